Context: an optimization exercise on an open-source flow, tuned for small area. The choices shown serve that exercise and are no tape-out recipe. RTL that was checked went through simulation tests only; none was proved equivalent to the original. The runs stand in the order in which they began. Some may have run side by side, so a run need not build on the results above it, and the first need not be the original design. Not every run is shown, and edits may drop behaviour that the tests do not exercise. Only the layout flow was run in run 2; the RTL was not checked for function there. Power is estimated from default activity; no workload was simulated. The clock port is modelled as an ideal driver; clocking choices that lean on that would not hold on a real chip.

===== design/flow/config.mk =====
export PLATFORM = sky130hd
export DESIGN_NAME = branch_predictor
export DESIGN_NICKNAME = branch_predictor
export VERILOG_FILES = /design/flow/design.v
export SDC_FILE = /design/flow/constraint.sdc
export NUM_CORES = 4
export LEC_CHECK = 0
export CAP_MARGIN = 20
export CORE_MARGIN = 2
export CORE_UTILIZATION = 40
export SETUP_SLACK_MARGIN = 1.0
export SLEW_MARGIN = 20
export SYNTH_HIERARCHICAL = 1

===== design/flow/constraint.sdc =====
create_clock -name core_clock -period 12.0 [get_ports {clk}]
set_input_delay 2.4000 -clock core_clock [delete_from_list [all_inputs] [get_ports {clk}]]
set_output_delay 2.4000 -clock core_clock [all_outputs]
set_load 0.01 [all_outputs]

===== design/flow/design.v =====
module bp_ao222n (
   input  logic a1, b1, a2, b2, a3, b3,
   output logic y
);
   assign y = ~((a1 & b1) | (a2 & b2) | (a3 & b3));
endmodule
module bp_ao22n (
   input  logic a1, b1, a2, b2,
   output logic y
);
   assign y = ~((a1 & b1) | (a2 & b2));
endmodule
module bp_nand4 (
   input  logic a, b, c, d,
   output logic y
);
   assign y = ~(a & b & c & d);
endmodule
module bp_nand3 (
   input  logic a, b, c,
   output logic y
);
   assign y = ~(a & b & c);
endmodule
module bp_nor3 (
   input  logic a, b, c,
   output logic y
);
   assign y = ~(a | b | c);
endmodule
module bp_or3and (
   input  logic a, b, c, e,
   output logic y
);
   assign y = (a | b | c) & e;
endmodule
module bp_sel32 (
   input  logic [31:0] sel,
   input  logic [31:0] d,
   output logic [2:0]  p
);
   logic [10:0] g;
   for (genvar k = 0; k < 10; k++) begin : g_ao
      bp_ao222n u_ao (
         .a1(sel[3*k]),   .b1(d[3*k]),
         .a2(sel[3*k+1]), .b2(d[3*k+1]),
         .a3(sel[3*k+2]), .b3(d[3*k+2]),
         .y(g[k])
      );
   end
   bp_ao22n u_ao_last (.a1(sel[30]), .b1(d[30]), .a2(sel[31]), .b2(d[31]), .y(g[10]));
   bp_nand4 u_p0 (.a(g[0]), .b(g[1]), .c(g[2]),  .d(g[3]), .y(p[0]));
   bp_nand4 u_p1 (.a(g[4]), .b(g[5]), .c(g[6]),  .d(g[7]), .y(p[1]));
   bp_nand3 u_p2 (.a(g[8]), .b(g[9]), .c(g[10]), .y(p[2]));
endmodule
module bp_sel32n (
   input  logic [31:0] sel,
   input  logic [31:0] d,
   output logic        yn
);
   logic [2:0] p;
   bp_sel32 u_sel (.sel(sel), .d(d), .p(p));
   bp_nor3  u_or  (.a(p[0]), .b(p[1]), .c(p[2]), .y(yn));
endmodule
module branch_predictor #(
   parameter  int unsigned DATA_LEN = 32,
   parameter  int unsigned ENTRIES  = 32,
   localparam int unsigned IDX_LEN  = $clog2(ENTRIES),
   localparam int unsigned TAG_LEN  = DATA_LEN - IDX_LEN - 2
) (
   input  logic                clk,
   input  logic                reset,
   input  logic [DATA_LEN-1:0] if_pc,
   output logic                pred_taken,
   output logic [DATA_LEN-1:0] pred_target,
   input  logic                flush,
   input  logic                upd_valid,
   input  logic [DATA_LEN-1:0] upd_pc,
   input  logic                upd_is_jal,
   input  logic                upd_taken,
   input  logic [DATA_LEN-1:0] upd_target,
   input  logic                upd_pred_taken,
   input  logic [DATA_LEN-1:0] upd_pred_target
);
   logic [ENTRIES-1:0]  valid_q;
   logic [TAG_LEN-1:0]  tag_q    [ENTRIES];
   logic [1:0]          ctr_q    [ENTRIES];
   logic [DATA_LEN-1:0] target_q [ENTRIES];
   logic [IDX_LEN-1:0]  lk_idx;
   logic [TAG_LEN-1:0]  lk_tag;
   logic                lk_hit;
   logic [IDX_LEN-1:0]  up_idx;
   logic [TAG_LEN-1:0]  up_tag;
   logic                up_hit;
   logic                up_en;
   logic                wr_all;
   logic                wr_ctr;
   logic [1:0]          ctr_cur;
   logic [1:0]          ctr_next;
   logic                unused_bits;
   assign unused_bits = ^{if_pc[1:0], upd_pc[1:0], upd_pred_taken, upd_pred_target};
   assign lk_idx = if_pc[IDX_LEN+1:2];
   assign lk_tag = if_pc[DATA_LEN-1:IDX_LEN+2];
   assign up_idx = upd_pc[IDX_LEN+1:2];
   assign up_tag = upd_pc[DATA_LEN-1:IDX_LEN+2];
   logic [ENTRIES-1:0]  lk_sel;
   logic [ENTRIES-1:0]  up_sel;
   always_comb begin
      for (int i = 0; i < int'(ENTRIES); i++) begin
         lk_sel[i] = (lk_idx == IDX_LEN'(i));
         up_sel[i] = (up_idx == IDX_LEN'(i));
      end
   end
   logic [ENTRIES-1:0]  tag_col    [TAG_LEN];
   logic [ENTRIES-1:0]  target_col [DATA_LEN];
   logic [ENTRIES-1:0]  ctr_col    [2];
   always_comb begin
      for (int i = 0; i < int'(ENTRIES); i++) begin
         for (int j = 0; j < int'(TAG_LEN); j++)  tag_col[j][i]    = tag_q[i][j];
         for (int j = 0; j < int'(DATA_LEN); j++) target_col[j][i] = target_q[i][j];
         for (int j = 0; j < 2; j++)              ctr_col[j][i]    = ctr_q[i][j];
      end
   end
   logic [TAG_LEN-1:0]  lk_tag_n;
   logic                lk_valid_n;
   logic                lk_ctr_n;
   logic [TAG_LEN-1:0]  up_tag_n;
   logic                up_valid_n;
   logic [1:0]          up_ctr_n;
   for (genvar j = 0; j < TAG_LEN; j++) begin : g_lk_tag
      bp_sel32n u_lk (.sel(lk_sel), .d(tag_col[j]), .yn(lk_tag_n[j]));
      bp_sel32n u_up (.sel(up_sel), .d(tag_col[j]), .yn(up_tag_n[j]));
   end
   bp_sel32n u_lk_valid (.sel(lk_sel), .d(valid_q),    .yn(lk_valid_n));
   bp_sel32n u_lk_ctr   (.sel(lk_sel), .d(ctr_col[1]), .yn(lk_ctr_n));
   bp_sel32n u_up_valid (.sel(up_sel), .d(valid_q),    .yn(up_valid_n));
   for (genvar j = 0; j < 2; j++) begin : g_up_ctr
      bp_sel32n u_up (.sel(up_sel), .d(ctr_col[j]), .yn(up_ctr_n[j]));
   end
   assign lk_hit     = !lk_valid_n && ((~lk_tag_n ^ lk_tag) == '0);
   assign pred_taken = !reset && lk_hit && !lk_ctr_n;
   for (genvar j = 0; j < DATA_LEN; j++) begin : g_lk_target
      logic [2:0] p;
      bp_sel32  u_sel (.sel(lk_sel), .d(target_col[j]), .p(p));
      bp_or3and u_out (.a(p[0]), .b(p[1]), .c(p[2]), .e(pred_taken), .y(pred_target[j]));
   end
   always_comb begin
      up_en    = upd_valid && !flush;
      up_hit   = !up_valid_n && ((~up_tag_n ^ up_tag) == '0);
      ctr_cur  = ~up_ctr_n;
      wr_all   = up_en && upd_taken;
      wr_ctr   = up_en && (upd_taken || up_hit);
      if (!up_hit)          ctr_next = {1'b1, upd_is_jal};
      else if (upd_is_jal)  ctr_next = 2'b11;
      else if (upd_taken)   ctr_next = (ctr_cur == 2'b11) ? 2'b11 : ctr_cur + 2'd1;
      else                  ctr_next = (ctr_cur == 2'b00) ? 2'b00 : ctr_cur - 2'd1;
   end
   always_ff @(posedge clk or posedge reset) begin
      if (reset) begin
         valid_q <= '0;
      end else begin
         for (int i = 0; i < int'(ENTRIES); i++) begin
            if (flush) valid_q[i] <= 1'b0;
            else if (wr_all && up_sel[i]) valid_q[i] <= 1'b1;
         end
      end
   end
   always_ff @(posedge clk) begin
      for (int i = 0; i < int'(ENTRIES); i++) begin
         if (wr_all && up_sel[i]) begin
            tag_q[i]    <= up_tag;
            target_q[i] <= upd_target;
         end
         if (wr_ctr && up_sel[i]) ctr_q[i] <= ctr_next;
      end
   end
endmodule

===== design/flow/run.sh =====
#!/bin/bash
# synth_recipe.tcl (not shown) runs the flow's synth.tcl, then flattens the netlist and writes it again
# the make line also repeats each setting of config.mk as NAME=value (left out here)
make -C /OpenROAD-flow-scripts/flow DESIGN_CONFIG=/design/flow/config.mk WORK_HOME=/design/flow/orfs CLKGATE_MAP_FILE= SYNTH_SCRIPT=/design/flow/synth_recipe.tcl finish

==> reports/qor.csv, run 1 <==
stage,metric,value,unit
floorplan,Die X,427.4,µm
grt,vias in the first global route,44920,
sta,Slew headroom,18.52,%
floorplan,die area,182700,µm²
yosys,"EDFF count, synth",1888,
placement,IO buf count,130,
min_path,Min-Delay Endpoint,valid_q[2],
critical_path,Worst Setup End Kind,output pin,
yosys,"Primary FF master, synth",edfxtp_1,
yosys,Syn Nets,3668,
floorplan,starting density of the core,40.23,%
floorplan,core area,178200,µm²
yosys,most frequent cell after synthesis,edfxtp_1,
critical_path,R2R depth,9,
yosys,top post-synthesis cells by area,"edfxtp_1 (79%), a222oi_1 (12%), nand4_1 (1.6%), a22oi_2 (1.5%), dfrtp_1 (1.1%)",
critical_path,CP required,9.60,ns
yosys,synth cell count leaders,"edfxtp_1 (1888), a222oi_1 (870), nand4_1 (185)",
critical_path,R2R Setup Slk,7.97,ns
yosys,post-synth top area share,79.06,%
routing,metal3 WL,35090,µm
cts,CTS tree,done,
sta,final hold viol count,0,
yosys,Synth Cell Area,71710,µm²
sta,final setup fails,0,
min_path,WHS Path Cells,1,
outcome,outcome,finished clean,
critical_path,crit path launch type,input port,
critical_path,reg2reg start,tag_q[15][1],
cts,H-tree Lvls,4,
routing,WL/cell,38.60,µm
yosys,"flops & latches, synth",1920,
cts,Post-CTS Setup Inserts,0,
min_path,worst min path class,flop to flop,
sta,period utilisation layout,89.19,%
placement,Final GP Congestion,0.8808,
cells_and_area,post-route cell area,83820,µm²
yosys,syn_area_per_cell,20.30,µm²
floorplan,FP Rows,155,
routing,top layer in use,met5,
routing,vias per inst,7.109,
grt,GRT Total Usage,27.14,%
routing,Post-DRT Antenna Nets,0,
min_path,min-delay src,valid_q[2],
sta,Max Fclk,93.44,MHz
grt,first-pass GRT wire length,346600,µm
critical_path,reg2reg end,ctr_q[8][0],
cts,Root Buffer,clkbuf_16,
cts,maximum buffer depth of the clock tree,3,
cells_and_area,Synth-to-Final Area Change,16.89,%
placement,post-detail-place hpwl,141400,µm
cts,post-cts sizing count,0,
grt,initial antenna violation count,12,
cells_and_area,net count reported at finish,4169,
grt,largest net degree at the start of global routing,49,
cts,"Reg clk slew, reported paths",0.06,ns
grt,GR Overflow Total,0,
sta,Worst-Margin Slew,1.221,ns
routing,met1 WL,90520,µm
sta,Final min period,10.70,ns
pwr,Power Density,162.2,nW/µm²
yosys,YS warnings,19,
yosys,Synth area leader,edfxtp_1,
routing,final WL,252600,µm
floorplan,die height,427.4,µm
critical_path,Setup CP Type,input port to output pin,
pwr,maximum VDD drop,0.1728,mV
sta,setup TNS,0,ns
sta,RSZ-0062 raised after global routing,no,
placement,placed cell area,78000,µm²
routing,WL met2,116100,µm
pwr,static leakage,0.02565,µW
yosys,sequential cell area fraction in the yosys report,80.18,%
floorplan,# IOs,168,
critical_path,CP Max Fanout,33,
routing,Vias,46520,
routing,DRT iter0 DRCs,11310,
yosys,Netlist cell types,39,
flow_run,Max-cap violations,0,
cts,CTS Buf Count,186,
sta,Clock Skew,0.06415,ns
critical_path,crit path DAT,8.30,ns
cts,CTS Sinks,1920,
routing,DR DRC count,0,
cts,cts hold-fix bufs,0,
sta,Slew Limit Fails,0,
cts,worst skew pair latency,0.86,ns
routing,drt pass-1 iters,11,
yosys,fraction of registers with async set/reset,1.667,%
yosys,Post-Synthesis Cells,3533,
cells_and_area,layout cell share with drive strength beyond 1,17.66,%
cell families (layout without fill, tap and decap cells):
family | count (synthesis) | in the layout | synth area share (%)
xor gates and xnor gates | 48 | 48 | 0.5863
adders and majority gates | 2 | 2 | 0.02792
DFF | 1920 | 1920 | 80.18
AOI/OAI and AO/OA | 1026 | 1026 | 14.46
other | 0 | 4 | 0
buffers and inverters | 43 | 695 | 0.3228
and+or+nand+nor | 494 | 494 | 4.420
Yosys stat by module (local to each module, per instance), a selection:
module,flip-flops and latches,times used
bp_nand3,0,87
bp_nand4,0,174
branch_predictor,1920,1
bp_ao22n,0,87
bp_or3and,0,32
bp_nor3,0,55
bp_ao222n,0,870
state kept, by name, summed over array words and instances (netlist names):
| name | count |
|---|---|
| valid_q | 32 |
| tag_q | 800 |
| ctr_q | 64 |
| target_q | 1024 |
layout make-up:
type | instances | area (µm²)
Multi-Input combinational cell | 1570 | 14570
Antenna cell | 4 | 10.01
Clock inverter | 93 | 914.6
Fill cell | 14740 | 94400
Clock buffer | 246 | 4920
Sequential cell | 1920 | 57500
Inverter | 13 | 48.80
Tap cell | 2355 | 2947
Timing Repair Buffer | 343 | 2919
where the power goes:
group          switching [µW]  leakage, µW  internal [µW]  total (µW)
Clock                    2520      0.00283           3140        5660
Combinational             389      0.00531            149         538
Sequential               9.29       0.0175           7390        7400
worst max-delay path, stage by stage:
cell             delay, ns
clkdlybuf4s50_1       0.52
nand2b_1              0.70
nor2_4                0.30
a222oi_1              0.54
nand4_1               0.20
nor3_2                0.38
xnor2_1               0.17
nor4_1                0.85
nand4_1               0.30
nor4_4                0.22
buf_4                 0.68
o31a_1                0.38
clkdlybuf4s50_1       0.60
stage by stage:
step / worst slack (ns) / util, % / total power (µW) / hold slack, ns / cells
2_1_floorplan: 1.963 / - / 7754 / 0.4698 / 3533
3_3_place_gp: 1.345 / 43.73 / 8059 / 0.4811 / 6196
3_5_place_dp: 1.310 / 43.77 / 8065 / 0.4925 / 6199
4_1_cts: 1.253 / 47.04 / 13640 / 0.5057 / 6538
5_1_grt: 1.182 / 47.03 / 13930 / 0.5178 / 6542
6_report: 1.298 / 47.03 / 13600 / 0.5102 / 6544
metal layers:
layer | global-route usage (%) | vias up
met1 | 35.54 | 23920
li1 | - | 18100
met4 | 10.97 | 12
met2 | 42.40 | 3824
met5 | 0 | -
met3 | 8.014 | 661
cell usage in the layout (no fill, tap or decap), types with 40 or more instances in the layout:
master,synthesis,routed
a222oi_1,870,870
a22oi_2,87,87
buf_4,0,206
clkbuf_1,14,56
clkbuf_16,0,186
clkdlybuf4s50_1,0,118
clkinv_1,1,40
edfxtp_1,1888,1888
nand3_1,92,91
nand4_1,185,185
nor2_4,4,64
nor3_2,59,82
how the worst max path moves through the flow:
stage,from,to,slack [ns]
after floorplan,if_pc[6],pred_target[0],1.96
final,if_pc[3],pred_target[9],1.30
after detailed placement,if_pc[3],pred_target[25],1.31
after CTS,if_pc[3],pred_target[25],1.25
after global placement,if_pc[3],pred_target[9],1.34
after global routing,if_pc[2],pred_target[5],1.18
==> run 2: changes to the inputs <==
--- a/design/flow/design.v
+++ b/design/flow/design.v
@@ -5,9 +5,9 @@
    assign y = ~((a1 & b1) | (a2 & b2) | (a3 & b3));
 endmodule
-module bp_ao22n (
-   input  logic a1, b1, a2, b2,
+module bp_ao22nand3 (
+   input  logic g1, g2, a1, b1, a2, b2,
    output logic y
 );
-   assign y = ~((a1 & b1) | (a2 & b2));
+   assign y = ~(g1 & g2 & ~((a1 & b1) | (a2 & b2)));
 endmodule
 module bp_nand4 (
@@ -17,15 +17,9 @@
    assign y = ~(a & b & c & d);
 endmodule
-module bp_nand3 (
+module bp_or3 (
    input  logic a, b, c,
    output logic y
 );
-   assign y = ~(a & b & c);
-endmodule
-module bp_nor3 (
-   input  logic a, b, c,
-   output logic y
-);
-   assign y = ~(a | b | c);
+   assign y = a | b | c;
 endmodule
 module bp_or3and (
@@ -40,5 +34,5 @@
    output logic [2:0]  p
 );
-   logic [10:0] g;
+   logic [9:0] g;
    for (genvar k = 0; k < 10; k++) begin : g_ao
       bp_ao222n u_ao (
@@ -49,17 +43,17 @@
       );
    end
-   bp_ao22n u_ao_last (.a1(sel[30]), .b1(d[30]), .a2(sel[31]), .b2(d[31]), .y(g[10]));
    bp_nand4 u_p0 (.a(g[0]), .b(g[1]), .c(g[2]),  .d(g[3]), .y(p[0]));
    bp_nand4 u_p1 (.a(g[4]), .b(g[5]), .c(g[6]),  .d(g[7]), .y(p[1]));
-   bp_nand3 u_p2 (.a(g[8]), .b(g[9]), .c(g[10]), .y(p[2]));
+   bp_ao22nand3 u_p2 (.g1(g[8]), .g2(g[9]), .a1(sel[30]), .b1(d[30]),
+                      .a2(sel[31]), .b2(d[31]), .y(p[2]));
 endmodule
-module bp_sel32n (
+module bp_sel32y (
    input  logic [31:0] sel,
    input  logic [31:0] d,
-   output logic        yn
+   output logic        y
 );
    logic [2:0] p;
    bp_sel32 u_sel (.sel(sel), .d(d), .p(p));
-   bp_nor3  u_or  (.a(p[0]), .b(p[1]), .c(p[2]), .y(yn));
+   bp_or3   u_or  (.a(p[0]), .b(p[1]), .c(p[2]), .y(y));
 endmodule
 module branch_predictor #(
@@ -122,22 +116,22 @@
       end
    end
-   logic [TAG_LEN-1:0]  lk_tag_n;
-   logic                lk_valid_n;
-   logic                lk_ctr_n;
-   logic [TAG_LEN-1:0]  up_tag_n;
-   logic                up_valid_n;
-   logic [1:0]          up_ctr_n;
+   logic [TAG_LEN-1:0]  lk_tag_r;
+   logic                lk_valid_r;
+   logic                lk_ctr_r;
+   logic [TAG_LEN-1:0]  up_tag_r;
+   logic                up_valid_r;
+   logic [1:0]          up_ctr_r;
    for (genvar j = 0; j < TAG_LEN; j++) begin : g_lk_tag
-      bp_sel32n u_lk (.sel(lk_sel), .d(tag_col[j]), .yn(lk_tag_n[j]));
-      bp_sel32n u_up (.sel(up_sel), .d(tag_col[j]), .yn(up_tag_n[j]));
+      bp_sel32y u_lk (.sel(lk_sel), .d(tag_col[j]), .y(lk_tag_r[j]));
+      bp_sel32y u_up (.sel(up_sel), .d(tag_col[j]), .y(up_tag_r[j]));
    end
-   bp_sel32n u_lk_valid (.sel(lk_sel), .d(valid_q),    .yn(lk_valid_n));
-   bp_sel32n u_lk_ctr   (.sel(lk_sel), .d(ctr_col[1]), .yn(lk_ctr_n));
-   bp_sel32n u_up_valid (.sel(up_sel), .d(valid_q),    .yn(up_valid_n));
+   bp_sel32y u_lk_valid (.sel(lk_sel), .d(valid_q),    .y(lk_valid_r));
+   bp_sel32y u_lk_ctr   (.sel(lk_sel), .d(ctr_col[1]), .y(lk_ctr_r));
+   bp_sel32y u_up_valid (.sel(up_sel), .d(valid_q),    .y(up_valid_r));
    for (genvar j = 0; j < 2; j++) begin : g_up_ctr
-      bp_sel32n u_up (.sel(up_sel), .d(ctr_col[j]), .yn(up_ctr_n[j]));
+      bp_sel32y u_up (.sel(up_sel), .d(ctr_col[j]), .y(up_ctr_r[j]));
    end
-   assign lk_hit     = !lk_valid_n && ((~lk_tag_n ^ lk_tag) == '0);
-   assign pred_taken = !reset && lk_hit && !lk_ctr_n;
+   assign lk_hit     = lk_valid_r && (lk_tag_r == lk_tag);
+   assign pred_taken = !reset && lk_hit && lk_ctr_r;
    for (genvar j = 0; j < DATA_LEN; j++) begin : g_lk_target
       logic [2:0] p;
@@ -147,6 +141,6 @@
    always_comb begin
       up_en    = upd_valid && !flush;
-      up_hit   = !up_valid_n && ((~up_tag_n ^ up_tag) == '0);
-      ctr_cur  = ~up_ctr_n;
+      up_hit   = up_valid_r && (up_tag_r == up_tag);
+      ctr_cur  = up_ctr_r;
       wr_all   = up_en && upd_taken;
       wr_ctr   = up_en && (upd_taken || up_hit);
--- a/design/flow/config.mk
+++ b/design/flow/config.mk
@@ -8,6 +8,8 @@
 export CAP_MARGIN = 20
 export CORE_MARGIN = 2
-export CORE_UTILIZATION = 40
-export SETUP_SLACK_MARGIN = 1.0
+export CORE_UTILIZATION = 70
+export CTS_CLUSTER_DIAMETER = 100
+export CTS_CLUSTER_SIZE = 30
+export SETUP_SLACK_MARGIN = 0
 export SLEW_MARGIN = 20
 export SYNTH_HIERARCHICAL = 1
==> run 2 against run 1 <==
Critical path type unchanged. Fmax shrank 1.4%. Global-route usage up 18 points. Combinational power fell by 3%.
==> reports/qor.csv, run 2 <==
stage,metric,value,unit,change
outcome,outcome,finished clean,,
yosys,"EDFF count, synth",1888,,unchanged
min_path,worst min path class,flop to flop,,
grt,GRT Total Usage,45.46,%,+18 points
placement,post-detail-place hpwl,131700,µm,-6.8%
cells_and_area,Synth-to-Final Area Change,10.03,%,
cts,"Reg clk slew, reported paths",0.12,ns,+0.06 ns
yosys,"Primary FF master, synth",edfxtp_1,,
cts,maximum buffer depth of the clock tree,3,,unchanged
yosys,YS warnings,19,,unchanged
sta,Final min period,10.85,ns,+0.1518 ns
cells_and_area,post-route cell area,78150,µm²,-6.8%
sta,final hold viol count,0,,unchanged
floorplan,die height,322.5,µm,-25%
routing,Vias,47400,,+1.9%
floorplan,# IOs,168,,unchanged
floorplan,FP Rows,116,,-25%
placement,placed cell area,76080,µm²,-2.5%
cts,Root Buffer,clkbuf_16,,
routing,DR DRC count,0,,unchanged
floorplan,starting density of the core,70.82,%,+31 points
cts,CTS tree,done,,
cells_and_area,layout cell share with drive strength beyond 1,10.83,%,-6.8 points
sta,worst setup margin,1.146,ns,-0.1518 ns
sta,Slew Limit Fails,0,,unchanged
critical_path,CP required,9.60,ns,about the same
cells_and_area,# fillers,5359,,-64%
pwr,static leakage,0.02385,µW,-7.0%
cells_and_area,"commonest non-fill, non-tap cells in the layout","edfxtp_1 (1888), a222oi_1 (870), buf_4 (197), nand4_1 (183), clkdlybuf4s50_1 (119)",,
cells_and_area,max reg flops,1024,,unchanged
critical_path,Setup CP Type,input port to output pin,,
pwr,Power Density,141.1,nW/µm²,-13%
placement,dpl ws,1.556,ns,+0.2454 ns
yosys,fraction of registers with async set/reset,1.667,%,unchanged
routing,drt pass-1 iters,17,,+6
yosys,Synth area leader,edfxtp_1,,
yosys,Post-Synthesis Cells,3538,,+0.14%
sta,hold slack,0.5194,ns,+0.009143 ns
cts,H-tree Lvls,3,,-1
yosys,largest family of logic cells by synthesized area,compound AO/OA/AOI/OAI gates,,
sta,Worst-Margin Slew,1.295,ns,+0.07397 ns
cts,CTS Sinks,1920,,unchanged
cts,cts hold-fix bufs,0,,unchanged
critical_path,crit path DAT,8.45,ns,+0.15 ns
routing,vias per inst,8.929,,+26%
yosys,top post-synthesis cells by area,"edfxtp_1 (80%), a222oi_1 (12%), nand4_1 (1.6%), dfrtp_1 (1.1%), a22oi_1 (0.92%)",,
sta,Slew headroom,13.47,%,-5.0 points
floorplan,die area,104000,µm²,-43%
cts,worst skew pair latency,0.72,ns,-0.14 ns
yosys,Compound-Gate Fraction of Synth Area,13.95,%,-0.51 points
routing,WL/cell,44.38,µm,+15%
yosys,"flops & latches, synth",1920,,unchanged
flow_run,Max-cap violations,0,,unchanged
cts,Post-CTS Setup Inserts,0,,unchanged
placement,Placed Cells,5201,,-16%
sta,Max Fclk,92.13,MHz,-1.4%
sta,Clock Skew,0.03020,ns,-0.03394 ns
sta,RSZ-0062 raised after global routing,no,,
placement,IO buf count,130,,unchanged
grt,largest net degree at the start of global routing,59,,+20%
critical_path,Worst Setup End Kind,output pin,,
critical_path,CP Max Fanout,42,,+27%
sta,setup TNS,0,ns,unchanged
cells_and_area,register with the most flip-flops,target_q,,
yosys,most frequent cell after synthesis,edfxtp_1,,
yosys,sequential cell area fraction in the yosys report,80.95,%,+0.77 points
pwr,maximum VDD drop,0.1322,mV,-23%
yosys,synth cell count leaders,"edfxtp_1 (1888), a222oi_1 (870), nand4_1 (183)",,
cells_and_area,biggest regs,"target_q (1024), tag_q (800), ctr_q (64)",,
floorplan,core area,100300,µm²,-44%
cells_and_area,"commonest non-fill, non-tap cell in the layout",edfxtp_1,,
grt,initial antenna violation count,13,,+1
critical_path,crit path launch type,input port,,
yosys,Netlist cell types,37,,-5.1%
cells_and_area,net count reported at finish,4056,,-2.7%
yosys,post-synthesis simple-gate area fraction,4.182,%,-0.24 points
sta,final setup fails,0,,unchanged
floorplan,Die X,322.5,µm,-25%
routing,Post-DRT Antenna Nets,0,,unchanged
cells_and_area,Non-Filler Instances,5309,,-19%
yosys,Adder-Cell Fraction of Synth Area,0.02819,%,+0.00027 points
grt,vias in the first global route,45780,,+1.9%
grt,first-pass GRT wire length,328300,µm,-5.3%
routing,DRT iter0 DRCs,13180,,+16%
routing,final WL,235600,µm,-6.7%
cts,post-cts sizing count,0,,unchanged
yosys,xor and xnor fraction of the mapped netlist area,0.6043,%,+0.018 points
placement,Final GP Congestion,0.9437,,+7.1%
yosys,post-synth top area share,79.83,%,+0.76 points
cts,CTS Buf Count,74,,-60%
yosys,syn_area_per_cell,20.07,µm²,-1.1%
grt,GR Overflow Total,0,,unchanged
sta,period utilisation layout,90.45,%,+1.3 points
yosys,Synth Cell Area,71020,µm²,-0.96%
yosys,Syn Nets,3673,,+0.14%
yosys,mux contribution to synthesized area,0,%,unchanged
[run 2: changes by cell type after synthesis, sizes merged, moves of 5 or more]
| cell | change |
|---|---|
| xor2 | -22 |
| nand2 | +5 |
| xnor2 | +23 |
| or3 | +55 |
| nor3 | -53 |
[run 2: kinds of logic (layout without fill, tap and decap cells)]
kind of cell	after synthesis	count (layout)
DFF	1920	1920
AOI/OAI and AO/OA	1024	1024
and+or+nand+nor	498	498
xor gates and xnor gates	49	49
buffers and inverters	45	449
adders and majority gates	2	2
other	0	10
[run 2: through the flow]
stage,utilization (%),total power [µW]
6_report,77.92,11030
5_1_grt,77.90,11220
4_1_cts,77.92,10980
3_5_place_dp,75.86,8035
3_3_place_gp,75.85,8016
2_1_floorplan,-,7740
[run 2: final timing paths]
check / start / depth (start not counted) / endpoint / slack [ns]
setup / recovery: if_pc[2] / 14 / pred_target[31] / 1.15
hold / removal: valid_q[10] / 1 / valid_q[10] / 0.52
setup reg to reg: tag_q[12][10] / 7 / ctr_q[5][1] / 7.62
hold reg to reg: valid_q[10] / 1 / valid_q[10] / 0.52
max in group asynchronous: reset / 2 / valid_q[1] / 9.34
min in group asynchronous: reset / 2 / valid_q[31] / 2.20
[run 2: per-module statistics from Yosys (local to each module, per instance), excerpt]
module,cells,flip-flops and latches
bp_or3and,1,0
branch_predictor,2233,1920
bp_ao22nand3,2,0
bp_or3,1,0
bp_nand4,1,0
bp_ao222n,1,0
[run 2: routing by layer]
layer  up-vias  part of all wire, %  GRT usage (%)
met5         -                0.046         0.2778
met4        14                  8.0          28.21
met3      1137                   19          16.48
met2      5454                   43          64.98
met1     23090                   31          60.28
li1      17710                    -              -
[run 2: final cells by class]
cell class                      count  area, µm²  share of cell area, %
Tap cell                         1357       1698                  2.173
Clock buffer                       89       1951                  2.496
Multi-Input combinational cell   1573      13920                  17.82
Timing Repair Buffer              335       2868                  3.670
Inverter                           17      63.81                0.08166
Sequential cell                  1920      57500                  73.57
Antenna cell                       10      25.02                0.03202
Clock inverter                      8      123.9                 0.1585
[run 2: worst max-delay path: stages]
cell	delay (ns)
clkdlybuf4s50_1	0.51
nand2b_1	0.70
nor2_4	0.23
buf_4	0.45
a222oi_1	0.36
nand4_1	0.16
or3_1	0.45
xor2_1	0.17
nor4_1	0.73
nand4_1	0.34
nor4_2	0.26
buf_4	0.62
o31a_1	0.36
clkdlybuf4s50_1	0.58
[run 2: report_power, final]
group          total (µW)  leakage [µW]  internal, µW  switching (µW)
registers            7390        0.0175          7380            10.0
clock network        3120       0.00101          1200            1910
logic                 521       0.00534           146             375
total               11000        0.0239          8730            2300
==> run 3: changes to the inputs <==
--- a/design/flow/design.v
+++ b/design/flow/design.v
@@ -16,4 +16,10 @@
 );
    assign y = ~(a & b & c & d);
+endmodule
+module bp_hold (
+   input  logic q, we, d, wn,
+   output logic y
+);
+   assign y = (q | we) & (d | wn);
 endmodule
 module bp_or3 (
@@ -160,12 +166,35 @@
       end
    end
+   logic [ENTRIES-1:0]  we_all;
+   logic [ENTRIES-1:0]  we_all_n;
+   logic [ENTRIES-1:0]  we_ctr;
+   logic [ENTRIES-1:0]  we_ctr_n;
+   assign we_all   = {ENTRIES{wr_all}} & up_sel;
+   assign we_all_n = ~we_all;
+   assign we_ctr   = {ENTRIES{wr_ctr}} & up_sel;
+   assign we_ctr_n = ~we_ctr;
+   logic [TAG_LEN-1:0]  tag_d    [ENTRIES];
+   logic [1:0]          ctr_d    [ENTRIES];
+   logic [DATA_LEN-1:0] target_d [ENTRIES];
+   for (genvar i = 0; i < ENTRIES; i++) begin : g_entry
+      for (genvar j = 0; j < TAG_LEN; j++) begin : g_tag
+         bp_hold u_h (.q(tag_q[i][j]), .we(we_all[i]), .d(up_tag[j]), .wn(we_all_n[i]),
+                      .y(tag_d[i][j]));
+      end
+      for (genvar j = 0; j < DATA_LEN; j++) begin : g_target
+         bp_hold u_h (.q(target_q[i][j]), .we(we_all[i]), .d(upd_target[j]), .wn(we_all_n[i]),
+                      .y(target_d[i][j]));
+      end
+      for (genvar j = 0; j < 2; j++) begin : g_ctr
+         bp_hold u_h (.q(ctr_q[i][j]), .we(we_ctr[i]), .d(ctr_next[j]), .wn(we_ctr_n[i]),
+                      .y(ctr_d[i][j]));
+      end
+   end
    always_ff @(posedge clk) begin
       for (int i = 0; i < int'(ENTRIES); i++) begin
-         if (wr_all && up_sel[i]) begin
-            tag_q[i]    <= up_tag;
-            target_q[i] <= upd_target;
-         end
-         if (wr_ctr && up_sel[i]) ctr_q[i] <= ctr_next;
-      end
-   end
-endmodule
+         tag_q[i]    <= tag_d[i];
+         target_q[i] <= target_d[i];
+         ctr_q[i]    <= ctr_d[i];
+      end
+   end
+endmodule
==> design/flow/flow/run.sh (new file) <==
#!/bin/bash
# Standard layout with two changes: the port buffers are buf_1 cells, and
# clock tree synthesis builds larger sink clusters without dummy loads.
set -e
cp standard.sh standard_sh.txt
cat >> config.mk <<'EOC'
export BUFFER_PORTS_ARGS = -buffer_cell sky130_fd_sc_hd__buf_1
export CTS_ARGS = -sink_clustering_enable -repair_clock_nets -sink_clustering_size 30 -sink_clustering_max_diameter 100 -dont_use_dummy_load
EOC
bash standard.sh > standard.log 2>&1
==> design/flow/standard.sh (new file) <==
#!/bin/bash
# synth_recipe.tcl (not shown) runs the flow's synth.tcl, then flattens the netlist and writes it again
# the make line also repeats each setting of config.mk as NAME=value (left out here)
make -C /OpenROAD-flow-scripts/flow DESIGN_CONFIG=/design/flow/config.mk WORK_HOME=/design/flow/orfs CLKGATE_MAP_FILE= SYNTH_SCRIPT=/design/flow/synth_recipe.tcl "${@:-finish}"
--- a/design/flow/config.mk
+++ b/design/flow/config.mk
@@ -8,5 +8,5 @@
 export CAP_MARGIN = 20
 export CORE_MARGIN = 2
-export CORE_UTILIZATION = 70
+export CORE_UTILIZATION = 55
 export CTS_CLUSTER_DIAMETER = 100
 export CTS_CLUSTER_SIZE = 30
@@ -14,2 +14,4 @@
 export SLEW_MARGIN = 20
 export SYNTH_HIERARCHICAL = 1
+export BUFFER_PORTS_ARGS = -buffer_cell sky130_fd_sc_hd__buf_1
+export CTS_ARGS = -sink_clustering_enable -repair_clock_nets -sink_clustering_size 30 -sink_clustering_max_diameter 100 -dont_use_dummy_load
removed: design/flow/run.sh
==> run 3 against run 2 <==
Die area increased by 23%. Power increased by 12%. Clock power about the same. Via count increased by 37%. First-iteration DRC count increased by 17%. Critical path depth increased by 1. Sequential power increased by 6.0%. Fmax decreased by 0.14%. Sequential cell count unchanged. Final cell count increased by 42%. Global-route usage increased by 0.46 points. Non-clock buffer count increased by 29. Critical path type unchanged. Critical endpoint is now pred_target[29]. Largest power group unchanged.
==> reports/qor.csv, run 3 <==
stage,metric,value,unit,change
outcome,outcome,finished clean,,
grt,GR Overflow Total,0,,unchanged
yosys,"EDFF count, synth",0,,-100%
critical_path,CP Max Fanout,33,,-21%
sta,Final min period,10.87,ns,+0.01479 ns
floorplan,starting density of the core,55.50,%,-15 points
critical_path,Critical Path End,pred_target[29],,
cells_and_area,layout cell share with drive strength beyond 1,7.587,%,-3.2 points
floorplan,core area,123800,µm²,+23%
grt,vias in the first global route,59160,,+29%
routing,vias per inst,8.595,,-3.7%
yosys,mux contribution to synthesized area,0,%,unchanged
cells_and_area,Synth-to-Final Area Change,10.20,%,
yosys,post-synth top area share,55.01,%,-25 points
placement,post-detail-place hpwl,172700,µm,+31%
critical_path,Worst Setup End Kind,output pin,,
grt,largest net degree at the start of global routing,61,,+3.4%
floorplan,Die X,357.5,µm,+11%
pwr,Power Total,12320,µW,+12%
cts,post-cts sizing count,0,,unchanged
sta,final setup fails,0,,unchanged
critical_path,Critical Path Stages,15,,+1
yosys,"flops & latches, synth",1920,,unchanged
cts,H-tree Lvls,3,,unchanged
cells_and_area,Util after Layout,61.16,%,-17 points
floorplan,die area,127800,µm²,+23%
yosys,"Primary FF master, synth",dfxtp_1,,
yosys,Synth area leader,dfxtp_1,,
cells_and_area,"commonest non-fill, non-tap cells in the layout","o22a_1 (1888), dfxtp_1 (1888), a222oi_1 (870), buf_4 (221), nand4_1 (182)",,
cells_and_area,biggest regs,"target_q (1024), tag_q (800), ctr_q (64)",,
critical_path,CP required,9.60,ns,about the same
critical_path,reg2reg end,ctr_q[21][0],,
placement,placed cell area,73820,µm²,-3.0%
cts,maximum buffer depth of the clock tree,3,,unchanged
critical_path,Crit path max-delay family,simple AND/OR/NAND/NOR gates,,
grt,GRT Total Usage,45.92,%,+0.46 points
flow_run,Max-cap violations,0,,unchanged
critical_path,CP bufs+invs,5,,+1
routing,final WL,306700,µm,+30%
cells_and_area,max reg flops,1024,,unchanged
cts,Post-CTS Setup Inserts,0,,unchanged
cts,worst skew pair latency,0.75,ns,+0.03 ns
routing,WL/cell,40.55,µm,-8.6%
sta,Max Fclk,92.01,MHz,-0.14%
floorplan,FP Rows,129,,+11%
yosys,syn_area_per_cell,12.48,µm²,-38%
sta,hold slack,0.4707,ns,-0.04871 ns
sta,Worst-Margin Slew,1.291,ns,-0.003456 ns
critical_path,CP peak stage delay,0.93,ns,+0.20 ns
yosys,Post-Synthesis Cells,5505,,+56%
yosys,Syn Nets,5640,,+54%
placement,IO buf count,130,,unchanged
cells_and_area,register with the most flip-flops,target_q,,
cts,CTS tree,done,,
yosys,xor and xnor fraction of the mapped netlist area,0.6373,%,+0.033 points
routing,Vias,65020,,+37%
sta,final hold viol count,0,,unchanged
sta,RSZ-0062 raised after global routing,no,,
sta,setup TNS,0,ns,unchanged
cts,CTS Sinks,1920,,unchanged
routing,drt pass-1 iters,13,,-4
critical_path,crit path DAT,8.47,ns,+0.02 ns
sta,Clock Skew,0.07846,ns,+0.04826 ns
yosys,Adder-Cell Fraction of Synth Area,0.02913,%,+0.00095 points
routing,DRT iter0 DRCs,15370,,+17%
pwr,maximum VDD drop,0.1359,mV,+2.8%
critical_path,R2R Setup Slk,6.90,ns,-0.72 ns
yosys,top post-synthesis cells by area,"dfxtp_1 (55%), o22a_1 (24%), a222oi_1 (13%), nand4_1 (1.7%), dfrtp_1 (1.2%)",,
yosys,fraction of registers with async set/reset,1.667,%,unchanged
cts,Root Buffer,clkbuf_16,,
placement,Final GP Congestion,0.9527,,+0.95%
routing,Post-DRT Antenna Nets,0,,unchanged
floorplan,# IOs,168,,unchanged
min_path,worst min path class,flop to flop,,
routing,DR DRC count,0,,unchanged
yosys,YS warnings,22,,+3
cts,"Reg clk slew, reported paths",0.06,ns,-0.06 ns
critical_path,Setup CP Type,input port to output pin,,
critical_path,slowest cell on the critical path,nor2_4,,
yosys,synth cell count leaders,"dfxtp_1 (1888), o22a_1 (1888), a222oi_1 (870)",,
sta,period utilisation layout,90.57,%,+0.12 points
yosys,Synth Cell Area,68710,µm²,-3.3%
pwr,Power Density,162.7,nW/µm²,+15%
pwr,static leakage,0.02688,µW,+13%
sta,Slew Limit Fails,0,,unchanged
critical_path,R2R depth,9,,+2
critical_path,reg2reg start,tag_q[18][3],,
cts,cts hold-fix bufs,0,,unchanged
cells_and_area,net count reported at finish,6055,,+49%
floorplan,die height,357.5,µm,+11%
yosys,largest family of logic cells by synthesized area,compound AO/OA/AOI/OAI gates,,
critical_path,crit path launch type,input port,,
yosys,sequential cell area fraction in the yosys report,56.17,%,-25 points
yosys,Netlist cell types,33,,-11%
yosys,post-synthesis simple-gate area fraction,4.217,%,+0.035 points
cells_and_area,# fillers,10260,,+92%
critical_path,"critical path, cell by cell",buf_1 > nand2_1 > nor2_4 > buf_4 > buf_4 > a222oi_1 > nand4_1 > or3_1 > xor2_1 > nor4_1 > nand4_1 > nor4_2 > buf_4 > o31a_1 > buf_1,,
critical_path,CP startpoint,if_pc[2],,
cts,CTS Buf Count,74,,unchanged
critical_path,CP most frequent cell,buf_4,,
grt,initial antenna violation count,19,,+6
cells_and_area,post-route cell area,75720,µm²,-3.1%
grt,first-pass GRT wire length,427100,µm,+30%
yosys,Compound-Gate Fraction of Synth Area,38.37,%,+24 points
sta,Slew headroom,13.71,%,+0.23 points
-- run 3: cell count changes after synthesis, moves of 15 or more --
cell / delta
dfxtp_1: +1888
edfxtp_1: -1888
o22a_1: +1888
inv_1: +55
a21o_1: -32
o21ai_0: +32
and3_1: +28
nand2_1: +26
nand3_1: +25
nor3_1: -16
nor4_2: -15
-- run 3: logic make-up (layout without fill, tap and decap cells) --
group,after synthesis,count (layout)
compound gates,2912,2912
flops,1920,1920
simple gates,525,525
buf+inv,96,509
xor+xnor,50,50
fa+ha+maj,2,2
other cells,0,9
-- run 3: per-module statistics from Yosys, one instance, submodules excluded, excerpt --
module	flops+latches	cell area [µm²]	cells	copies in the design
bp_hold	0	8.758	1	1888
bp_or3	0	6.256	1	55
bp_ao22nand3	0	12.51	2	87
bp_ao222n	0	10.01	1	870
bp_or3and	0	8.758	1	32
bp_nand4	0	6.256	1	174
-- run 3: layer usage --
metal	up-vias	global-route usage [%]	wire, µm
li1	25620	-	-
met1	32280	60.23	110000
met2	5767	65.51	124200
met3	1331	15.61	49710
met4	22	26.82	22410
met5	-	1.111	314
-- run 3: power by group --
| group | total, µW | internal (µW) | switching (µW) |
|---|---|---|---|
| Combinational | 1380 | 788 | 595 |
| Sequential | 7830 | 7270 | 560 |
| Clock | 3110 | 1120 | 1980 |
| Total | 12300 | 9180 | 3140 |
-- run 3: worst min path at each step --
stage	startpoint	endpoint	slack [ns]	cells past startpoint
finish	target_q[25][9]	target_q[25][9]	0.47	1
global route	target_q[13][1]	target_q[13][1]	0.49	1
CTS	target_q[15][24]	target_q[15][24]	0.47	1
detailed placement	target_q[6][9]	target_q[6][9]	0.46	1
global placement	target_q[15][1]	target_q[15][1]	0.45	1
floorplan	ctr_q[0][0]	ctr_q[0][0]	0.45	1
-- run 3: final cells by class --
class                   count  area [µm²]  share of cell area [%]
clock buffers              74        1852                   2.446
well taps                1637        2048                   2.705
inverters                  71       306.5                  0.4048
flip-flops and latches   1920       38600                   50.97
multi-input cells        3489       30440                   40.20
diodes                      9       22.52                 0.02974
repair buffers            364        2452                   3.239
-- run 3: per-stage QoR --
stage,setup WS [ns],std cells
after global placement,1.704,7471
after floorplan,0.8896,5505
after global routing,1.359,7557
final,1.131,7564
after CTS,1.684,7554
after detailed placement,1.703,7480
==> run 4: changes to the inputs <==
==> design/flow/flow/run.sh (replaced) <==
#!/bin/bash
# Standard layout with two changes: the port buffers are buf_1 cells, and
# clock tree synthesis builds larger sink clusters without dummy loads.
set -e
cp standard.sh standard_sh.txt
cat >> config.mk <<'EOC'
export BUFFER_PORTS_ARGS = -buffer_cell sky130_fd_sc_hd__buf_1
export CTS_ARGS = -sink_clustering_enable -repair_clock_nets -sink_clustering_size 24 -sink_clustering_max_diameter 80 -dont_use_dummy_load
EOC
bash standard.sh > standard.log 2>&1
==> design/flow/config.mk (replaced) <==
export PLATFORM = sky130hd
export DESIGN_NAME = branch_predictor
export DESIGN_NICKNAME = branch_predictor
export VERILOG_FILES = /design/flow/design.v
export SDC_FILE = /design/flow/constraint.sdc
export NUM_CORES = 4
export LEC_CHECK = 0
export CAP_MARGIN = 20
export CORE_MARGIN = 2
export CORE_UTILIZATION = 55
export CTS_CLUSTER_DIAMETER = 80
export CTS_CLUSTER_SIZE = 24
export SETUP_SLACK_MARGIN = 0
export SLEW_MARGIN = 20
export SYNTH_HIERARCHICAL = 1
export BUFFER_PORTS_ARGS = -buffer_cell sky130_fd_sc_hd__buf_1
export CTS_ARGS = -sink_clustering_enable -repair_clock_nets -sink_clustering_size 24 -sink_clustering_max_diameter 80 -dont_use_dummy_load
==> run 4 against run 3 <==
Still clean on timing, DRC and antenna. Sequential cell count is the same. Worst hold slack better by 0.0048 ns. Wire length barely moved. Critical path depth down 2. Fmax grew 0.15%. Critical path type unchanged. Critical endpoint unchanged. Largest cell class unchanged.
==> reports/qor.csv, run 4 <==
stage,metric,value,unit,change
cts,Root Buffer,clkbuf_16,,
routing,Post-DRT Antenna Nets,0,,unchanged
pwr,Power Density,166.1,nW/µm²,+2.1%
flow_run,Max-cap violations,0,,unchanged
sta,period utilisation layout,90.44,%,-0.14 points
cells_and_area,layout cell share with drive strength beyond 1,7.914,%,+0.33 points
routing,DR DRC count,0,,unchanged
routing,final WL,306700,µm,about the same
cells_and_area,Non-Filler Instances,7582,,+0.24%
yosys,"flops & latches, synth",1920,,unchanged
yosys,Netlist cell types,33,,unchanged
cells_and_area,"commonest non-fill, non-tap cells in the layout","o22a_1 (1888), dfxtp_1 (1888), a222oi_1 (870), buf_4 (221), nand4_1 (182)",,
cts,CTS Buf Count,95,,+28%
floorplan,starting density of the core,55.50,%,unchanged
yosys,"EDFF count, synth",0,,unchanged
min_path,WHS Path Cells,1,,unchanged
floorplan,die height,357.5,µm,unchanged
yosys,Synth Cell Area,68710,µm²,unchanged
pwr,Logic pwr share,10.9,%,-0.3 points
sta,Final min period,10.85,ns,-0.01631 ns
cells_and_area,Util after Layout,61.59,%,+0.42 points
pwr,P_sw,3193,µW,+1.7%
critical_path,crit path DAT,8.45,ns,-0.02 ns
cells_and_area,biggest regs,"target_q (1024), tag_q (800), ctr_q (64)",,
floorplan,FP Rows,129,,unchanged
min_path,worst min path class,flop to flop,,
routing,vias per inst,8.578,,-0.20%
pwr,Int Pwr,9471,µW,+3.2%
critical_path,R2R Setup Slk,6.78,ns,-0.12 ns
grt,initial antenna violation count,16,,-3
sta,Clock Skew,0.05669,ns,-0.02178 ns
cells_and_area,register with the most flip-flops,target_q,,
cells_and_area,net count reported at finish,6076,,+0.35%
cts,post-cts sizing count,0,,unchanged
critical_path,CP peak stage delay,0.93,ns,about the same
critical_path,R2R depth,9,,unchanged
cts,CTS Sinks,1920,,unchanged
cts,"Reg clk slew, reported paths",0.07,ns,about the same
cts,cts hold-fix bufs,0,,unchanged
cts,Post-CTS Setup Inserts,0,,unchanged
placement,Final GP Congestion,0.9527,,unchanged
sta,Max Fclk,92.14,MHz,+0.15%
floorplan,die area,127800,µm²,unchanged
placement,post-detail-place hpwl,172700,µm,unchanged
critical_path,CP required,9.60,ns,about the same
floorplan,core area,123800,µm²,unchanged
routing,drt pass-1 iters,14,,+1
cells_and_area,multi-input logic area,30440,µm²,unchanged
pwr,maximum VDD drop,0.1591,mV,+17%
yosys,post-synth top area share,55.01,%,unchanged
yosys,synth cell count leaders,"dfxtp_1 (1888), o22a_1 (1888), a222oi_1 (870)",,
sta,Worst-Margin Slew,1.311,ns,+0.01978 ns
cts,CTS tree,done,,
routing,DRT iter0 DRCs,14750,,-4.0%
cells_and_area,Seq. cell area,38600,µm²,unchanged
critical_path,Setup CP Type,input port to output pin,,
grt,GRT Total Usage,45.95,%,about the same
sta,setup TNS,0,ns,unchanged
routing,Vias,65040,,+0.037%
outcome,outcome,finished clean,,
sta,final setup fails,0,,unchanged
yosys,fraction of registers with async set/reset,1.667,%,unchanged
grt,first-pass GRT wire length,427300,µm,about the same
grt,largest net degree at the start of global routing,61,,unchanged
yosys,Post-Synthesis Cells,5505,,unchanged
sta,RSZ-0062 raised after global routing,no,,
sta,Slew Limit Fails,0,,unchanged
floorplan,# IOs,168,,unchanged
pwr,clock network power share,27.3,%,+2.1 points
sta,Slew headroom,12.59,%,-1.1 points
placement,Placed Cells,7480,,unchanged
pwr,static leakage,0.02714,µW,+0.98%
cts,worst skew pair latency,0.75,ns,about the same
cells_and_area,max reg flops,1024,,unchanged
yosys,top post-synthesis cells by area,"dfxtp_1 (55%), o22a_1 (24%), a222oi_1 (13%), nand4_1 (1.7%), dfrtp_1 (1.2%)",,
routing,WL/cell,40.46,µm,-0.24%
cts,maximum buffer depth of the clock tree,3,,unchanged
yosys,Synth area leader,dfxtp_1,,
cells_and_area,Synth-to-Final Area Change,10.96,%,
floorplan,Die X,357.5,µm,unchanged
grt,vias in the first global route,59390,,+0.39%
yosys,sequential cell area fraction in the yosys report,56.17,%,unchanged
cells_and_area,# fillers,10230,,-0.37%
yosys,YS warnings,22,,unchanged
grt,GR Overflow Total,0,,unchanged
yosys,syn_area_per_cell,12.48,µm²,unchanged
sta,hold slack,0.4754,ns,+0.004759 ns
pwr,Seq pwr share,61.8,%,-1.8 points
critical_path,CP Max Fanout,33,,unchanged
yosys,"Primary FF master, synth",dfxtp_1,,
critical_path,crit path launch type,input port,,
pwr,switch share,25.21,%,-0.27 points
placement,IO buf count,130,,unchanged
critical_path,slowest cell on the critical path,nor4_1,,
critical_path,"critical path, cell by cell",buf_1 > nand2b_1 > nor2_4 > a222oi_1 > nand4_1 > or3_1 > xor2_1 > nor4_1 > nand4_1 > nor4_2 > buf_4 > o31a_1 > buf_1,,
critical_path,Worst Setup End Kind,output pin,,
cts,H-tree Lvls,3,,unchanged
sta,final hold viol count,0,,unchanged
yosys,Syn Nets,5640,,unchanged
run 4: final timing paths:
| path | from | end |
|---|---|---|
| max | if_pc[2] | pred_target[29] |
| min | target_q[2][21] | target_q[2][21] |
| max reg2reg | tag_q[18][3] | ctr_q[26][1] |
| min reg2reg | target_q[2][21] | target_q[2][21] |
| max in group asynchronous | reset | valid_q[7] |
| min in group asynchronous | reset | valid_q[14] |
run 4: cells by family (layout without fill, tap and decap cells):
group | after synthesis | after routing | synth area share, %
compound gates | 2912 | 2912 | 38.37
flops | 1920 | 1920 | 56.17
simple gates | 525 | 525 | 4.217
buf+inv | 96 | 530 | 0.5754
xor+xnor | 50 | 50 | 0.6373
fa+ha+maj | 2 | 2 | 0.02914
other cells | 0 | 6 | 0
run 4: cell type report:
cell class / instances / share of cell area [%]
Clock buffer: 95 / 3.118
Tap cell: 1637 / 2.686
Multi-Input combinational cell: 3489 / 39.92
Timing Repair Buffer: 364 / 3.226
Inverter: 71 / 0.4021
Antenna cell: 6 / 0.01969
Sequential cell: 1920 / 50.62
run 4: metrics by stage:
stage | total power (µW) | setup slack, ns | area, µm²
floorplan | 8774 | 0.8896 | 68710
global placement | 9206 | 1.704 | 73580
detailed placement | 9300 | 1.703 | 73820
CTS | 12610 | 1.684 | 76200
global route | 13060 | 1.324 | 76240
finish | 12660 | 1.147 | 76240
run 4: per-layer routing:
layer,up-vias,part of all wire (%),GRT usage (%)
met1,32330,36,59.98
met4,22,7.6,28.77
met5,-,0.066,0.4074
li1,25700,-,-
met3,1345,16,15.77
met2,5648,40,64.96
run 4: critical path: cells and delay by family:
kind            cells  cell delay [ns]
simple gates        7             3.49
buf+inv             3             1.20
xor+xnor            1             0.16
compound gates      2             1.09
run 4: power groups by stage:
stage                     Clock (µW)  Sequential, µW  Combinational [µW]
after floorplan                    0            7810                 960
after global placement             0            7910                1290
after detailed placement           0            7950                1350
after CTS                       3460            7800                1350
after global routing            3670            7930                1460
final                           3450            7830                1380
run 4: Yosys stat by module (local to each module, per instance), a selection:
module / cells / times used
bp_or3: 1 / 55
bp_ao22nand3: 2 / 87
bp_nand4: 1 / 174
bp_hold: 1 / 1888
bp_or3and: 1 / 32
branch_predictor: 2312 / 1
bp_ao222n: 1 / 870
==> run 5: changes to the inputs <==
==> design/flow/flow/run.sh (replaced) <==
#!/bin/bash
# Standard layout with two changes: the port buffers are buf_1 cells, and
# clock tree synthesis builds larger sink clusters without dummy loads.
set -e
cat >> config.mk <<'EOC'
export BUFFER_PORTS_ARGS = -buffer_cell sky130_fd_sc_hd__buf_1
export CTS_ARGS = -sink_clustering_enable -repair_clock_nets -sink_clustering_size 26 -sink_clustering_max_diameter 80 -dont_use_dummy_load
EOC
bash standard.sh > standard.log 2>&1
==> design/flow/config.mk (replaced) <==
export PLATFORM = sky130hd
export DESIGN_NAME = branch_predictor
export DESIGN_NICKNAME = branch_predictor
export VERILOG_FILES = /design/flow/design.v
export SDC_FILE = /design/flow/constraint.sdc
export NUM_CORES = 4
export LEC_CHECK = 0
export CAP_MARGIN = 10
export CORE_MARGIN = 2
export CORE_UTILIZATION = 55
export CTS_CLUSTER_DIAMETER = 80
export CTS_CLUSTER_SIZE = 26
export SETUP_SLACK_MARGIN = 0
export SLEW_MARGIN = 10
export SYNTH_HIERARCHICAL = 1
export BUFFER_PORTS_ARGS = -buffer_cell sky130_fd_sc_hd__buf_1
export CTS_ARGS = -sink_clustering_enable -repair_clock_nets -sink_clustering_size 26 -sink_clustering_max_diameter 80 -dont_use_dummy_load
==> run 5 against run 4 <==
Global-route usage hardly changed. Critical path depth is 1 higher. Wire length is 0.27% lower. Clock skew is 0.0031 ns lower. Critical path type unchanged. Combinational power hardly changed. Critical endpoint unchanged. Non-clock buffer count is 7 lower. Highest routed layer unchanged.
==> reports/qor.csv, run 5 <==
stage,metric,value,unit,change
sta,Slew headroom,3.932,%,-8.7 points
placement,IO buf count,130,,unchanged
cts,CTS tree,done,,
critical_path,CP required,9.60,ns,about the same
yosys,Synth Cell Area,68710,µm²,unchanged
cells_and_area,Util after Layout,61.28,%,-0.31 points
cts,CTS Sinks,1920,,unchanged
cts,post-cts sizing count,0,,unchanged
grt,GR Overflow Total,0,,unchanged
cts,maximum buffer depth of the clock tree,3,,unchanged
critical_path,"critical path, cell by cell",buf_1 > nand2b_1 > nor2_4 > buf_4 > a222oi_1 > nand4_1 > or3_1 > xor2_1 > nor4_1 > nand4_1 > nor4_2 > buf_4 > o31a_1 > buf_1,,
grt,initial antenna violation count,18,,+2
cts,worst skew pair latency,0.74,ns,about the same
yosys,sequential cell area fraction in the yosys report,56.17,%,unchanged
routing,metal3 WL,48580,µm,+0.70%
sta,Clock Skew,0.05358,ns,-0.003110 ns
cells_and_area,max reg flops,1024,,unchanged
grt,GRT Total Usage,45.91,%,about the same
floorplan,die area,127800,µm²,unchanged
sta,Final min period,10.90,ns,+0.04850 ns
cts,cts hold-fix bufs,0,,unchanged
floorplan,die height,357.5,µm,unchanged
pwr,Logic pwr share,11.0,%,about the same
cts,CTS Buf Count,88,,-7.4%
yosys,"EDFF count, synth",0,,unchanged
grt,largest net degree at the start of global routing,61,,unchanged
cts,"Reg clk slew, reported paths",0.05,ns,-0.02 ns
floorplan,# IOs,168,,unchanged
placement,Final GP Congestion,0.9527,,unchanged
yosys,syn_area_per_cell,12.48,µm²,unchanged
cts,Post-CTS Setup Inserts,0,,unchanged
sta,RSZ-0062 raised after global routing,no,,
placement,dpl ws,1.676,ns,-0.02769 ns
cells_and_area,biggest regs,"target_q (1024), tag_q (800), ctr_q (64)",,
pwr,Seq pwr share,62.4,%,+0.6 points
pwr,P_sw,3182,µW,-0.33%
yosys,Post-Synthesis Cells,5505,,unchanged
routing,top layer in use,met5,,
cells_and_area,Synth-to-Final Area Change,10.40,%,
yosys,"Primary FF master, synth",dfxtp_1,,
outcome,outcome,finished clean,,
cells_and_area,net count reported at finish,6062,,-0.23%
cts,Root Buffer,clkbuf_16,,
min_path,worst min path class,flop to flop,,
yosys,fraction of registers with async set/reset,1.667,%,unchanged
pwr,static leakage,0.02699,µW,-0.58%
critical_path,CP peak stage delay,1.26,ns,+0.33 ns
floorplan,core area,123800,µm²,unchanged
routing,DR DRC count,0,,unchanged
critical_path,CP Max Fanout,33,,unchanged
floorplan,starting density of the core,55.50,%,unchanged
cts,H-tree Lvls,3,,unchanged
grt,vias in the first global route,59710,,+0.53%
critical_path,Crit path max-delay family,simple AND/OR/NAND/NOR gates,,
yosys,post-synth top area share,55.01,%,unchanged
routing,DRT iter0 DRCs,15160,,+2.8%
cells_and_area,layout cell share with drive strength beyond 1,7.696,%,-0.22 points
yosys,Synth area leader,dfxtp_1,,
cells_and_area,# fillers,10340,,+1.2%
critical_path,crit path launch type,input port,,
routing,Post-DRT Antenna Nets,0,,unchanged
routing,met1 WL,109500,µm,-1.2%
routing,Vias,64860,,-0.28%
floorplan,Die X,357.5,µm,unchanged
sta,hold slack,0.4704,ns,-0.004994 ns
sta,Slew Limit Fails,0,,unchanged
routing,WL/cell,40.43,µm,about the same
yosys,top post-synthesis cells by area,"dfxtp_1 (55%), o22a_1 (24%), a222oi_1 (13%), nand4_1 (1.7%), dfrtp_1 (1.2%)",,
critical_path,crit path DAT,8.50,ns,+0.05 ns
sta,final setup fails,0,,unchanged
yosys,Syn Nets,5640,,unchanged
critical_path,slowest cell on the critical path,nor2_4,,
yosys,Netlist cell types,33,,unchanged
sta,setup TNS,0,ns,unchanged
floorplan,FP Rows,129,,unchanged
sta,Max Fclk,91.73,MHz,-0.44%
yosys,YS warnings,22,,unchanged
sta,worst setup margin,1.099,ns,-0.04850 ns
sta,Worst-Margin Slew,1.438,ns,+0.1265 ns
routing,WL met2,124300,µm,+0.21%
grt,first-pass GRT wire length,427500,µm,about the same
yosys,synth cell count leaders,"dfxtp_1 (1888), o22a_1 (1888), a222oi_1 (870)",,
yosys,"flops & latches, synth",1920,,unchanged
routing,final WL,305900,µm,-0.27%
placement,post-detail-place hpwl,171100,µm,-0.95%
cells_and_area,register with the most flip-flops,target_q,,
critical_path,CP bufs+invs,4,,+1
pwr,clock network power share,26.7,%,-0.6 points
critical_path,Setup CP Type,input port to output pin,,
pwr,maximum VDD drop,0.1201,mV,-25%
sta,final hold viol count,0,,unchanged
pwr,Int Pwr,9373,µW,-1.0%
routing,vias per inst,8.572,,about the same
routing,drt pass-1 iters,12,,-2
critical_path,Worst Setup End Kind,output pin,,
flow_run,Max-cap violations,0,,unchanged
cells_and_area,"commonest non-fill, non-tap cells in the layout","o22a_1 (1888), dfxtp_1 (1888), a222oi_1 (870), buf_4 (222), nand4_1 (182)",,
pwr,switch share,25.35,%,+0.13 points
pwr,Power Density,165.5,nW/µm²,-0.36%
sta,period utilisation layout,90.84,%,+0.40 points
==> run 5: cell counts after synthesis <==
No cell type changed its count.
==> run 5: area by class of cell <==
class                   instances  area (µm²)  share of cell area, %
diodes                          5       12.51                0.01649
clock buffers                  88        2202                  2.903
inverters                      71       306.5                 0.4041
multi-input cells            3489       30430                  40.11
flip-flops and latches       1920       38600                  50.88
well taps                    1637        2048                  2.700
repair buffers                357        2263                  2.984
==> run 5: modules after synthesis (local to each module, per instance), a selection <==
module            cells  times used  cell area (µm²)  flops+latches
bp_or3                1          55            6.256              0
bp_nand4              1         174            6.256              0
branch_predictor   2312           1            40670           1920
bp_ao222n             1         870            10.01              0
bp_hold               1        1888            8.758              0
bp_or3and             1          32            8.758              0
bp_ao22nand3          2          87            12.51              0
==> run 5: path summary, 6_finish.rpt <==
check	startpoint	end	slack [ns]	cells past startpoint
max in group asynchronous	reset	valid_q[12]	9.86	3
min reg2reg	target_q[13][1]	target_q[13][1]	0.47	1
min in group asynchronous	reset	valid_q[14]	1.82	3
max	if_pc[3]	pred_target[29]	1.10	14
min	target_q[13][1]	target_q[13][1]	0.47	1
max reg2reg	tag_q[18][3]	ctr_q[21][0]	7.07	9
==> run 5: per-stage QoR <==
| step | instances | area, µm² | total power, µW |
|---|---|---|---|
| after floorplan | 5505 | 68710 | 8774 |
| final | 7567 | 75860 | 12560 |
| after global routing | 7564 | 75850 | 12940 |
| after global placement | 7471 | 73580 | 9206 |
| after detailed placement | 7471 | 73580 | 9297 |
| after CTS | 7559 | 75780 | 12490 |
==> run 5: logic make-up after synthesis <==
kind of cell | after synthesis | share of synthesized area, %
buffers and inverters | 96 | 0.5754
AO/OA/AOI/OAI | 2912 | 38.37
flip-flops | 1920 | 56.17
adder cells (fa/ha/maj) | 2 | 0.02914
AND/OR/NAND/NOR | 525 | 4.217
XOR/XNOR | 50 | 0.6373
==> run 5: layer usage <==
layer  GRT usage, %  vias up
met1          59.39    32190
li1               -    25630
met3          16.26     1352
met5         0.4074        -
met2          65.28     5663
met4          28.46       28
==> run 5: power by group through the flow <==
stage               registers (µW)  logic (µW)  clock network, µW
floorplan                     7810         960                  0
global placement              7910        1290                  0
detailed placement            7950        1340                  0
CTS                           7810        1350               3340
global route                  7930        1460               3550
finish                        7830        1380               3350
==> run 6: changes to the inputs <==
--- a/design/flow/config.mk
+++ b/design/flow/config.mk
@@ -6,11 +6,11 @@
 export NUM_CORES = 4
 export LEC_CHECK = 0
-export CAP_MARGIN = 10
+export CAP_MARGIN = 5
 export CORE_MARGIN = 2
-export CORE_UTILIZATION = 55
+export CORE_UTILIZATION = 62
 export CTS_CLUSTER_DIAMETER = 80
 export CTS_CLUSTER_SIZE = 26
 export SETUP_SLACK_MARGIN = 0
-export SLEW_MARGIN = 10
+export SLEW_MARGIN = 5
 export SYNTH_HIERARCHICAL = 1
 export BUFFER_PORTS_ARGS = -buffer_cell sky130_fd_sc_hd__buf_1
==> run 6 against run 5 <==
Synthesized cell count stayed put. Clock skew is 0.0065 ns lower. Clock power is 3% lower. Worst setup slack better by 0.64 ns. Power is 0.60% lower. Register-to-register slack worse by 0.86 ns. Wire length is 3.5% lower. Worst hold slack better by 0.0078 ns. Critical endpoint is now pred_target[23].
==> reports/qor.csv, run 6 <==
stage,metric,value,unit,change
outcome,outcome,finished clean,,
sta,Slew Limit Fails,0,,unchanged
yosys,"flops & latches, synth",1920,,unchanged
cts,maximum buffer depth of the clock tree,3,,unchanged
yosys,Netlist cell types,33,,unchanged
grt,GRT Total Usage,50.20,%,+4.3 points
cells_and_area,Non-Filler Instances,7393,,-2.3%
yosys,"EDFF count, synth",0,,unchanged
grt,initial antenna violation count,17,,-1
critical_path,CP Max Fanout,33,,unchanged
yosys,synth cell count leaders,"dfxtp_1 (1888), o22a_1 (1888), a222oi_1 (870)",,
yosys,post-synth top area share,55.01,%,unchanged
grt,first-pass GRT wire length,417200,µm,-2.4%
pwr,static leakage,0.02681,µW,-0.65%
floorplan,Die X,336.9,µm,-5.7%
cts,"Reg clk slew, reported paths",0.07,ns,+0.02 ns
critical_path,R2R depth,9,,unchanged
floorplan,core area,110400,µm²,-11%
min_path,worst min path class,flop to flop,,
cells_and_area,# fillers,8640,,-16%
floorplan,die height,336.9,µm,-5.7%
placement,IO buf count,130,,unchanged
sta,RSZ-0062 raised after global routing,no,,
sta,final setup fails,0,,unchanged
critical_path,crit path DAT,7.86,ns,-0.64 ns
critical_path,Setup CP Type,input port to output pin,,
cts,CTS tree,done,,
routing,WL/cell,39.91,µm,-1.3%
routing,DR DRC count,0,,unchanged
cts,cts hold-fix bufs,0,,unchanged
critical_path,CP bufs+invs,4,,unchanged
grt,largest net degree at the start of global routing,61,,unchanged
critical_path,crit path launch type,input port,,
sta,Worst-Margin Slew,1.338,ns,-0.09944 ns
sta,Max Fclk,97.45,MHz,+6.2%
min_path,WHS Path Cells,1,,unchanged
critical_path,R2R Setup Slk,6.21,ns,-0.86 ns
placement,post-detail-place hpwl,157300,µm,-8.1%
sta,period utilisation layout,85.51,%,-5.3 points
sta,Final min period,10.26,ns,-0.6395 ns
cells_and_area,max reg flops,1024,,unchanged
critical_path,Worst Setup End Kind,output pin,,
routing,DRT iter0 DRCs,16280,,+7.4%
sta,Slew headroom,10.79,%,+6.9 points
critical_path,CP peak stage delay,1.02,ns,-0.24 ns
cts,post-cts sizing count,0,,unchanged
routing,met1 WL,101700,µm,-7.1%
cts,worst skew pair latency,0.74,ns,about the same
cells_and_area,layout cell share with drive strength beyond 1,7.194,%,-0.50 points
floorplan,die area,113500,µm²,-11%
critical_path,CP required,9.60,ns,about the same
grt,vias in the first global route,60660,,+1.6%
cells_and_area,Synth-to-Final Area Change,9.700,%,
cts,Post-CTS Setup Inserts,0,,unchanged
cts,H-tree Lvls,3,,unchanged
routing,drt pass-1 iters,17,,+5
floorplan,# IOs,168,,unchanged
cells_and_area,net count reported at finish,6031,,-0.51%
grt,GR Overflow Total,0,,unchanged
critical_path,CP startpoint,if_pc[3],,
routing,metal3 WL,51910,µm,+6.9%
critical_path,Crit path max-delay family,simple AND/OR/NAND/NOR gates,,
routing,WL met2,115200,µm,-7.3%
cts,CTS Sinks,1920,,unchanged
routing,Vias,65580,,+1.1%
min_path,min-delay src,target_q[1][14],,
sta,setup TNS,0,ns,unchanged
cts,Root Buffer,clkbuf_16,,
floorplan,FP Rows,122,,-5.4%
critical_path,slowest cell on the critical path,nor2_4,,
critical_path,reg2reg start,tag_q[9][0],,
routing,top layer in use,met5,,
placement,Final GP Congestion,0.9352,,-1.8%
yosys,"Primary FF master, synth",dfxtp_1,,
routing,final WL,295100,µm,-3.5%
yosys,YS warnings,22,,unchanged
yosys,sequential cell area fraction in the yosys report,56.17,%,unchanged
critical_path,"critical path, cell by cell",buf_1 > nand2b_1 > nor2_4 > buf_4 > a222oi_1 > nand3_1 > or3_1 > xor2_1 > nor4_1 > nand4_1 > nor4_2 > buf_4 > o31a_1 > buf_1,,
min_path,Min-Delay Endpoint,target_q[1][14],,
cells_and_area,"commonest non-fill, non-tap cells in the layout","o22a_1 (1888), dfxtp_1 (1888), a222oi_1 (870), buf_4 (195), nand4_1 (182)",,
pwr,Power Density,165.6,nW/µm²,about the same
placement,Placed Cells,7298,,-2.3%
cells_and_area,biggest regs,"target_q (1024), tag_q (800), ctr_q (64)",,
yosys,syn_area_per_cell,12.48,µm²,unchanged
routing,Post-DRT Antenna Nets,0,,unchanged
yosys,Synth area leader,dfxtp_1,,
floorplan,starting density of the core,62.26,%,+6.8 points
cts,CTS Buf Count,84,,-4.5%
critical_path,reg2reg end,ctr_q[18][0],,
routing,vias per inst,8.871,,+3.5%
sta,final hold viol count,0,,unchanged
sta,Clock Skew,0.04709,ns,-0.006486 ns
yosys,Post-Synthesis Cells,5505,,unchanged
yosys,Syn Nets,5640,,unchanged
yosys,Synth Cell Area,68710,µm²,unchanged
yosys,top post-synthesis cells by area,"dfxtp_1 (55%), o22a_1 (24%), a222oi_1 (13%), nand4_1 (1.7%), dfrtp_1 (1.2%)",,
flow_run,Max-cap violations,0,,unchanged
yosys,fraction of registers with async set/reset,1.667,%,unchanged
pwr,maximum VDD drop,0.1251,mV,+4.2%
cells_and_area,register with the most flip-flops,target_q,,
==> run 6: cell counts after synthesis <==
No cell type changed its count.
==> run 6: power by group <==
group | switching [µW] | total [µW] | internal (µW) | leakage [µW]
Clock | 2000 | 3260 | 1260 | 0.00104
Sequential | 567 | 7840 | 7270 | 0.0161
Combinational | 600 | 1390 | 786 | 0.00972
==> run 6: through the flow <==
stage / util (%) / total power, µW / area (µm²) / hold slack, ns / worst slack (ns)
CTS: 68.28 / 12380 / 75350 / 0.4784 / 2.181
global route: 68.28 / 12840 / 75360 / 0.4892 / 1.765
global placement: 66.37 / 9185 / 73250 / 0.4521 / 2.235
floorplan: - / 8774 / 68710 / 0.4467 / 0.8896
finish: 68.30 / 12480 / 75380 / 0.4783 / 1.738
detailed placement: 66.37 / 9294 / 73250 / 0.4597 / 2.237
==> run 6: worst register-to-register path, cell delays in order, from the launching register on <==
cell	delay, ns
dfxtp_1	0.34
a222oi_1	0.36
nand4_1	0.25
or3_1	0.43
xnor2_1	0.75
nand4_1	1.03
nor4_2	1.08
a41o_2	0.93
nand3_1	0.25
o22a_1	0.24
==> run 6: cell families (layout without fill, tap and decap cells) <==
logic type               Yosys count  after routing  share of synthesized area, %
buffers and inverters             96            485                        0.5754
XOR/XNOR                          50             50                        0.6373
AO/OA/AOI/OAI                   2912           2912                         38.37
other                              0             11                             0
flip-flops                      1920           1920                         56.17
AND/OR/NAND/NOR                  525            525                         4.217
adder cells (fa/ha/maj)            2              2                       0.02914
==> run 6: routing by layer <==
| metal | up-vias | GRT usage, % |
|---|---|---|
| met3 | 1674 | 21.71 |
| met1 | 32070 | 63.82 |
| met4 | 30 | 32.57 |
| met5 | - | 1.532 |
| met2 | 6196 | 69.01 |
| li1 | 25610 | - |
==> run 6: worst max path at each step <==
| stage | to | slack [ns] | depth (start not counted) |
|---|---|---|---|
| floorplan | pred_target[0] | 0.89 | 10 |
| global placement | pred_target[23] | 2.23 | 14 |
| detailed placement | pred_target[23] | 2.24 | 14 |
| CTS | pred_target[23] | 2.18 | 14 |
| global route | pred_target[23] | 1.77 | 14 |
| finish | pred_target[23] | 1.74 | 14 |
==> run 6: cell type report <==
class	instances	area, µm²	area share, %
diodes	11	27.53	0.03652
clock buffers	84	2102	2.789
inverters	71	306.5	0.4067
multi-input cells	3489	30430	40.37
flip-flops and latches	1920	38600	51.20
well taps	1488	1862	2.470
repair buffers	330	2052	2.722
==> run 6: per-module statistics from Yosys, one instance, submodules excluded, excerpt <==
module,cell area [µm²],cells,copies in the design
bp_ao22nand3,12.51,2,87
bp_hold,8.758,1,1888
bp_or3and,8.758,1,32
bp_ao222n,10.01,1,870
branch_predictor,40670,2312,1
bp_nand4,6.256,1,174
bp_or3,6.256,1,55

[separate check: timing with driven ports]
Ports are ideal in the flow. The routed layouts listed here were re-timed in OpenROAD. Step 1 (the two cells are an assumption about what drives the block):
set clk [get_ports {clk}]
set_driving_cell -lib_cell sky130_fd_sc_hd__clkbuf_16 $clk
set_driving_cell -lib_cell sky130_fd_sc_hd__buf_2 [delete_from_list [all_inputs] $clk]
Step 2, shift: input delay + t, output delay - t, t = (earliest + latest rising clock arrival at the registers) / 2. This alone moves slack from input paths to output paths. Three values: ideal ports, drivers, drivers and shift; two values: the first two.
| run | t (ns) | setup slack, ns | worst setup path at the end | clock arrival spread, ns | worst data-port slew with drivers (ns) |
|---|---|---|---|---|---|
| run 1 | 0.915 | 1.298 / 1.215 / 1.215 | input to output | 0.070 / 0.070 | 0.19 |
| run 2 | 0.779 | 1.146 / 1.003 / 1.003 | input to output | 0.043 / 0.042 | 0.21 |
| run 3 | 0.786 | 1.131 / 1.104 / 1.104 | input to output | 0.079 / 0.078 | 0.19 |
| run 4 | 0.795 | 1.147 / 1.120 / 1.120 | input to output | 0.071 / 0.071 | 0.18 |
| run 5 | 0.793 | 1.099 / 1.075 / 1.075 | input to output | 0.069 / 0.069 | 0.18 |
| run 6 | 0.797 | 1.738 / 1.613 / 1.613 | input to output | 0.054 / 0.054 | 0.27 |
After both steps every run listed still meets setup and hold. For run 2, which loses most, drivers alone change the setup slack by -0.143 ns; drivers and shift together by -0.143 ns.
